From an optimization exercise on the open Yosys and OpenROAD flow, aimed at small area; shortcuts taken in it are not production practice. RTL that was checked went through simulation tests only; none was proved equivalent to the original. Order is by start time. A run may have started before the one above it ended, and the first run may already hold edits. Some runs may be left out. An edit can pass the tests and still lose a function that they never use. For runs 4 and 5, only the layout was checked, not whether the RTL still works.

<file path="flow/design.v">
module as6s_fwft_prefetch_sfifo #(
    parameter int DATA_WIDTH     = 128,
    parameter int ADDR_WIDTH     = 4,
    parameter int FIFO_DEEP      = 1 << ADDR_WIDTH,
    parameter int RAM_PIPE_STAGE = 2
) (
    input  logic                  clk,
    input  logic                  rst,
    input  logic                  clear,
    input  logic [DATA_WIDTH-1:0] wr_data,
    input  logic                  wr_en,
    input  logic                  rd_en,
    input  logic [ADDR_WIDTH:0]   prog_full_assert_cfg,
    input  logic [ADDR_WIDTH:0]   prog_full_negate_cfg,
    input  logic [ADDR_WIDTH:0]   prog_empty_assert_cfg,
    input  logic [ADDR_WIDTH:0]   prog_empty_negate_cfg,
    output logic [DATA_WIDTH-1:0] rd_data,
    output logic                  rd_data_val,
    output logic                  empty,
    output logic                  full,
    output logic                  prog_full,
    output logic                  prog_empty,
    output logic [ADDR_WIDTH:0]   data_count,
    output logic                  ovf_int,
    output logic                  udf_int
);
    localparam int PRE_REG_NUM = RAM_PIPE_STAGE + 2;
    localparam int SW          = $clog2(PRE_REG_NUM);
    localparam int CW          = ADDR_WIDTH + 1;
    localparam logic [CW-1:0] DEEP_C = CW'(FIFO_DEEP);
    localparam logic [CW-1:0] PRE_C  = CW'(PRE_REG_NUM);
    logic                  srst;
    logic [CW-1:0]         wptr, rptr, ram_count;
    logic [DATA_WIDTH-1:0] mem [FIFO_DEEP];
    logic [SW-1:0]             in_ptr, out_ptr;
    logic [PRE_REG_NUM-1:0]    slot_valid;
    logic [DATA_WIDTH-1:0]     slot_data [PRE_REG_NUM];
    logic [RAM_PIPE_STAGE-1:0] pipe_val;
    logic [DATA_WIDTH-1:0]     pipe_data [RAM_PIPE_STAGE];
    logic [SW-1:0]             pipe_tag  [RAM_PIPE_STAGE];
    logic [CW-1:0]             inflight_cnt, slot_cnt;
    logic          full_i, wen, fetch, land, head_val, ren;
    logic [SW-1:0] land_tag;
    logic [CW-1:0] count_i;
    logic          prog_full_r, prog_empty_r, ovf_r, udf_r;
    function automatic logic [SW-1:0] slot_next(input logic [SW-1:0] p);
        slot_next = (p == SW'(PRE_REG_NUM - 1)) ? '0 : p + SW'(1);
    endfunction
    assign srst      = rst | clear;
    assign ram_count = wptr - rptr;
    assign full_i    = (ram_count == DEEP_C);
    assign wen       = wr_en & ~full_i;
    assign fetch     = (ram_count != '0) && ((slot_cnt + inflight_cnt) < PRE_C);
    assign land      = pipe_val[RAM_PIPE_STAGE-1];
    assign land_tag  = pipe_tag[RAM_PIPE_STAGE-1];
    assign head_val  = slot_valid[out_ptr];
    assign ren       = rd_en & head_val;
    assign count_i    = ram_count + inflight_cnt + slot_cnt;
    always_ff @(posedge clk) begin
        if (wen && !srst) mem[wptr[ADDR_WIDTH-1:0]] <= wr_data;
        pipe_data[0] <= mem[rptr[ADDR_WIDTH-1:0]];
        pipe_tag[0]  <= in_ptr;
        for (int i = 1; i < RAM_PIPE_STAGE; i++) begin
            pipe_data[i] <= pipe_data[i-1];
            pipe_tag[i]  <= pipe_tag[i-1];
        end
        if (land) slot_data[land_tag] <= pipe_data[RAM_PIPE_STAGE-1];
    end
    always_ff @(posedge clk) begin
        if (srst) begin
            wptr         <= '0;
            rptr         <= '0;
            in_ptr       <= '0;
            out_ptr      <= '0;
            slot_valid   <= '0;
            pipe_val     <= '0;
            inflight_cnt <= '0;
            slot_cnt     <= '0;
        end else begin
            if (wen) wptr <= wptr + CW'(1);
            if (fetch) begin
                rptr   <= rptr + CW'(1);
                in_ptr <= slot_next(in_ptr);
            end
            pipe_val[0] <= fetch;
            for (int i = 1; i < RAM_PIPE_STAGE; i++) pipe_val[i] <= pipe_val[i-1];
            if (land) slot_valid[land_tag] <= 1'b1;
            if (ren) begin
                slot_valid[out_ptr] <= 1'b0;
                out_ptr             <= slot_next(out_ptr);
            end
            inflight_cnt <= inflight_cnt + CW'(fetch) - CW'(land);
            slot_cnt     <= slot_cnt + CW'(land) - CW'(ren);
        end
    end
    always_ff @(posedge clk) begin
        if (srst) begin
            prog_full_r  <= 1'b0;
            prog_empty_r <= 1'b1;
            ovf_r        <= 1'b0;
            udf_r        <= 1'b0;
        end else begin
            if (count_i >= prog_full_assert_cfg)       prog_full_r <= 1'b1;
            else if (count_i <= prog_full_negate_cfg)  prog_full_r <= 1'b0;
            if (count_i <= prog_empty_assert_cfg)      prog_empty_r <= 1'b1;
            else if (count_i >= prog_empty_negate_cfg) prog_empty_r <= 1'b0;
            ovf_r <= wr_en & full_i;
            udf_r <= rd_en & ~head_val;
        end
    end
    assign rd_data     = head_val ? slot_data[out_ptr] : '0;
    assign rd_data_val = head_val;
    assign empty       = ~head_val;
    assign full        = full_i;
    assign prog_full   = prog_full_r;
    assign prog_empty  = prog_empty_r;
    assign data_count  = count_i;
    assign ovf_int     = ovf_r;
    assign udf_int     = udf_r;
endmodule
</file>
<file path="flow/run.sh">
#!/bin/bash
# synth_recipe.tcl (not shown) runs the flow's synth.tcl, then flattens the netlist and writes it again
# the make line also repeats each setting of config.mk as NAME=value (left out here)
make -C /OpenROAD-flow-scripts/flow DESIGN_CONFIG=/design/flow/config.mk WORK_HOME=/design/flow/orfs CLKGATE_MAP_FILE= SYNTH_SCRIPT=/design/flow/synth_recipe.tcl finish
</file>
<file path="flow/config.mk">
export PLATFORM = sky130hd
export DESIGN_NAME = as6s_fwft_prefetch_sfifo
export DESIGN_NICKNAME = as6s_fwft_prefetch_sfifo
export VERILOG_FILES = /design/flow/design.v
export SDC_FILE = /design/flow/constraint.sdc
export NUM_CORES = 4
export LEC_CHECK = 0
export CAP_MARGIN = 20
export CORE_MARGIN = 2
export CORE_UTILIZATION = 40
export SLEW_MARGIN = 20
</file>
<file path="flow/constraint.sdc">
create_clock -name core_clock -period 5.0 [get_ports {clk}]
set_input_delay 1.0000 -clock core_clock [delete_from_list [all_inputs] [get_ports {clk}]]
set_output_delay 1.0000 -clock core_clock [all_outputs]
set_load 0.01 [all_outputs]
</file>
==> results of run 1 <==
-- synth_stat cells (2+ instances only) --
cell,count,area [sq um]
sky130_fd_sc_hd__nor3_1,8,40.0
sky130_fd_sc_hd__inv_1,45,169
sky130_fd_sc_hd__xnor2_1,10,87.6
sky130_fd_sc_hd__buf_2,58,290
sky130_fd_sc_hd__and3_1,130,813
sky130_fd_sc_hd__a31oi_1,129,807
sky130_fd_sc_hd__ha_1,51,638
sky130_fd_sc_hd__a21o_1,6,45.0
sky130_fd_sc_hd__nand2b_1,6,37.5
sky130_fd_sc_hd__mux2i_1,2,20.0
sky130_fd_sc_hd__and2_1,132,826
sky130_fd_sc_hd__or3_1,5,31.3
sky130_fd_sc_hd__mux4_2,640,14400
sky130_fd_sc_hd__dfxtp_1,296,5930
sky130_fd_sc_hd__nand3_1,13,65.1
sky130_fd_sc_hd__o21ai_0,15,75.1
sky130_fd_sc_hd__and3b_1,2,17.5
sky130_fd_sc_hd__buf_6,2,22.5
sky130_fd_sc_hd__nor2b_1,4,25.0
sky130_fd_sc_hd__nor2_1,35,131
sky130_fd_sc_hd__fa_1,8,160
sky130_fd_sc_hd__clkbuf_1,165,619
sky130_fd_sc_hd__buf_1,6,22.5
sky130_fd_sc_hd__edfxtp_1,2560,76900
sky130_fd_sc_hd__xor2_1,10,87.6
sky130_fd_sc_hd__o21ai_1,2,10.0
sky130_fd_sc_hd__buf_4,18,135
sky130_fd_sc_hd__nor3b_1,2,15.0
sky130_fd_sc_hd__o21a_1,4,30.0
sky130_fd_sc_hd__nand2_1,522,1960
sky130_fd_sc_hd__a21oi_1,24,120
-- per-layer routing --
metal	up-vias	part of all wire [%]	track usage, %
met2	1264	49	30.0
met5	-	0.093	0
met4	38	2.4	5.12
li1	20900	-	-
met3	374	6.0	3.65
met1	26400	42	24.7
-- cells by family (layout without fill, tap and decap cells) --
group / after synthesis / count (layout) / synth area share (%)
buffers and inverters: 295 / 990 / 1.21
multiplexers: 643 / 643 / 13.8
flip-flops: 2856 / 2856 / 79.1
adder cells (fa/ha/maj): 59 / 59 / 0.762
AO/OA/AOI/OAI: 190 / 190 / 1.16
other: 0 / 13 / 0
AND/OR/NAND/NOR: 864 / 864 / 3.82
XOR/XNOR: 20 / 20 / 0.167
-- registers in the layout, summed over array words and instances (netlist names), named ones only --
register,count
pipe_tag,4
rptr,5
pipe_val,2
slot_cnt,5
inflight_cnt,5
prog_empty_r,1
wptr,5
udf_r,1
mem,2048
slot_valid,4
pipe_data,256
prog_full_r,1
slot_data,512
ovf_r,1
in_ptr,2
out_ptr,2
-- cell type report --
| class | count | area share [%] |
|---|---|---|
| sequential | 2856 | 67.6 |
| timing repair buffer | 420 | 3.78 |
| multi-input combinational | 1776 | 17.1 |
| inverter | 45 | 0.152 |
| clock buffer | 423 | 6.92 |
| clock inverter | 102 | 0.880 |
| tap | 3496 | 3.57 |
| antenna | 13 | 0.0265 |
-- timing repair --
item | in CTS | in global routing
endpoints found under the setup margin | 58 | 14
pin swaps | 2 | 2
gates cloned | 0 | 0
setup buffers | 2 | 0
gates resized for setup | 11 | 7
-- through the flow --
stage	hold WS [ns]	cell area [sq um]	utilization, %
2_1_floorplan	0.310	105000	-
3_3_place_gp	0.310	113000	43.4
3_5_place_dp	0.312	113000	43.4
4_1_cts	0.294	123000	47.1
5_1_grt	0.295	123000	47.2
6_report	0.287	123000	47.2
-- critical path: cells and delay by family (launching register included) --
| kind | cells | cell delay (ns) |
|---|---|---|
| compound gates | 2 | 0.40 |
| simple gates | 2 | 0.57 |
| buf+inv | 4 | 0.38 |
| fa+ha+maj | 3 | 0.86 |
| flops | 1 | 0.38 |
| xor+xnor | 2 | 0.30 |
-- how the worst max path moves through the flow --
stage,start,to,slack [ns],depth (start not counted)
detailed placement,wptr[1],data_count[4],0.36,12
finish,rptr[2],data_count[4],0.19,13
global placement,wptr[1],data_count[4],0.36,12
floorplan,rptr[2],mem[7][0],-0.70,12
global route,rptr[1],data_count[4],0.03,13
CTS,rptr[2],data_count[4],-0.03,13
==> results.yml, run 1 <==
run_status:
  status: "no timing/DRC/antenna violations"
critical_path:
  reg2reg_depth: 11
  timing.critical_path.cells: "inv_6, ha_4, a21o_4, or3_4, and2_4, inv_1, fa_1, inv_1, ha_4, a21oi_2, xnor2_2, xnor2_2, buf_2"
  crit_required_ns: 4.00
  cp-end-kind: "output port"
  crit_arrival_ns: 3.81
  worst_path_largest_cell_delay_ns: 0.40
  cp-start-kind: "register"
  cp_slowest_cell: "sky130_fd_sc_hd__fa_1"
  reg2reg_from: "wptr[0]"
  crit-reg2reg-capture: "mem[8][106]"
  reg2reg_slack_ns: 1.05
  worst-path-max-fanout: 4
  critical_path_class: "reg2out"
sta:
  period_minus_slack_ns: 4.81
  worstMarginPinSlew_ns: 1.07
  timing_max_transition_violations_final: 0
  setup_viol: 0
  rsz0062_at_grt: "false"
  highest_clock_rate_mhz: 208
  worst_slew_margin_rel_pct: 28.9
  post-route-period-util_pct: 96.2
  hold_violation_count_in_the_final_report: 0
  finalSetupTns_ns: 0
  layout_setup_ws_ns: 0.191
  worst_clock_skew_ns: 0.0628
synth:
  synth.distinct_cells: 48
  syn_avg_cell_area_sq_um: 21.2
  async_reset_ff_share_pct: 0
  synth_seq_cells: 2856
  mappedNetlistNets: 5139
  number_of_enable_flip_flop_cells_after_synthesis: 2560
  synth_ff_type: "sky130_fd_sc_hd__edfxtp_1"
  synth.cell_area_sq_mm: 0.105
  post_synth_inst_count: 4927
  ys_warn_count: 3
  share_of_synthesized_area_occupied_by_flip_flops_and_latches_pct: 79.1
floorplan:
  floorplan.io_pins: 293
  initial_utilization_pct: 40.3
  die_x_um: 516
  rows: 187
  die_height_um: 516
  full_die_area_sq_mm: 0.266
  core_area_sq_mm: 0.260
finish:
  synthToLayoutAreaGrowth_pct: 17.1
  final_net_count: 5613
  final_cell_mix: "2560 x sky130_fd_sc_hd__edfxtp_1, 640 x sky130_fd_sc_hd__mux4_2, 522 x sky130_fd_sc_hd__nand2_1"
  final_common_cell: "sky130_fd_sc_hd__edfxtp_1"
  seq_area_sq_mm: 0.0828
  area_of_combinational_cells_with_multiple_inputs_sq_mm: 0.0210
  layout.cells.non_filler: 9131
  final.fill_count: 21300
  drive_gt1_share_pct: 22.2
clock_tree:
  clkSinkCount: 2856
  insertion_delay_ns: 0.93
  cts-buffers-inserted: 302
  ctsRootBufferMaster: "sky130_fd_sc_hd__clkbuf_16"
  cts_max_path_buffers: 4
  clkSlewWorstSetupHoldPaths_ns: 0.06
  cts_tree: "done"
  cts-hold-fix-buffers: 0
  number_of_levels_in_the_clock_h_tree: 5
detailed_routing:
  first_iter_violations: 4198
  detail_route.wirelength_um: 243000
  detailedRoute.firstPassIterationCount: 5
  drt-wirelength-per-cell_um: 26.6
  postRouteAntennaNets: 0
  drc_errors: 0
  drt-vias-per-instance: 5.36
  via_count: 48900
global_route:
  grt_pass1_wl_um: 353000
  overflow: 0
  pin_count_of_the_biggest_net_entering_global_routing: 143
  via_count_of_the_first_global_routing_pass: 50800
  antenna_found_initial: 54
  grt.total_usage_pct: 18.2
worst_hold_path:
  worstHoldPathType: "reg2reg"
  holdCritStartpoint: "pipe_data[0][10]"
  holdPathEnd: "pipe_data[1][10]"
  hold-path-cell-count: 0
job:
  maxCapViolations: 0
placement:
  post-place-ws_ns: 0.363
  gp_congestion: 0.730
  post_detail_place_hpwl_um: 126000
  placed_cells: 8591
  numPortBuffers: 292
Power of run 1 is not shown: the default activity estimate is doubtful for this run.
==> run 2: changes to the inputs <==
==> flow/design.v (replaced) <==
module as6s_fwft_prefetch_sfifo #(
    parameter int DATA_WIDTH     = 128,
    parameter int ADDR_WIDTH     = 4,
    parameter int FIFO_DEEP      = 1 << ADDR_WIDTH,
    parameter int RAM_PIPE_STAGE = 2
) (
    input  logic                  clk,
    input  logic                  rst,
    input  logic                  clear,
    input  logic [DATA_WIDTH-1:0] wr_data,
    input  logic                  wr_en,
    input  logic                  rd_en,
    input  logic [ADDR_WIDTH:0]   prog_full_assert_cfg,
    input  logic [ADDR_WIDTH:0]   prog_full_negate_cfg,
    input  logic [ADDR_WIDTH:0]   prog_empty_assert_cfg,
    input  logic [ADDR_WIDTH:0]   prog_empty_negate_cfg,
    output logic [DATA_WIDTH-1:0] rd_data,
    output logic                  rd_data_val,
    output logic                  empty,
    output logic                  full,
    output logic                  prog_full,
    output logic                  prog_empty,
    output logic [ADDR_WIDTH:0]   data_count,
    output logic                  ovf_int,
    output logic                  udf_int
);
    localparam int DW   = DATA_WIDTH;
    localparam int CW   = ADDR_WIDTH + 1;
    localparam int ROWS = FIFO_DEEP + RAM_PIPE_STAGE + 2;
    logic          srst;
    logic [CW-1:0] ram_cnt;    
    logic [2:0]    slot_cnt;   
    logic          pv0, pv1;   
    logic [CW-1:0] cnt;        
    logic          prog_full_r, prog_empty_r, ovf_r, udf_r;
    logic [ROWS-1:0] wsel;     
    logic [ROWS-1:0] hsel;     
    logic [ROWS-1:0] ph;       
    logic [ROWS-1:0] we, hold;
    logic [4:0]      wptr;     
    logic [DW-1:0]   q [ROWS];
    logic full_i, wen, fetch, head_val, ren, head_ph;
    logic [DW-1:0] rd_raw;
    assign srst     = rst | clear;
    assign full_i   = ram_cnt[CW-1];
    assign wen      = wr_en & ~full_i & ~srst;
    assign fetch    = (ram_cnt != '0) && ({1'b0, slot_cnt} + {3'b0, pv0} + {3'b0, pv1} < 4'd4);
    assign head_val = (slot_cnt != '0);
    assign ren      = rd_en & head_val;
    assign we       = wsel & {ROWS{wen}};
    always_comb
        for (int i = 0; i < ROWS; i++) hold[i] = ~(wen && wptr == 5'(i));
    always_ff @(posedge clk) begin
        for (int i = 0; i < ROWS; i++) begin
            q[i]  <= ~((q[i] | {DW{we[i]}}) & (wr_data | {DW{hold[i]}}));
            ph[i] <= ~(ph[i] | we[i]);
        end
    end
    always_ff @(posedge clk) begin
        if (srst) begin
            ram_cnt  <= '0;
            slot_cnt <= '0;
            pv0      <= 1'b0;
            pv1      <= 1'b0;
            cnt      <= '0;
            wsel     <= ROWS'(1);
            wptr     <= '0;
            hsel     <= ROWS'(1);
        end else begin
            ram_cnt  <= ram_cnt + CW'(wen) - CW'(fetch);
            slot_cnt <= slot_cnt + 3'(pv1) - 3'(ren);
            pv0      <= fetch;
            pv1      <= pv0;
            cnt      <= cnt + CW'(wen) - CW'(ren);
            if (wen) wsel <= {wsel[ROWS-2:0], wsel[ROWS-1]};
            if (wen) wptr <= (wptr == 5'(ROWS - 1)) ? '0 : wptr + 5'd1;
            if (ren) hsel <= {hsel[ROWS-2:0], hsel[ROWS-1]};
        end
    end
    always_ff @(posedge clk) begin
        if (srst) begin
            prog_full_r  <= 1'b0;
            prog_empty_r <= 1'b1;
            ovf_r        <= 1'b0;
            udf_r        <= 1'b0;
        end else begin
            if (cnt >= prog_full_assert_cfg)       prog_full_r <= 1'b1;
            else if (cnt <= prog_full_negate_cfg)  prog_full_r <= 1'b0;
            if (cnt <= prog_empty_assert_cfg)      prog_empty_r <= 1'b1;
            else if (cnt >= prog_empty_negate_cfg) prog_empty_r <= 1'b0;
            ovf_r <= wr_en & full_i;
            udf_r <= rd_en & ~head_val;
        end
    end
    always_comb begin
        rd_raw  = '1;
        head_ph = 1'b1;
        for (int i = 0; i < ROWS; i++) begin
            rd_raw  = rd_raw & (q[i] | {DW{~hsel[i]}});
            head_ph = head_ph & (ph[i] | ~hsel[i]);
        end
    end
    assign rd_data     = rd_raw ^ {DW{~head_ph}};
    assign rd_data_val = head_val;
    assign empty       = ~head_val;
    assign full        = full_i;
    assign prog_full   = prog_full_r;
    assign prog_empty  = prog_empty_r;
    assign data_count  = cnt;
    assign ovf_int     = ovf_r;
    assign udf_int     = udf_r;
endmodule
--- a/flow/config.mk
+++ b/flow/config.mk
@@ -8,4 +8,5 @@
 export CAP_MARGIN = 20
 export CORE_MARGIN = 2
-export CORE_UTILIZATION = 40
+export CORE_UTILIZATION = 65
+export CTS_BUF_LIST = sky130_fd_sc_hd__clkbuf_4 sky130_fd_sc_hd__clkbuf_8
 export SLEW_MARGIN = 20
==> results.yml, run 2 <==
detailed_routing:
  first_iter_violations: 14400
  drc_errors: 0
  detail_route.wirelength_um: 371000
  drt-vias-per-instance: 7.72
  postRouteAntennaNets: 0
  detail_route.wirelength.met1_um: 135000
  detailroute.wirelength.met3_um: 55400
  detailedRoute.firstPassIterationCount: 9
  max_used_layer: "met5"
  via_count: 85000
  drt-wirelength-per-cell_um: 33.7
  met2WireLength_um: 156000
synth:
  adder_cell_fraction_of_synth_area_pct: 0.604
  synth.cell_area_sq_mm: 0.0929
  share_of_synthesized_area_occupied_by_flip_flops_and_latches_pct: 57.0
  synth_commonest_cells: "3311 x sky130_fd_sc_hd__o22ai_1, 2644 x sky130_fd_sc_hd__dfxtp_1, 561 x sky130_fd_sc_hd__clkbuf_1, 428 x sky130_fd_sc_hd__nor2_1, 385 x sky130_fd_sc_hd__nand2b_1"
  synthSimpleGateAreaFrac_pct: 6.61
  number_of_enable_flip_flop_cells_after_synthesis: 0
  yosys.area.top_type: "sky130_fd_sc_hd__dfxtp_1"
  synth_ff_type: "sky130_fd_sc_hd__dfxtp_1"
  synth.distinct_cells: 48
  ys_warn_count: 2
  async_reset_ff_share_pct: 0
  post_synth_mux_area_share_pct: 0
  synth_seq_cells: 2644
  syn_avg_cell_area_sq_um: 10.3
  complex_gate_fraction_of_the_synthesized_area_pct: 27.8
  yosys.cell_count.top_type: "sky130_fd_sc_hd__o22ai_1"
  dominant_combinational_cell_family_by_area_after_synthesis: "compound AO/OA/AOI/OAI gates"
  post_synth_xor_area_fraction_pct: 1.27
  post_synth_inst_count: 9016
  mappedNetlistNets: 9212
  yosys-top-cells-area: "sky130_fd_sc_hd__dfxtp_1 57%, sky130_fd_sc_hd__o22ai_1 22%, sky130_fd_sc_hd__o22ai_2 3.8%"
  share_of_yosys_cell_area_claimed_by_the_top_area_cell_type_pct: 57.0
sta:
  period_minus_slack_ns: 5.06
  post-route-period-util_pct: 101
  layout_setup_ws_ns: -0.0648
  highest_clock_rate_mhz: 197
  rsz0062_at_grt: "false"
  setup_viol: 4
  hold_violation_count_in_the_final_report: 0
  timing_max_transition_violations_final: 0
  worstMarginPinSlew_ns: 1.19
  worst_slew_margin_rel_pct: 20.4
  worst_clock_skew_ns: 0.0538
floorplan:
  core_area_sq_mm: 0.142
  rows: 138
  die_height_um: 382
  die_x_um: 382
  initial_utilization_pct: 65.5
  floorplan.io_pins: 293
  full_die_area_sq_mm: 0.146
placement:
  numPortBuffers: 292
  gp_congestion: 0.861
  post_detail_place_hpwl_um: 193000
  placed_cells: 10300
critical_path:
  cp_slowest_cell: "sky130_fd_sc_hd__nor3_1"
  crit_path_start: "hsel[13]"
  cp.depth: 7
  worst-path-max-fanout: 88
  setup.worst_path.end: "rd_data[6]"
  cpLargestDelayFamily: "buffers and inverters"
  crit_required_ns: 4.00
  cp_num_buf_inv: 3
  crit_arrival_ns: 4.06
  timing.critical_path.cells: "inv_4, buf_16, o22ai_1, nor3_1, nand4_1, xor2_1, clkdlybuf4s50_1"
  cp-end-kind: "output port"
  reg2reg_from: "wptr[2]"
  cp-start-kind: "register"
  crit-reg2reg-capture: "q[7][49]"
  critical_path_class: "reg2out"
  reg2reg_depth: 5
  reg2reg_slack_ns: 1.87
  worst_path_largest_cell_delay_ns: 0.64
finish:
  largest_register_ffs: 2560
  finalCoreUtilization_pct: 73.9
  final_cell_mix: "3311 x sky130_fd_sc_hd__o22ai_1, 2633 x sky130_fd_sc_hd__dfxtp_1, 537 x sky130_fd_sc_hd__clkbuf_8"
  synthToLayoutAreaGrowth_pct: 12.8
  layout.cells.non_filler: 11000
  final_net_count: 9013
  final_common_cell: "sky130_fd_sc_hd__o22ai_1"
  drive_gt1_share_pct: 14.3
run_status:
  violatedChecks: "setup timing"
  status: "finished with violations"
clock_tree:
  cts_tree: "done"
  cts_max_path_buffers: 4
  number_of_levels_in_the_clock_h_tree: 5
  cts-buffers-inserted: 412
  insertion_delay_ns: 1.05
  clkSlewWorstSetupHoldPaths_ns: 0.06
  ctsRootBufferMaster: "sky130_fd_sc_hd__clkbuf_8"
  clkSinkCount: 2644
worst_hold_path:
  worstHoldPathType: "reg2reg"
  holdCritStartpoint: "ph[9]"
global_route:
  grt_pass1_wl_um: 532000
  grt.total_usage_pct: 48.4
  overflow: 0
  via_count_of_the_first_global_routing_pass: 80800
  antenna_found_initial: 16
  pin_count_of_the_biggest_net_entering_global_routing: 129
job:
  maxCapViolations: 0
==> run 2: changes by cell type in the layout (fill, tap and decap cells not counted), sizes merged, moves of 129 or more <==
cell and delta:
o22ai +3591, o2111ai +130, nand2b +379, dfxtp +2348
mux4 -640, nor2 +395, edfxtp -2560, nand2 -459
nand4 +131, a31oi -129, clkbuf +235
==> run 2: logic make-up after synthesis <==
| group | Yosys count |
|---|---|
| buffers and inverters | 1202 |
| AND/OR/NAND/NOR | 1196 |
| XOR/XNOR | 135 |
| adder cells (fa/ha/maj) | 43 |
| AO/OA/AOI/OAI | 3796 |
| flip-flops | 2644 |
==> run 2: cell type report <==
class                   count  area (sq um)
repair buffers            524          6210
multi-input cells        5170         34000
flip-flops and latches   2644         53000
diodes                     11          27.5
clock inverters            51           533
repair inverters            1          8.76
fillers                 10300         37000
clock buffers             657          8290
well taps                1890          2360
inverters                  64           367
==> run 2: how the worst min path moves through the flow <==
stage,slack (ns),end,cells after the start
after detailed placement,0.40,ph[4],1
after floorplan,0.38,ph[10],1
final,0.40,ph[9],1
after global routing,0.41,ph[4],1
after global placement,0.39,ph[9],1
after CTS,0.40,ph[4],1
==> run 2: worst register-to-register path, cell delays in order, from the launching register on <==
cell                      delay [ns]
sky130_fd_sc_hd__dfxtp_1        0.65
sky130_fd_sc_hd__nor2b_1        0.92
sky130_fd_sc_hd__nand2_4        0.58
sky130_fd_sc_hd__buf_12         0.44
sky130_fd_sc_hd__buf_4          0.32
sky130_fd_sc_hd__o22ai_1        0.14
==> run 2: what timing repair did <==
item,4_1_cts,5_1_grt
setup buffers,2,0
gates resized for setup,8,22
pin swaps,1,2
setup endpoints to repair,125,96
gates cloned,1,1
hold buffers,0,0
==> run 2: stage by stage <==
| stage | setup WS (ns) | area, sq um | setup TNS (ns) | hold slack [ns] |
|---|---|---|---|---|
| finish | -0.0648 | 105000 | -0.143 | 0.403 |
| CTS | 0.0181 | 105000 | 0 | 0.404 |
| global placement | 0.858 | 95700 | 0 | 0.391 |
| floorplan | 2.09 | 92900 | 0 | 0.383 |
| detailed placement | 0.757 | 95700 | 0 | 0.395 |
| global route | 0.00784 | 105000 | 0 | 0.412 |
==> run 2: metal layers <==
layer | vias to the layer above | GRT usage, %
met5 | - | 0
met4 | 12 | 28.1
met3 | 1782 | 13.3
met2 | 7825 | 71.6
met1 | 41100 | 63.6
li1 | 34300 | -
Power of run 2 is not shown: the default activity estimate is doubtful for this run.
==> run 3: changes to the inputs <==
==> flow/flow/run.sh (new file) <==
#!/bin/bash
# The standard layout, with the port buffers made of buf_2 cells instead of the
# delay cells buffer_ports picks by default. Each step's full log stays under orfs/logs;
# make's own output goes to standard.log.
bash standard.sh 'BUFFER_PORTS_ARGS=-buffer_cell sky130_fd_sc_hd__buf_2' finish > standard.log 2>&1
==> flow/standard.sh (new file) <==
#!/bin/bash
# synth_recipe.tcl (not shown) runs the flow's synth.tcl, then flattens the netlist and writes it again
# the make line also repeats each setting of config.mk as NAME=value (left out here)
make -C /OpenROAD-flow-scripts/flow DESIGN_CONFIG=/design/flow/config.mk WORK_HOME=/design/flow/orfs CLKGATE_MAP_FILE= SYNTH_SCRIPT=/design/flow/synth_recipe.tcl "${@:-finish}"
--- a/flow/config.mk
+++ b/flow/config.mk
@@ -8,5 +8,8 @@
 export CAP_MARGIN = 20
 export CORE_MARGIN = 2
-export CORE_UTILIZATION = 65
-export CTS_BUF_LIST = sky130_fd_sc_hd__clkbuf_4 sky130_fd_sc_hd__clkbuf_8
+export CORE_UTILIZATION = 55
+export CTS_BUF_LIST = sky130_fd_sc_hd__clkbuf_16
+export CTS_CLUSTER_DIAMETER = 60
+export CTS_CLUSTER_SIZE = 30
+export SETUP_SLACK_MARGIN = 0.05
 export SLEW_MARGIN = 20
removed: flow/run.sh
==> results.yml, run 3 <==
placement:
  gp_congestion: 0.847
  post_detail_place_hpwl_um: 204000
  post-place-ws_ns: 1.10
  placed_cells: 10600
  numPortBuffers: 292
synth:
  synth.cell_area_sq_mm: 0.0929
  number_of_enable_flip_flop_cells_after_synthesis: 0
  synth.distinct_cells: 48
  yosys.cell_count.top_type: "sky130_fd_sc_hd__o22ai_1"
  share_of_synthesized_area_occupied_by_flip_flops_and_latches_pct: 57.0
  synth_ff_type: "sky130_fd_sc_hd__dfxtp_1"
  yosys.area.top_type: "sky130_fd_sc_hd__dfxtp_1"
  yosys-top-cells-area: "sky130_fd_sc_hd__dfxtp_1 57%, sky130_fd_sc_hd__o22ai_1 22%, sky130_fd_sc_hd__o22ai_2 3.8%"
  synth_seq_cells: 2644
  mappedNetlistNets: 9212
  async_reset_ff_share_pct: 0
  syn_avg_cell_area_sq_um: 10.3
  share_of_yosys_cell_area_claimed_by_the_top_area_cell_type_pct: 57.0
  ys_warn_count: 2
  post_synth_inst_count: 9016
  synth_commonest_cells: "3311 x sky130_fd_sc_hd__o22ai_1, 2644 x sky130_fd_sc_hd__dfxtp_1, 561 x sky130_fd_sc_hd__clkbuf_1, 428 x sky130_fd_sc_hd__nor2_1, 385 x sky130_fd_sc_hd__nand2b_1"
global_route:
  via_count_of_the_first_global_routing_pass: 77100
  grt.total_usage_pct: 43.1
  antenna_found_initial: 22
  grt_pass1_wl_um: 551000
  overflow: 0
  pin_count_of_the_biggest_net_entering_global_routing: 120
sta:
  setup_viol: 0
  hold_violation_count_in_the_final_report: 0
  rsz0062_at_grt: "false"
  worstMarginPinSlew_ns: 1.23
  worst_clock_skew_ns: 0.0381
  worst_slew_margin_rel_pct: 17.8
  highest_clock_rate_mhz: 207
  period_minus_slack_ns: 4.83
  finalSetupTns_ns: 0
  layout_setup_ws_ns: 0.173
  post-route-period-util_pct: 96.5
  timing_max_transition_violations_final: 0
floorplan:
  floorplan.io_pins: 293
  initial_utilization_pct: 55.5
  die_height_um: 415
  core_area_sq_mm: 0.167
  rows: 150
  full_die_area_sq_mm: 0.172
  die_x_um: 415
finish:
  final_common_cell: "sky130_fd_sc_hd__o22ai_1"
  synthToLayoutAreaGrowth_pct: 7.78
  final_net_count: 8749
  largest_register_ffs: 2560
  final_cell_mix: "3311 x sky130_fd_sc_hd__o22ai_1, 2635 x sky130_fd_sc_hd__dfxtp_1, 426 x sky130_fd_sc_hd__nor2_1"
  finalCoreUtilization_pct: 59.8
  drive_gt1_share_pct: 13.3
  layout.cells.non_filler: 10900
  final.fill_count: 14200
clock_tree:
  cts_max_path_buffers: 3
  cts-buffers-inserted: 155
  cts-hold-fix-buffers: 0
  ctsRootBufferMaster: "sky130_fd_sc_hd__clkbuf_16"
  number_of_levels_in_the_clock_h_tree: 4
  cts-resized-gates: 0
  cts_tree: "done"
  clkSlewWorstSetupHoldPaths_ns: 0.08
  clkSinkCount: 2644
  insertion_delay_ns: 0.88
  number_of_setup_buffers_added_after_cts: 0
critical_path:
  cpLargestDelayFamily: "buffers and inverters"
  cp_slowest_cell: "sky130_fd_sc_hd__inv_6"
  worst-path-max-fanout: 42
  reg2reg_from: "slot_cnt[1]"
  crit_path_start: "hsel[1]"
  cp_num_buf_inv: 3
  crit_required_ns: 4.00
  timing.critical_path.cells: "inv_6, buf_4, o22ai_1, nor3_1, nand4_1, xor2_1, buf_2"
  critical_path_class: "reg2out"
  cp-end-kind: "output port"
  cp.depth: 7
  cp-start-kind: "register"
  reg2reg_depth: 14
  crit_arrival_ns: 3.83
  reg2reg_slack_ns: 1.38
  worst_path_largest_cell_delay_ns: 0.74
detailed_routing:
  detail_route.wirelength_um: 390000
  drc_errors: 0
  postRouteAntennaNets: 0
  drt-vias-per-instance: 7.54
  drt-wirelength-per-cell_um: 35.7
  detailedRoute.firstPassIterationCount: 11
  via_count: 82200
  first_iter_violations: 12400
worst_hold_path:
  holdCritStartpoint: "rd_en"
  worstHoldPathType: "in2reg"
  hold-path-cell-count: 2
run_status:
  status: "no timing/DRC/antenna violations"
job:
  maxCapViolations: 0
## run 3: cell counts after synthesis
Identical to the previous run, type by type.
## run 3: worst reg2reg max path, stage by stage (launching register included)
cell	delay, ns
sky130_fd_sc_hd__dfxtp_1	0.37
sky130_fd_sc_hd__or3_1	0.44
sky130_fd_sc_hd__nand2_1	0.19
sky130_fd_sc_hd__buf_4	0.32
sky130_fd_sc_hd__inv_1	0.50
sky130_fd_sc_hd__ha_1	0.48
sky130_fd_sc_hd__inv_1	0.06
sky130_fd_sc_hd__ha_1	0.15
sky130_fd_sc_hd__inv_1	0.06
sky130_fd_sc_hd__fa_1	0.39
sky130_fd_sc_hd__inv_1	0.10
sky130_fd_sc_hd__a21o_1	0.11
sky130_fd_sc_hd__a21oi_1	0.07
sky130_fd_sc_hd__xnor2_1	0.19
sky130_fd_sc_hd__nor2_1	0.05
## run 3: layout make-up
class                   count  area, sq um  share of cell area [%]
diodes                     21         52.6                  0.0525
clock buffers             161         4030                    4.03
repair buffers            518         4370                    4.37
well taps                2204         2760                    2.76
clock inverters           126         1630                    1.63
multi-input cells        5170        34000                    33.9
inverters                  64          338                   0.338
flip-flops and latches   2644        53000                    52.9
## run 3: final timing paths
path | endpoint
setup / recovery | rd_data[3]
hold / removal | udf_r
setup reg to reg | cnt[4]
hold reg to reg | ph[1]
## run 3: cells by family (layout without fill, tap and decap cells)
kind of cell / after synthesis / in the layout / synth area share, %
AO/OA/AOI/OAI: 3796 / 3796 / 27.8
flip-flops: 2644 / 2644 / 57.0
buffers and inverters: 1202 / 869 / 6.72
AND/OR/NAND/NOR: 1196 / 1196 / 6.61
XOR/XNOR: 135 / 135 / 1.27
adder cells (fa/ha/maj): 43 / 43 / 0.604
other: 0 / 21 / 0
## run 3: stage by stage
step	instance area, sq um	hold WS [ns]
4_1_cts	100000	0.372
3_3_place_gp	94400	0.391
5_1_grt	100000	0.411
6_report	100000	0.404
2_1_floorplan	92900	0.383
3_5_place_dp	94400	0.394
## run 3: routing by layer
layer / track usage, % / part of all wire (%)
met5: 0.0834 / 0
met2: 65.9 / 44
met3: 8.08 / 12
met1: 58.5 / 39
met4: 21.6 / 5.5
Power of run 3 is not shown: the default activity estimate is doubtful for this run.
==> run 4: changes to the inputs <==
--- a/flow/design.v
+++ b/flow/design.v
@@ -25,7 +25,8 @@
     output logic                  udf_int
 );
-    localparam int DW   = DATA_WIDTH;
-    localparam int CW   = ADDR_WIDTH + 1;
-    localparam int ROWS = FIFO_DEEP + RAM_PIPE_STAGE + 2;
+    localparam int DW    = DATA_WIDTH;
+    localparam int CW    = ADDR_WIDTH + 1;
+    localparam int ROWS  = FIFO_DEEP + RAM_PIPE_STAGE + 2;
+    localparam int PAIRS = ROWS / 2;
     logic          srst;
     logic [CW-1:0] ram_cnt;    
@@ -34,12 +35,13 @@
     logic [CW-1:0] cnt;        
     logic          prog_full_r, prog_empty_r, ovf_r, udf_r;
-    logic [ROWS-1:0] wsel;     
-    logic [ROWS-1:0] hsel;     
+    logic [4:0]      wptr;     
+    logic [ROWS-1:0] hsel_n;   
     logic [ROWS-1:0] ph;       
-    logic [ROWS-1:0] we, hold;
-    logic [4:0]      wptr;     
-    logic [DW-1:0]   q [ROWS];
+    logic [ROWS-1:0] we;
+    logic [DW-1:0]   q  [ROWS];
+    logic [DW-1:0]   nq [ROWS];
+    logic [PAIRS*DW-1:0] pr;
     logic full_i, wen, fetch, head_val, ren, head_ph;
-    logic [DW-1:0] rd_raw;
+    logic [DW-1:0] rd_n;
     assign srst     = rst | clear;
     assign full_i   = ram_cnt[CW-1];
@@ -48,10 +50,12 @@
     assign head_val = (slot_cnt != '0);
     assign ren      = rd_en & head_val;
-    assign we       = wsel & {ROWS{wen}};
     always_comb
-        for (int i = 0; i < ROWS; i++) hold[i] = ~(wen && wptr == 5'(i));
+        for (int i = 0; i < ROWS; i++) we[i] = wen && (wptr == 5'(i));
+    for (genvar i = 0; i < ROWS; i++) begin : g_row
+        fwft_row_next #(.W(DW)) u_next (.q(q[i]), .d(wr_data), .w(we[i]), .h(~we[i]), .y(nq[i]));
+    end
     always_ff @(posedge clk) begin
         for (int i = 0; i < ROWS; i++) begin
-            q[i]  <= ~((q[i] | {DW{we[i]}}) & (wr_data | {DW{hold[i]}}));
+            q[i]  <= nq[i];
             ph[i] <= ~(ph[i] | we[i]);
         end
@@ -64,7 +68,6 @@
             pv1      <= 1'b0;
             cnt      <= '0;
-            wsel     <= ROWS'(1);
             wptr     <= '0;
-            hsel     <= ROWS'(1);
+            hsel_n   <= ~ROWS'(1);
         end else begin
             ram_cnt  <= ram_cnt + CW'(wen) - CW'(fetch);
@@ -73,7 +76,6 @@
             pv1      <= pv0;
             cnt      <= cnt + CW'(wen) - CW'(ren);
-            if (wen) wsel <= {wsel[ROWS-2:0], wsel[ROWS-1]};
-            if (wen) wptr <= (wptr == 5'(ROWS - 1)) ? '0 : wptr + 5'd1;
-            if (ren) hsel <= {hsel[ROWS-2:0], hsel[ROWS-1]};
+            if (wen) wptr   <= (wptr == 5'(ROWS - 1)) ? '0 : wptr + 5'd1;
+            if (ren) hsel_n <= {hsel_n[ROWS-2:0], hsel_n[ROWS-1]};
         end
     end
@@ -93,13 +95,14 @@
         end
     end
+    for (genvar j = 0; j < PAIRS; j++) begin : g_pair
+        fwft_pair_pick #(.W(DW)) u_pick (.qa(q[2*j]), .qb(q[2*j+1]),
+                                         .sa_n(hsel_n[2*j]), .sb_n(hsel_n[2*j+1]), .y(pr[j*DW +: DW]));
+    end
+    fwft_or10 #(.W(DW)) u_or (.a(pr), .y(rd_n));
     always_comb begin
-        rd_raw  = '1;
         head_ph = 1'b1;
-        for (int i = 0; i < ROWS; i++) begin
-            rd_raw  = rd_raw & (q[i] | {DW{~hsel[i]}});
-            head_ph = head_ph & (ph[i] | ~hsel[i]);
-        end
+        for (int i = 0; i < ROWS; i++) head_ph = head_ph & (ph[i] | hsel_n[i]);
     end
-    assign rd_data     = rd_raw ^ {DW{~head_ph}};
+    assign rd_data     = rd_n ^ {DW{head_ph}};
     assign rd_data_val = head_val;
     assign empty       = ~head_val;
@@ -111,2 +114,30 @@
     assign udf_int     = udf_r;
 endmodule
+module fwft_row_next #(parameter int W = 128) (
+    input  logic [W-1:0] q,
+    input  logic [W-1:0] d,
+    input  logic         w,
+    input  logic         h,
+    output logic [W-1:0] y
+);
+    assign y = ~((q | {W{w}}) & (d | {W{h}}));
+endmodule
+module fwft_pair_pick #(parameter int W = 128) (
+    input  logic [W-1:0] qa,
+    input  logic [W-1:0] qb,
+    input  logic         sa_n,
+    input  logic         sb_n,
+    output logic [W-1:0] y
+);
+    assign y = ~((qa | {W{sa_n}}) & (qb | {W{sb_n}}));
+endmodule
+module fwft_or10 #(parameter int W = 128) (
+    input  logic [10*W-1:0] a,
+    output logic [W-1:0]    y
+);
+    logic [W-1:0] n0, n1, n2;
+    assign n0 = ~(a[0*W +: W] | a[1*W +: W] | a[2*W +: W] | a[3*W +: W]);
+    assign n1 = ~(a[4*W +: W] | a[5*W +: W] | a[6*W +: W]);
+    assign n2 = ~(a[7*W +: W] | a[8*W +: W] | a[9*W +: W]);
+    assign y  = ~(n0 & n1 & n2);
+endmodule
--- a/flow/config.mk
+++ b/flow/config.mk
@@ -9,7 +9,8 @@
 export CORE_MARGIN = 2
 export CORE_UTILIZATION = 55
-export CTS_BUF_LIST = sky130_fd_sc_hd__clkbuf_16
-export CTS_CLUSTER_DIAMETER = 60
-export CTS_CLUSTER_SIZE = 30
+export CTS_BUF_LIST = sky130_fd_sc_hd__clkbuf_8
+export CTS_CLUSTER_DIAMETER = 40
+export CTS_CLUSTER_SIZE = 16
 export SETUP_SLACK_MARGIN = 0.05
 export SLEW_MARGIN = 20
+export SYNTH_HIERARCHICAL = 1
==> results.yml, run 4 <==
global_route:
  overflow: 0
  antenna_found_initial: 28
  grt_pass1_wl_um: 487000
  via_count_of_the_first_global_routing_pass: 74600
  grt.total_usage_pct: 37.8
  pin_count_of_the_biggest_net_entering_global_routing: 132
critical_path:
  cp-start-kind: "register"
  critical_path_class: "reg2out"
  reg2reg_from: "wptr[2]"
  reg2reg_depth: 7
  crit-reg2reg-capture: "q[16][2]"
  crit_required_ns: 4.00
  worst-path-max-fanout: 33
  crit_arrival_ns: 3.95
  cp-end-kind: "output port"
  reg2reg_slack_ns: 1.28
clock_tree:
  number_of_setup_buffers_added_after_cts: 0
  insertion_delay_ns: 1.08
  clkSlewWorstSetupHoldPaths_ns: 0.08
  cts-resized-gates: 0
  cts_max_path_buffers: 4
  cts_tree: "done"
  cts-buffers-inserted: 324
  clkSinkCount: 2624
  ctsRootBufferMaster: "sky130_fd_sc_hd__clkbuf_8"
  number_of_levels_in_the_clock_h_tree: 5
  cts-hold-fix-buffers: 0
worst_hold_path:
  hold-path-cell-count: 2
  worstHoldPathType: "in2reg"
  holdCritStartpoint: "rd_en"
  holdPathEnd: "udf_r"
synth:
  syn_avg_cell_area_sq_um: 11.0
  synth_commonest_cells: "3848 x sky130_fd_sc_hd__o22ai_1, 2624 x sky130_fd_sc_hd__dfxtp_1, 391 x sky130_fd_sc_hd__buf_6, 360 x sky130_fd_sc_hd__buf_4, 256 x sky130_fd_sc_hd__nor4_1"
  async_reset_ff_share_pct: 0
  synth_ff_type: "sky130_fd_sc_hd__dfxtp_1"
  yosys.cell_count.top_type: "sky130_fd_sc_hd__o22ai_1"
  share_of_synthesized_area_occupied_by_flip_flops_and_latches_pct: 57.7
  yosys.area.top_type: "sky130_fd_sc_hd__dfxtp_1"
  share_of_yosys_cell_area_claimed_by_the_top_area_cell_type_pct: 57.7
  post_synth_inst_count: 8292
  synth_seq_cells: 2624
  synth.distinct_cells: 47
  yosys-top-cells-area: "sky130_fd_sc_hd__dfxtp_1 58%, sky130_fd_sc_hd__o22ai_1 26%, sky130_fd_sc_hd__buf_6 4.8%"
  number_of_enable_flip_flop_cells_after_synthesis: 0
  ys_warn_count: 10
  synth.cell_area_sq_mm: 0.0911
  mappedNetlistNets: 8488
sta:
  worst_slew_margin_rel_pct: -3.30
  timing_max_transition_violations_final: 53
  worstMarginPinSlew_ns: 1.55
  period_minus_slack_ns: 4.95
  highest_clock_rate_mhz: 202
  post-route-period-util_pct: 99.0
  setup_viol: 0
  hold_violation_count_in_the_final_report: 0
  worst_clock_skew_ns: 0.0703
  finalSetupTns_ns: 0
  rsz0062_at_grt: "false"
detailed_routing:
  drc_errors: 0
  detail_route.wirelength_um: 335000
  via_count: 77700
  detailedRoute.firstPassIterationCount: 8
  drt-wirelength-per-cell_um: 31.4
  postRouteAntennaNets: 0
  first_iter_violations: 10500
  drt-vias-per-instance: 7.29
placement:
  post_detail_place_hpwl_um: 167000
  numPortBuffers: 292
  gp_congestion: 0.821
run_status:
  status: "finished with violations"
  violatedChecks: "slew limit"
finish:
  largest_register_ffs: 2560
  final_cell_mix: "3848 x sky130_fd_sc_hd__o22ai_1, 2604 x sky130_fd_sc_hd__dfxtp_1, 360 x sky130_fd_sc_hd__clkbuf_8"
  synthToLayoutAreaGrowth_pct: 6.53
  final.fill_count: 14100
  final_common_cell: "sky130_fd_sc_hd__o22ai_1"
  final_net_count: 8410
  drive_gt1_share_pct: 14.1
floorplan:
  die_x_um: 411
  die_height_um: 411
  rows: 149
  floorplan.io_pins: 293
  initial_utilization_pct: 55.3
  core_area_sq_mm: 0.165
  full_die_area_sq_mm: 0.169
job:
  maxCapViolations: 0
## run 4: changes by cell type after synthesis, sizes merged, moves of 20 or more
cell / before / now
and3: 26 / 5
buf: 577 / 859
clkbuf: 561 / 6
dfxtp: 2644 / 2624
nand2b: 385 / 4
nand3: 5 / 133
nand4: 131 / 3
nor2: 430 / 181
nor3: 133 / 2
nor4: 1 / 257
o2111ai: 130 / 1
o22ai: 3591 / 3849
## run 4: worst max-delay path by stage
stage | startpoint | to | slack [ns] | cells past startpoint
floorplan | clear | cnt[4] | 1.75 | 14
global placement | clear | q[13][126] | 1.03 | 8
detailed placement | clear | q[13][126] | 1.0 | 8
CTS | hsel_n[0] | rd_data[53] | 0.19 | 6
global route | hsel_n[0] | rd_data[68] | 0.06 | 6
finish | hsel_n[0] | rd_data[68] | 0.05 | 6
## run 4: critical path, cell delays in order (launching register included)
cell	delay (ns)
sky130_fd_sc_hd__dfxtp_4	0.84
sky130_fd_sc_hd__buf_4	0.30
sky130_fd_sc_hd__o22ai_1	0.10
sky130_fd_sc_hd__nor4_1	0.96
sky130_fd_sc_hd__nand3_1	0.28
sky130_fd_sc_hd__xor2_2	0.23
sky130_fd_sc_hd__buf_2	0.16
## run 4: cell type report
class | count | area [sq um] | share of cell area [%]
multi-input combinational | 4742 | 30700 | 31.6
inverter | 61 | 384 | 0.396
clock inverter | 212 | 2140 | 2.21
sequential | 2624 | 52600 | 54.2
antenna | 16 | 40.0 | 0.0413
timing repair buffer | 461 | 3530 | 3.63
tap | 2189 | 2740 | 2.82
clock buffer | 360 | 4950 | 5.11
## run 4: kinds of logic (layout without fill, tap and decap cells)
| kind of cell | after synthesis | in the layout | share of synthesized area (%) |
|---|---|---|---|
| compound gates | 3905 | 3905 | 26.8 |
| xor+xnor | 136 | 136 | 2.30 |
| fa+ha+maj | 43 | 43 | 0.615 |
| buf+inv | 926 | 1094 | 8.88 |
| flops | 2624 | 2624 | 57.7 |
| other cells | 0 | 16 | 0 |
| simple gates | 658 | 658 | 3.73 |
## run 4: stage by stage
stage,util (%),hold WS (ns),setup WS [ns],area (sq um),instances
after floorplan,-,0.392,1.75,91100,8292
after global placement,54.5,0.400,1.03,89900,10100
after detailed placement,54.5,0.403,0.997,89900,10100
after CTS,58.8,0.157,0.193,97000,10600
after global routing,58.9,0.215,0.0608,97000,10700
final,58.9,0.248,0.0493,97100,10700
## run 4: per-layer routing
| metal | routed length, um | part of all wire (%) | track usage, % | vias up |
|---|---|---|---|---|
| met4 | 14100 | 4.2 | 17.3 | 12 |
| li1 | - | - | - | 33000 |
| met2 | 149000 | 44 | 57.7 | 5057 |
| met5 | 82 | 0.025 | 0 | - |
| met3 | 37000 | 11 | 8.53 | 926 |
| met1 | 135000 | 40 | 51.2 | 38700 |
Power of run 4 is not shown: the default activity estimate is doubtful for this run.
==> run 5: changes to the inputs <==
--- a/flow/config.mk
+++ b/flow/config.mk
@@ -9,7 +9,7 @@
 export CORE_MARGIN = 2
 export CORE_UTILIZATION = 55
-export CTS_BUF_LIST = sky130_fd_sc_hd__clkbuf_8
-export CTS_CLUSTER_DIAMETER = 40
-export CTS_CLUSTER_SIZE = 16
+export CTS_BUF_LIST = sky130_fd_sc_hd__clkbuf_16
+export CTS_CLUSTER_DIAMETER = 50
+export CTS_CLUSTER_SIZE = 26
 export SETUP_SLACK_MARGIN = 0.05
 export SLEW_MARGIN = 20
==> results.yml, run 5 <==
floorplan:
  initial_utilization_pct: 55.3
  floorplan.io_pins: 293
  core_area_sq_mm: 0.165
  full_die_area_sq_mm: 0.169
  rows: 149
  die_height_um: 411
  die_x_um: 411
sta:
  period_minus_slack_ns: 4.77
  worst_clock_skew_ns: 0.0300
  post-route-period-util_pct: 95.4
  highest_clock_rate_mhz: 210
  worstMarginPinSlew_ns: 1.54
  rsz0062_at_grt: "false"
  timing_max_transition_violations_final: 46
  setup_viol: 0
  worst_slew_margin_rel_pct: -2.45
  hold_violation_count_in_the_final_report: 0
  finalSetupTns_ns: 0
synth:
  synth.distinct_cells: 47
  yosys.area.top_type: "sky130_fd_sc_hd__dfxtp_1"
  yosys.cell_count.top_type: "sky130_fd_sc_hd__o22ai_1"
  yosys-top-cells-area: "sky130_fd_sc_hd__dfxtp_1 58%, sky130_fd_sc_hd__o22ai_1 26%, sky130_fd_sc_hd__buf_6 4.8%"
  ys_warn_count: 10
  syn_avg_cell_area_sq_um: 11.0
  share_of_yosys_cell_area_claimed_by_the_top_area_cell_type_pct: 57.7
  mappedNetlistNets: 8488
  synth_seq_cells: 2624
  async_reset_ff_share_pct: 0
  post_synth_inst_count: 8292
  number_of_enable_flip_flop_cells_after_synthesis: 0
  synth.cell_area_sq_mm: 0.0911
  share_of_synthesized_area_occupied_by_flip_flops_and_latches_pct: 57.7
  synth_commonest_cells: "3848 x sky130_fd_sc_hd__o22ai_1, 2624 x sky130_fd_sc_hd__dfxtp_1, 391 x sky130_fd_sc_hd__buf_6, 360 x sky130_fd_sc_hd__buf_4, 256 x sky130_fd_sc_hd__nor4_1"
  synth_ff_type: "sky130_fd_sc_hd__dfxtp_1"
global_route:
  busiest_layer: "met2"
  grt.met1_usage_pct: 51.2
  antenna_found_initial: 30
  grt_pass1_wl_um: 483000
  via_count_of_the_first_global_routing_pass: 73400
  pin_count_of_the_biggest_net_entering_global_routing: 132
  grt_use_met2_pct: 57.7
  overflow: 0
  grt.total_usage_pct: 37.5
  met3_usage_pct: 8.00
critical_path:
  crit_arrival_ns: 3.77
  cp-start-kind: "register"
  critical_path_class: "reg2out"
  cp_num_buf_inv: 2
  worst-path-max-fanout: 33
  worst_path_largest_cell_delay_ns: 0.96
  cp-end-kind: "output port"
  timing.critical_path.cells: "buf_4, o22ai_1, nor4_1, nand3_1, xor2_2, buf_2"
  setup.worst_path.end: "rd_data[68]"
  cp.depth: 6
  reg2reg_from: "wptr[2]"
  cp_slowest_cell: "sky130_fd_sc_hd__nor4_1"
  cpLargestDelayFamily: "simple AND/OR/NAND/NOR gates"
  crit-reg2reg-capture: "q[16][6]"
  crit_required_ns: 4.00
  crit_path_start: "hsel_n[0]"
  reg2reg_depth: 7
  reg2reg_slack_ns: 1.31
worst_hold_path:
  worstHoldPathType: "in2reg"
placement:
  post_detail_place_hpwl_um: 167000
  gp_congestion: 0.821
  numPortBuffers: 292
detailed_routing:
  drt-wirelength-per-cell_um: 31.8
  drt-vias-per-instance: 7.38
  via_count: 76900
  detailedRoute.firstPassIterationCount: 6
  drc_errors: 0
  postRouteAntennaNets: 0
  first_iter_violations: 10500
  detail_route.wirelength_um: 332000
clock_tree:
  insertion_delay_ns: 0.86
  number_of_setup_buffers_added_after_cts: 0
  cts_max_path_buffers: 3
  number_of_levels_in_the_clock_h_tree: 4
  cts-hold-fix-buffers: 0
  cts-buffers-inserted: 179
  cts-resized-gates: 0
  clkSlewWorstSetupHoldPaths_ns: 0.08
  ctsRootBufferMaster: "sky130_fd_sc_hd__clkbuf_16"
  cts_tree: "done"
  clkSinkCount: 2624
run_status:
  violatedChecks: "slew limit"
  status: "finished with violations"
finish:
  final_common_cell: "sky130_fd_sc_hd__o22ai_1"
  drive_gt1_share_pct: 11.7
  synthToLayoutAreaGrowth_pct: 5.77
  largest_register_ffs: 2560
  final_cell_mix: "3848 x sky130_fd_sc_hd__o22ai_1, 2604 x sky130_fd_sc_hd__dfxtp_1, 292 x sky130_fd_sc_hd__buf_2"
  final_net_count: 8265
job:
  maxCapViolations: 0
run 5: cell count changes in the layout (fill, tap and decap cells not counted), sizes merged:
cell and change:
clkinvlp -27, clkbuf -178, clkinv +6, diode -4
bufinv -17, inv -21
run 5: metrics by stage:
step	cell area (sq um)	utilization, %	std cells	hold slack, ns	worst slack, ns
finish	96400	58.5	10400	0.401	0.228
global route	96300	58.5	10400	0.402	0.261
CTS	96300	58.4	10400	0.358	0.417
detailed placement	89900	54.5	10100	0.403	0.997
global placement	89900	54.5	10100	0.400	1.03
floorplan	91100	-	8292	0.392	1.75
run 5: cell type report:
type | count | area, sq um
inverters | 61 | 384
flip-flops and latches | 2624 | 52600
clock inverters | 153 | 1860
well taps | 2189 | 2740
multi-input cells | 4742 | 30700
fillers | 14000 | 68400
repair buffers | 461 | 3530
clock buffers | 182 | 4550
diodes | 12 | 30.0
run 5: cell families after synthesis:
group                      share of synthesized area (%)
xor gates and xnor gates                            2.30
adders and majority gates                          0.615
AOI/OAI and AO/OA                                   26.8
DFF                                                 57.7
and+or+nand+nor                                     3.73
buffers and inverters                               8.88
run 5: layer usage:
layer / wire (um) / vias to the layer above
li1: - / 32600
met1: 135000 / 38500
met4: 13800 / 22
met5: 150 / -
met2: 148000 / 4828
met3: 35800 / 897
run 5: worst register-to-register path, cell delays in order, from the launching register on:
cell and delay [ns]:
sky130_fd_sc_hd__dfxtp_1 0.68, sky130_fd_sc_hd__nor2_1 0.33, sky130_fd_sc_hd__nand2_1 0.28, sky130_fd_sc_hd__nor2_4 0.12, sky130_fd_sc_hd__nand2_8 0.25, sky130_fd_sc_hd__buf_4 0.75, sky130_fd_sc_hd__buf_4 0.88, sky130_fd_sc_hd__o22ai_1 0.25
run 5: how the worst min path moves through the flow:
stage           start      to  slack, ns  cells after the start
6_report        rd_en   udf_r       0.40                      2
5_1_grt         rd_en   udf_r       0.40                      2
4_1_cts         rd_en   udf_r       0.36                      2
3_5_place_dp   ph[16]  ph[16]       0.40                      1
3_3_place_gp   ph[14]  ph[14]       0.40                      1
2_1_floorplan  ph[16]  ph[16]       0.39                      1
Power of run 5 is not shown: the default activity estimate is doubtful for this run.
==> run 6: changes to the inputs <==
--- a/flow/design.v
+++ b/flow/design.v
@@ -69,5 +69,5 @@
             cnt      <= '0;
             wptr     <= '0;
-            hsel_n   <= ~ROWS'(1);
+            hsel_n   <= {{(ROWS-1){1'b1}}, 1'b0};
         end else begin
             ram_cnt  <= ram_cnt + CW'(wen) - CW'(fetch);
@@ -104,5 +104,5 @@
         for (int i = 0; i < ROWS; i++) head_ph = head_ph & (ph[i] | hsel_n[i]);
     end
-    assign rd_data     = rd_n ^ {DW{head_ph}};
+    fwft_flip #(.W(DW)) u_flip (.a(rd_n), .p(head_ph), .y(rd_data));
     assign rd_data_val = head_val;
     assign empty       = ~head_val;
@@ -142,2 +142,9 @@
     assign y  = ~(n0 & n1 & n2);
 endmodule
+module fwft_flip #(parameter int W = 128) (
+    input  logic [W-1:0] a,
+    input  logic         p,
+    output logic [W-1:0] y
+);
+    assign y = a ^ {W{p}};
+endmodule
--- a/flow/config.mk
+++ b/flow/config.mk
@@ -10,7 +10,7 @@
 export CORE_UTILIZATION = 55
 export CTS_BUF_LIST = sky130_fd_sc_hd__clkbuf_16
-export CTS_CLUSTER_DIAMETER = 50
-export CTS_CLUSTER_SIZE = 26
+export CTS_CLUSTER_DIAMETER = 60
+export CTS_CLUSTER_SIZE = 30
 export SETUP_SLACK_MARGIN = 0.05
-export SLEW_MARGIN = 20
+export SLEW_MARGIN = 35
 export SYNTH_HIERARCHICAL = 1
==> results.yml, run 6 <==
clock_tree:
  number_of_setup_buffers_added_after_cts: 0
  cts-buffers-inserted: 148
  insertion_delay_ns: 0.83
  cts_tree: "done"
  ctsRootBufferMaster: "sky130_fd_sc_hd__clkbuf_16"
  clkSinkCount: 2624
  clkSlewWorstSetupHoldPaths_ns: 0.09
  number_of_levels_in_the_clock_h_tree: 4
  cts_max_path_buffers: 3
detailed_routing:
  first_iter_violations: 11000
  max_used_layer: "met5"
  detailedRoute.firstPassIterationCount: 9
  detailroute.wirelength.met3_um: 38200
  detail_route.wirelength.met1_um: 137000
  drt-wirelength-per-cell_um: 32.9
  drc_errors: 0
  via_count: 77300
  detail_route.wirelength_um: 341000
  met2WireLength_um: 152000
  postRouteAntennaNets: 0
  drt-vias-per-instance: 7.47
synth:
  yosys.cell_count.top_type: "sky130_fd_sc_hd__o22ai_1"
  share_of_synthesized_area_occupied_by_flip_flops_and_latches_pct: 58.3
  synth_ff_type: "sky130_fd_sc_hd__dfxtp_1"
  ys_warn_count: 10
  synth.cell_area_sq_mm: 0.0902
  share_of_yosys_cell_area_claimed_by_the_top_area_cell_type_pct: 58.3
  yosys-top-cells-area: "sky130_fd_sc_hd__dfxtp_1 58%, sky130_fd_sc_hd__o22ai_1 27%, sky130_fd_sc_hd__buf_6 4.9%"
  synth_seq_cells: 2624
  yosys.area.top_type: "sky130_fd_sc_hd__dfxtp_1"
  synth.distinct_cells: 42
  syn_avg_cell_area_sq_um: 10.9
  number_of_enable_flip_flop_cells_after_synthesis: 0
  post_synth_inst_count: 8291
  synth_commonest_cells: "3849 x sky130_fd_sc_hd__o22ai_1, 2624 x sky130_fd_sc_hd__dfxtp_1, 391 x sky130_fd_sc_hd__buf_6, 361 x sky130_fd_sc_hd__buf_4, 257 x sky130_fd_sc_hd__nor4_1"
  mappedNetlistNets: 8487
  async_reset_ff_share_pct: 0
finish:
  final_cell_mix: "3849 x sky130_fd_sc_hd__o22ai_1, 2604 x sky130_fd_sc_hd__dfxtp_1, 292 x sky130_fd_sc_hd__buf_2"
  finalCoreUtilization_pct: 58.0
  drive_gt1_share_pct: 9.67
  final.fill_count: 13900
  final_net_count: 8236
  layout.cells.non_filler: 10300
  final_common_cell: "sky130_fd_sc_hd__o22ai_1"
  largest_register_ffs: 2560
  synthToLayoutAreaGrowth_pct: 4.62
sta:
  hold_violation_count_in_the_final_report: 0
  timing_max_transition_violations_final: 0
  setup_viol: 0
  worstMarginPinSlew_ns: 1.19
  finalSetupTns_ns: 0
  rsz0062_at_grt: "false"
  layout_setup_ws_ns: 0.203
  worst_clock_skew_ns: 0.0363
  period_minus_slack_ns: 4.80
  highest_clock_rate_mhz: 208
  worst_slew_margin_rel_pct: 21.0
  post-route-period-util_pct: 95.9
critical_path:
  cp-start-kind: "register"
  worst-path-max-fanout: 36
  crit_required_ns: 4.00
  critical_path_class: "reg2out"
  crit_arrival_ns: 3.80
  cp-end-kind: "output port"
global_route:
  pin_count_of_the_biggest_net_entering_global_routing: 131
  grt_pass1_wl_um: 492000
  via_count_of_the_first_global_routing_pass: 72500
  grt.total_usage_pct: 38.7
  antenna_found_initial: 31
  overflow: 0
run_status:
  status: "no timing/DRC/antenna violations"
floorplan:
  core_area_sq_mm: 0.163
  die_height_um: 409
  floorplan.io_pins: 293
  rows: 148
  full_die_area_sq_mm: 0.167
  initial_utilization_pct: 55.4
  die_x_um: 409
placement:
  gp_congestion: 0.802
  placed_cells: 10100
  post_detail_place_hpwl_um: 171000
  numPortBuffers: 292
  post-place-ws_ns: 0.874
job:
  maxCapViolations: 0
worst_hold_path:
  worstHoldPathType: "in2reg"
## run 6: cell count changes after synthesis, moves of 5 or more
cell	previous run	this run
sky130_fd_sc_hd__a21oi_1	31	11
sky130_fd_sc_hd__nand3_1	133	149
sky130_fd_sc_hd__nor3_1	2	7
sky130_fd_sc_hd__xor2_1	12	131
sky130_fd_sc_hd__xor2_2	120	0
## run 6: cells by family (layout without fill, tap and decap cells)
kind of cell / count (synthesis) / count (layout) / synth area share, %
flops: 2624 / 2624 / 58.3
fa+ha+maj: 43 / 43 / 0.622
buf+inv: 927 / 792 / 8.98
simple gates: 678 / 678 / 3.86
other cells: 0 / 15 / 0
xor+xnor: 135 / 135 / 1.31
compound gates: 3883 / 3883 / 27.0
mux: 1 / 1 / 0.0111
## run 6: routing by layer
layer	up-vias	global-route usage, %
met5	-	0
met4	24	15.8
met3	879	8.74
met2	5159	59.7
met1	38600	52.5
li1	32600	-
## run 6: what timing repair did
item	CTS	global route
resized for setup	0	1
endpoints found under the setup margin	0	1
hold buffers	0	0
## run 6: final timing paths
| check | startpoint | endpoint | slack [ns] | depth (start not counted) |
|---|---|---|---|---|
| max | hsel_n[0] | rd_data[86] | 0.20 | 6 |
| min | rd_en | udf_r | 0.40 | 2 |
| max reg2reg | ram_cnt[4] | q[19][124] | 1.39 | 6 |
| min reg2reg | ph[14] | ph[14] | 0.42 | 1 |
## run 6: area by class of cell
type | instances | area (sq um) | share of cell area [%]
Sequential cell | 2624 | 52600 | 55.8
Inverter | 62 | 423 | 0.448
Clock inverter | 113 | 1340 | 1.42
Timing Repair Buffer | 464 | 3680 | 3.90
Clock buffer | 153 | 3830 | 4.06
Multi-Input combinational cell | 4740 | 29700 | 31.5
Antenna cell | 15 | 37.5 | 0.0398
Tap cell | 2175 | 2720 | 2.88
## run 6: worst max-delay path, cell delays in order (launching register included)
cell and delay (ns):
sky130_fd_sc_hd__dfxtp_4 0.61, sky130_fd_sc_hd__buf_4 0.67, sky130_fd_sc_hd__o22ai_1 0.19, sky130_fd_sc_hd__nor4_1 0.85, sky130_fd_sc_hd__nand3_1 0.24, sky130_fd_sc_hd__xor2_1 0.19, sky130_fd_sc_hd__buf_2 0.16
## run 6: per-stage QoR
step	hold slack, ns	area, sq um
after floorplan	0.393	90200
after CTS	0.356	94000
after detailed placement	0.404	88800
after global routing	0.385	94300
final	0.400	94300
after global placement	0.400	88600
Power of run 6 is not shown: the default activity estimate is doubtful for this run.
==> run 7: changes to the inputs <==
--- a/flow/config.mk
+++ b/flow/config.mk
@@ -10,7 +10,7 @@
 export CORE_UTILIZATION = 55
 export CTS_BUF_LIST = sky130_fd_sc_hd__clkbuf_16
-export CTS_CLUSTER_DIAMETER = 60
-export CTS_CLUSTER_SIZE = 30
+export CTS_CLUSTER_DIAMETER = 50
+export CTS_CLUSTER_SIZE = 26
 export SETUP_SLACK_MARGIN = 0.05
-export SLEW_MARGIN = 35
+export SLEW_MARGIN = 30
 export SYNTH_HIERARCHICAL = 1
==> results.yml, run 7 <==
sta:
  finalHoldWorstSlack_ns: 0.402
  highest_clock_rate_mhz: 207
  period_minus_slack_ns: 4.84
  post-route-period-util_pct: 96.8
  finalSetupTns_ns: 0
  worst_slew_margin_rel_pct: 14.8
  hold_violation_count_in_the_final_report: 0
  timing_max_transition_violations_final: 0
  rsz0062_at_grt: "false"
  setup_viol: 0
  worstMarginPinSlew_ns: 1.28
  worst_clock_skew_ns: 0.0321
critical_path:
  crit_required_ns: 4.00
  timing.critical_path.cells: "o22ai_1, nor2_1, nand3_1, nor4_2, buf_12, xor2_1, buf_2"
  crit_arrival_ns: 3.84
  critical_path_class: "reg2out"
  worst-path-max-fanout: 50
  cp_slowest_cell: "sky130_fd_sc_hd__dfxtp_4"
  worst_path_largest_cell_delay_ns: 0.73
  cp-start-kind: "register"
  cpLargestDelayFamily: "simple AND/OR/NAND/NOR gates"
  cp_num_buf_inv: 2
  cp-end-kind: "output port"
clock_tree:
  cts-buffers-inserted: 182
  ctsRootBufferMaster: "sky130_fd_sc_hd__clkbuf_16"
  cts_tree: "done"
  number_of_setup_buffers_added_after_cts: 0
  cts_max_path_buffers: 3
  insertion_delay_ns: 0.85
  cts-hold-fix-buffers: 0
  clkSlewWorstSetupHoldPaths_ns: 0.08
  cts-resized-gates: 0
  clkSinkCount: 2624
  number_of_levels_in_the_clock_h_tree: 4
finish:
  synthToLayoutAreaGrowth_pct: 5.73
  drive_gt1_share_pct: 10.3
  final_common_cell: "sky130_fd_sc_hd__o22ai_1"
  largest_register_ffs: 2560
  final_net_count: 8255
  final_cell_mix: "3849 x sky130_fd_sc_hd__o22ai_1, 2604 x sky130_fd_sc_hd__dfxtp_1, 292 x sky130_fd_sc_hd__buf_2"
detailed_routing:
  postRouteAntennaNets: 0
  via_count: 78200
  drt-wirelength-per-cell_um: 33.0
  detail_route.wirelength_um: 344000
  drt-vias-per-instance: 7.51
  detailedRoute.firstPassIterationCount: 9
  drc_errors: 0
  first_iter_violations: 10900
global_route:
  overflow: 0
  antenna_found_initial: 33
  grt.total_usage_pct: 38.9
  pin_count_of_the_biggest_net_entering_global_routing: 131
  grt_pass1_wl_um: 495000
  via_count_of_the_first_global_routing_pass: 73500
floorplan:
  die_height_um: 409
  rows: 148
  die_x_um: 409
  core_area_sq_mm: 0.163
  initial_utilization_pct: 55.4
  full_die_area_sq_mm: 0.167
  floorplan.io_pins: 293
synth:
  synth.distinct_cells: 42
  share_of_synthesized_area_occupied_by_flip_flops_and_latches_pct: 58.3
  post_synth_inst_count: 8291
  syn_avg_cell_area_sq_um: 10.9
  synth_commonest_cells: "3849 x sky130_fd_sc_hd__o22ai_1, 2624 x sky130_fd_sc_hd__dfxtp_1, 391 x sky130_fd_sc_hd__buf_6, 361 x sky130_fd_sc_hd__buf_4, 257 x sky130_fd_sc_hd__nor4_1"
  number_of_enable_flip_flop_cells_after_synthesis: 0
  mappedNetlistNets: 8487
  synth_ff_type: "sky130_fd_sc_hd__dfxtp_1"
  async_reset_ff_share_pct: 0
  synth.cell_area_sq_mm: 0.0902
  yosys.cell_count.top_type: "sky130_fd_sc_hd__o22ai_1"
  synth_seq_cells: 2624
  ys_warn_count: 10
  share_of_yosys_cell_area_claimed_by_the_top_area_cell_type_pct: 58.3
  yosys.area.top_type: "sky130_fd_sc_hd__dfxtp_1"
  yosys-top-cells-area: "sky130_fd_sc_hd__dfxtp_1 58%, sky130_fd_sc_hd__o22ai_1 27%, sky130_fd_sc_hd__buf_6 4.9%"
run_status:
  status: "no timing/DRC/antenna violations"
placement:
  gp_congestion: 0.802
  post_detail_place_hpwl_um: 169000
  numPortBuffers: 292
job:
  maxCapViolations: 0
worst_hold_path:
  worstHoldPathType: "in2reg"
==> run 7: kinds of logic (layout without fill, tap and decap cells) <==
family	count (synthesis)	after routing	share of synthesized area (%)
simple gates	678	678	3.86
xor+xnor	135	135	1.31
other cells	0	15	0
buf+inv	927	854	8.98
fa+ha+maj	43	43	0.622
flops	2624	2624	58.3
compound gates	3883	3883	27.0
mux	1	1	0.0111
==> run 7: per-stage QoR <==
stage / std cells / util, % / worst slack (ns) / instance area (sq um)
after floorplan: 8291 / - / 1.96 / 90200
after global placement: 10000 / 54.5 / 0.958 / 88600
after detailed placement: 10000 / 54.5 / 0.893 / 88700
after CTS: 10400 / 58.5 / 0.203 / 95300
after global routing: 10400 / 58.6 / 0.0579 / 95300
final: 10400 / 58.6 / 0.158 / 95300
==> run 7: path summary, 6_finish.rpt <==
check / from / endpoint / slack, ns / cells after the start
worst max-delay path: hsel_n[6] / rd_data[8] / 0.16 / 7
worst min-delay path: rd_en / udf_r / 0.40 / 2
worst max register to register: ram_cnt[4] / q[16][73] / 1.31 / 6
worst min register to register: ph[14] / ph[14] / 0.42 / 1
==> run 7: area by class of cell <==
type	instances	area, sq um
Tap cell	2175	2720
Clock inverter	155	1900
Multi-Input combinational cell	4740	29700
Antenna cell	15	37.5
Sequential cell	2624	52600
Fill cell	13800	67400
Timing Repair Buffer	449	3270
Inverter	62	408
Clock buffer	188	4700
==> run 7: metal layers <==
metal,share of wire (%),global-route usage (%),up-vias
met5,0.066,0,-
met2,44,59.7,5454
met1,40,52.8,39000
li1,-,-,32700
met4,4.4,16.6,32
met3,11,8.79,1026
Power of run 7 is not shown: the default activity estimate is doubtful for this run.
==> run 8: changes to the inputs <==
==> flow/flow/run.sh (replaced) <==
#!/bin/bash
# The standard layout, with the port buffers made of buf_1 cells instead of the
# delay cells buffer_ports picks by default. Each step's full log stays under orfs/logs;
# make's own output goes to standard.log.
bash standard.sh 'BUFFER_PORTS_ARGS=-buffer_cell sky130_fd_sc_hd__buf_1' finish > standard.log 2>&1
--- a/flow/config.mk
+++ b/flow/config.mk
@@ -10,7 +10,7 @@
 export CORE_UTILIZATION = 55
 export CTS_BUF_LIST = sky130_fd_sc_hd__clkbuf_16
-export CTS_CLUSTER_DIAMETER = 50
-export CTS_CLUSTER_SIZE = 26
+export CTS_CLUSTER_DIAMETER = 60
+export CTS_CLUSTER_SIZE = 34
 export SETUP_SLACK_MARGIN = 0.05
-export SLEW_MARGIN = 30
+export SLEW_MARGIN = 35
 export SYNTH_HIERARCHICAL = 1
==> results.yml, run 8 <==
global_route:
  grt.total_usage_pct: 37.9
  pin_count_of_the_biggest_net_entering_global_routing: 130
  antenna_found_initial: 22
  grt_pass1_wl_um: 485000
  via_count_of_the_first_global_routing_pass: 73000
  overflow: 0
job:
  maxCapViolations: 0
critical_path:
  crit_arrival_ns: 3.70
  cp_num_buf_inv: 2
  reg2reg_depth: 5
  crit-reg2reg-capture: "q[15][62]"
  cpLargestDelayFamily: "simple AND/OR/NAND/NOR gates"
  cp_slowest_cell: "sky130_fd_sc_hd__nor4_1"
  cp-start-kind: "register"
  crit_path_start: "hsel_n[0]"
  cp-end-kind: "output port"
  worst_path_largest_cell_delay_ns: 0.75
  reg2reg_slack_ns: 1.78
  critical_path_class: "reg2out"
  timing.critical_path.cells: "buf_4, o22ai_1, nor4_1, nand3_1, xor2_1, buf_1"
  reg2reg_from: "ram_cnt[4]"
  worst-path-max-fanout: 31
  crit_required_ns: 4.00
floorplan:
  die_x_um: 409
  full_die_area_sq_mm: 0.167
  rows: 148
  initial_utilization_pct: 55.4
  floorplan.io_pins: 293
  core_area_sq_mm: 0.163
  die_height_um: 409
clock_tree:
  clkSinkCount: 2624
  cts-resized-gates: 0
  cts_max_path_buffers: 3
  cts_tree: "done"
  number_of_levels_in_the_clock_h_tree: 4
  cts-buffers-inserted: 144
  number_of_setup_buffers_added_after_cts: 0
  clkSlewWorstSetupHoldPaths_ns: 0.09
  cts-hold-fix-buffers: 0
  insertion_delay_ns: 0.85
  ctsRootBufferMaster: "sky130_fd_sc_hd__clkbuf_16"
synth:
  number_of_enable_flip_flop_cells_after_synthesis: 0
  yosys-top-cells-area: "sky130_fd_sc_hd__dfxtp_1 58%, sky130_fd_sc_hd__o22ai_1 27%, sky130_fd_sc_hd__buf_6 4.9%"
  yosys.area.top_type: "sky130_fd_sc_hd__dfxtp_1"
  synth.distinct_cells: 42
  synth.cell_area_sq_mm: 0.0902
  share_of_yosys_cell_area_claimed_by_the_top_area_cell_type_pct: 58.3
  ys_warn_count: 10
  synth_seq_cells: 2624
  syn_avg_cell_area_sq_um: 10.9
  post_synth_inst_count: 8291
  synth_commonest_cells: "3849 x sky130_fd_sc_hd__o22ai_1, 2624 x sky130_fd_sc_hd__dfxtp_1, 391 x sky130_fd_sc_hd__buf_6, 361 x sky130_fd_sc_hd__buf_4, 257 x sky130_fd_sc_hd__nor4_1"
  async_reset_ff_share_pct: 0
  synth_ff_type: "sky130_fd_sc_hd__dfxtp_1"
  share_of_synthesized_area_occupied_by_flip_flops_and_latches_pct: 58.3
  mappedNetlistNets: 8487
  yosys.cell_count.top_type: "sky130_fd_sc_hd__o22ai_1"
sta:
  worst_slew_margin_rel_pct: 31.1
  period_minus_slack_ns: 4.70
  layout_setup_ws_ns: 0.299
  rsz0062_at_grt: "false"
  timing_max_transition_violations_final: 0
  setup_viol: 0
  worst_clock_skew_ns: 0.0287
  highest_clock_rate_mhz: 213
  hold_violation_count_in_the_final_report: 0
  post-route-period-util_pct: 94.0
  finalSetupTns_ns: 0
  worstMarginPinSlew_ns: 1.03
finish:
  area_of_combinational_cells_with_multiple_inputs_sq_mm: 0.0297
  largest_register_ffs: 2560
  seq_area_sq_mm: 0.0526
  final_net_count: 8221
  design_area_sq_mm: 0.0939
  final_common_cell: "sky130_fd_sc_hd__o22ai_1"
  final_cell_mix: "3849 x sky130_fd_sc_hd__o22ai_1, 2604 x sky130_fd_sc_hd__dfxtp_1, 254 x sky130_fd_sc_hd__nor4_1"
  final.fill_count: 14000
  layout.cells.non_filler: 10300
  drive_gt1_share_pct: 7.00
  synthToLayoutAreaGrowth_pct: 4.18
placement:
  post_detail_place_hpwl_um: 161000
  placed_cells: 10000
  post-place-ws_ns: 1.14
  numPortBuffers: 292
  detailed_place.area_sq_mm: 0.0884
  gp_congestion: 0.807
worst_hold_path:
  holdCritStartpoint: "ph[14]"
  holdPathEnd: "ph[14]"
  worstHoldPathType: "reg2reg"
  hold-path-cell-count: 1
detailed_routing:
  drt-vias-per-instance: 7.46
  drt-wirelength-per-cell_um: 32.3
  drc_errors: 0
  first_iter_violations: 10600
  detail_route.wirelength_um: 333000
  via_count: 77100
  postRouteAntennaNets: 0
  detailedRoute.firstPassIterationCount: 6
run_status:
  status: "no timing/DRC/antenna violations"
[run 8: cell types whose count changed in the layout (fill, tap and decap cells not counted), sizes merged]
cell,before,now
diode,15,9
clkinvlp,5,7
clkinv,66,43
bufinv,5,14
clkbuf,188,227
buf,449,380
inv,141,107
[run 8: cell families (layout without fill, tap and decap cells)]
family | Yosys count | after routing | synth area share (%)
AO/OA/AOI/OAI | 3883 | 3883 | 27.0
flip-flops | 2624 | 2624 | 58.3
buffers and inverters | 927 | 778 | 8.98
AND/OR/NAND/NOR | 678 | 678 | 3.86
XOR/XNOR | 135 | 135 | 1.31
adder cells (fa/ha/maj) | 43 | 43 | 0.622
multiplexers | 1 | 1 | 0.0111
other | 0 | 9 | 0
[run 8: metrics by stage]
stage               utilization (%)  hold slack, ns
detailed placement             54.3           0.402
global route                   57.7           0.416
CTS                            57.5           0.394
global placement               54.2           0.401
finish                         57.7           0.415
floorplan                         -           0.393
[run 8: worst max path at each step]
stage,endpoint,slack [ns],cells after the start
after floorplan,ram_cnt[4],1.96,11
after global placement,ram_cnt[4],1.19,13
after detailed placement,q[14][73],1.14,7
after CTS,rd_data[78],0.33,6
after global routing,rd_data[78],0.20,8
final,rd_data[24],0.30,6
[run 8: final cells by class]
class / instances / share of cell area, %
Antenna cell: 9 / 0.0240
Clock buffer: 154 / 4.10
Clock inverter: 109 / 1.49
Inverter: 62 / 0.471
Multi-Input combinational cell: 4740 / 31.6
Sequential cell: 2624 / 56.0
Tap cell: 2175 / 2.90
Timing Repair Buffer: 453 / 3.40
[run 8: per-layer routing]
metal  track usage (%)  wire length [um]  vias up
met5                 0               118        -
met4              16.4             13400       18
met3              7.64             35700      847
met2              58.8            148000     4813
met1              51.4            136000    38800
li1                  -                 -    32600
Power of run 8 is not shown: the default activity estimate is doubtful for this run.
==> run 9: changes to the inputs <==
--- a/flow/config.mk
+++ b/flow/config.mk
@@ -8,8 +8,8 @@
 export CAP_MARGIN = 20
 export CORE_MARGIN = 2
-export CORE_UTILIZATION = 55
+export CORE_UTILIZATION = 65
 export CTS_BUF_LIST = sky130_fd_sc_hd__clkbuf_16
 export CTS_CLUSTER_DIAMETER = 60
-export CTS_CLUSTER_SIZE = 34
+export CTS_CLUSTER_SIZE = 30
 export SETUP_SLACK_MARGIN = 0.05
 export SLEW_MARGIN = 35
==> results.yml, run 9 <==
clock_tree:
  cts_tree: "done"
  cts-resized-gates: 0
  clkSinkCount: 2624
  number_of_setup_buffers_added_after_cts: 0
  number_of_levels_in_the_clock_h_tree: 4
  cts-buffers-inserted: 145
  cts-hold-fix-buffers: 0
  clkSlewWorstSetupHoldPaths_ns: 0.10
  insertion_delay_ns: 0.81
  ctsRootBufferMaster: "sky130_fd_sc_hd__clkbuf_16"
  cts_max_path_buffers: 3
finish:
  final_net_count: 8218
  area_of_combinational_cells_with_multiple_inputs_sq_mm: 0.0297
  largest_register_ffs: 2560
  synthToLayoutAreaGrowth_pct: 3.06
  seq_area_sq_mm: 0.0526
  final_cell_mix: "3849 x sky130_fd_sc_hd__o22ai_1, 2604 x sky130_fd_sc_hd__dfxtp_1, 254 x sky130_fd_sc_hd__nor4_1"
  drive_gt1_share_pct: 6.75
  final.fill_count: 10800
  final_common_cell: "sky130_fd_sc_hd__o22ai_1"
job:
  maxCapViolations: 0
critical_path:
  critical_path_class: "reg2out"
  cp-start-kind: "register"
  cp-end-kind: "output port"
  crit_top_cell: "sky130_fd_sc_hd__buf_4"
  timing.critical_path.cells: "o22a_1, o221ai_1, nor4_2, buf_4, buf_4, xor2_1, buf_1"
  cp_slowest_cell: "sky130_fd_sc_hd__dfxtp_4"
  crit_required_ns: 4.00
  worst_path_largest_cell_delay_ns: 0.92
  reg2reg_slack_ns: 1.70
  worst-path-max-fanout: 40
  crit_arrival_ns: 3.66
placement:
  post_detail_place_hpwl_um: 158000
  gp_congestion: 0.815
  numPortBuffers: 292
floorplan:
  rows: 136
  full_die_area_sq_mm: 0.142
  die_x_um: 376
  initial_utilization_pct: 65.5
  die_height_um: 376
  floorplan.io_pins: 293
  core_area_sq_mm: 0.138
global_route:
  busiest_layer: "met2"
  pin_count_of_the_biggest_net_entering_global_routing: 130
  grt_pass1_wl_um: 461000
  met3_usage_pct: 10.0
  antenna_found_initial: 9
  grt_use_met2_pct: 64.3
  overflow: 0
  via_count_of_the_first_global_routing_pass: 72200
  grt.total_usage_pct: 42.4
  grt.met1_usage_pct: 58.0
sta:
  period_minus_slack_ns: 4.66
  timing_max_transition_violations_final: 0
  worst_clock_skew_ns: 0.0308
  worstMarginPinSlew_ns: 1.04
  post-route-period-util_pct: 93.2
  highest_clock_rate_mhz: 215
  worst_slew_margin_rel_pct: 30.3
  hold_violation_count_in_the_final_report: 0
  finalSetupTns_ns: 0
  setup_viol: 0
  rsz0062_at_grt: "false"
worst_hold_path:
  worstHoldPathType: "reg2reg"
synth:
  syn_avg_cell_area_sq_um: 10.9
  yosys.cell_count.top_type: "sky130_fd_sc_hd__o22ai_1"
  mappedNetlistNets: 8487
  number_of_enable_flip_flop_cells_after_synthesis: 0
  synth_ff_type: "sky130_fd_sc_hd__dfxtp_1"
  share_of_synthesized_area_occupied_by_flip_flops_and_latches_pct: 58.3
  ys_warn_count: 10
  post_synth_inst_count: 8291
  yosys-top-cells-area: "sky130_fd_sc_hd__dfxtp_1 58%, sky130_fd_sc_hd__o22ai_1 27%, sky130_fd_sc_hd__buf_6 4.9%"
  async_reset_ff_share_pct: 0
  synth.cell_area_sq_mm: 0.0902
  synth.distinct_cells: 42
  synth_commonest_cells: "3849 x sky130_fd_sc_hd__o22ai_1, 2624 x sky130_fd_sc_hd__dfxtp_1, 391 x sky130_fd_sc_hd__buf_6, 361 x sky130_fd_sc_hd__buf_4, 257 x sky130_fd_sc_hd__nor4_1"
  share_of_yosys_cell_area_claimed_by_the_top_area_cell_type_pct: 58.3
  yosys.area.top_type: "sky130_fd_sc_hd__dfxtp_1"
  synth_seq_cells: 2624
detailed_routing:
  detail_route.wirelength_um: 316000
  drt-vias-per-instance: 7.81
  via_count: 77500
  drc_errors: 0
  postRouteAntennaNets: 0
  first_iter_violations: 11500
  drt-wirelength-per-cell_um: 31.9
  detailedRoute.firstPassIterationCount: 9
run_status:
  status: "no timing/DRC/antenna violations"
-- run 9: cell types whose count changed in the layout (fill, tap and decap cells not counted), sizes merged --
cell / delta
diode: -2
buf: +1
clkinvlp: +8
clkbuf: -14
bufinv: -4
inv: -3
clkinv: -6
-- run 9: path summary, 6_finish.rpt --
check	startpoint	depth (start not counted)	end
worst max-delay path	hsel_n[19]	7	rd_data[114]
worst min-delay path	ph[13]	1	ph[13]
worst max register to register	wptr[2]	6	q[16][57]
worst min register to register	ph[13]	1	ph[13]
-- run 9: through the flow --
| stage | setup slack (ns) | instances | area [sq um] | hold WS [ns] | utilization [%] |
|---|---|---|---|---|---|
| global placement | 0.995 | 9660 | 87700 | 0.400 | 63.7 |
| floorplan | 1.96 | 8291 | 90200 | 0.393 | - |
| detailed placement | 0.935 | 9661 | 87800 | 0.404 | 63.8 |
| global route | 0.262 | 9925 | 92900 | 0.433 | 67.5 |
| finish | 0.339 | 9925 | 92900 | 0.419 | 67.5 |
| CTS | 0.365 | 9910 | 92600 | 0.417 | 67.3 |
-- run 9: area by class of cell --
| class | count | share of cell area, % |
|---|---|---|
| clock buffers | 145 | 3.90 |
| diodes | 7 | 0.0188 |
| repair buffers | 449 | 3.38 |
| clock inverters | 104 | 1.25 |
| inverters | 62 | 0.460 |
| multi-input cells | 4740 | 32.0 |
| flip-flops and latches | 2624 | 56.6 |
| well taps | 1794 | 2.42 |
-- run 9: routing by layer --
| layer | vias to the layer above | share of wire [%] |
|---|---|---|
| met5 | - | 0.0022 |
| met4 | 2 | 4.3 |
| met3 | 965 | 13 |
| met2 | 5749 | 44 |
| met1 | 38200 | 39 |
| li1 | 32600 | - |
-- run 9: critical path, delay by kind of cell (launching register included) --
| family | cells | cell delay [ns] |
|---|---|---|
| and+or+nand+nor | 1 | 0.25 |
| DFF | 1 | 0.92 |
| xor gates and xnor gates | 1 | 0.36 |
| buffers and inverters | 3 | 0.96 |
| AOI/OAI and AO/OA | 2 | 0.34 |
-- run 9: logic make-up (layout without fill, tap and decap cells) --
kind of cell,after synthesis,after routing,share of synthesized area [%]
compound gates,3883,3883,27.0
flops,2624,2624,58.3
buf+inv,927,760,8.98
simple gates,678,678,3.86
xor+xnor,135,135,1.31
fa+ha+maj,43,43,0.622
mux,1,1,0.0111
other cells,0,7,0
Power of run 9 is not shown: the default activity estimate is doubtful for this run.
==> run 10: changes to the inputs <==
--- a/flow/config.mk
+++ b/flow/config.mk
@@ -8,8 +8,8 @@
 export CAP_MARGIN = 20
 export CORE_MARGIN = 2
-export CORE_UTILIZATION = 65
+export CORE_UTILIZATION = 70
 export CTS_BUF_LIST = sky130_fd_sc_hd__clkbuf_16
 export CTS_CLUSTER_DIAMETER = 60
-export CTS_CLUSTER_SIZE = 30
+export CTS_CLUSTER_SIZE = 34
 export SETUP_SLACK_MARGIN = 0.05
 export SLEW_MARGIN = 35
==> results.yml, run 10 <==
run_status:
  status: "no timing/DRC/antenna violations"
floorplan:
  die_height_um: 363
  die_x_um: 363
  core_area_sq_mm: 0.128
  floorplan.io_pins: 293
  initial_utilization_pct: 70.6
  rows: 131
  full_die_area_sq_mm: 0.132
synth:
  dominant_combinational_cell_family_by_area_after_synthesis: "compound AO/OA/AOI/OAI gates"
  synth_ff_type: "sky130_fd_sc_hd__dfxtp_1"
  adder_cell_fraction_of_synth_area_pct: 0.622
  number_of_enable_flip_flop_cells_after_synthesis: 0
  complex_gate_fraction_of_the_synthesized_area_pct: 27.0
  share_of_synthesized_area_occupied_by_flip_flops_and_latches_pct: 58.3
  synth_seq_cells: 2624
  share_of_yosys_cell_area_claimed_by_the_top_area_cell_type_pct: 58.3
  syn_avg_cell_area_sq_um: 10.9
  synthSimpleGateAreaFrac_pct: 3.86
  yosys.area.top_type: "sky130_fd_sc_hd__dfxtp_1"
  mappedNetlistNets: 8487
  synth.cell_area_sq_mm: 0.0902
  yosys-top-cells-area: "sky130_fd_sc_hd__dfxtp_1 58%, sky130_fd_sc_hd__o22ai_1 27%, sky130_fd_sc_hd__buf_6 4.9%"
  synth.distinct_cells: 42
  post_synth_xor_area_fraction_pct: 1.31
  post_synth_mux_area_share_pct: 0.0111
  post_synth_inst_count: 8291
  yosys.cell_count.top_type: "sky130_fd_sc_hd__o22ai_1"
  synth_commonest_cells: "3849 x sky130_fd_sc_hd__o22ai_1, 2624 x sky130_fd_sc_hd__dfxtp_1, 391 x sky130_fd_sc_hd__buf_6, 361 x sky130_fd_sc_hd__buf_4, 257 x sky130_fd_sc_hd__nor4_1"
  ys_warn_count: 10
  async_reset_ff_share_pct: 0
critical_path:
  timing.critical_path.cells: "buf_12, o22ai_1, nor4_1, nand3_1, xor2_1, buf_1"
  cp_slowest_cell: "sky130_fd_sc_hd__nor4_1"
  cp-end-kind: "output port"
  worst-path-max-fanout: 44
  critical_path_class: "reg2out"
  crit_arrival_ns: 3.63
  cp-start-kind: "register"
  worst_path_largest_cell_delay_ns: 0.77
  crit_required_ns: 4.00
detailed_routing:
  drt-vias-per-instance: 8.05
  max_used_layer: "met5"
  met2WireLength_um: 138000
  detail_route.wirelength_um: 323000
  drc_errors: 0
  detail_route.wirelength.met1_um: 121000
  first_iter_violations: 13500
  postRouteAntennaNets: 0
  detailroute.wirelength.met3_um: 46900
  drt-wirelength-per-cell_um: 32.7
  via_count: 79200
  detailedRoute.firstPassIterationCount: 9
clock_tree:
  cts-buffers-inserted: 145
  cts-hold-fix-buffers: 0
  clkSlewWorstSetupHoldPaths_ns: 0.10
  cts-resized-gates: 0
  number_of_levels_in_the_clock_h_tree: 4
  clkSinkCount: 2624
  ctsRootBufferMaster: "sky130_fd_sc_hd__clkbuf_16"
  number_of_setup_buffers_added_after_cts: 0
  cts_max_path_buffers: 3
  insertion_delay_ns: 0.84
  cts_tree: "done"
global_route:
  grt_pass1_wl_um: 466000
  antenna_found_initial: 22
  overflow: 0
  via_count_of_the_first_global_routing_pass: 73700
  pin_count_of_the_biggest_net_entering_global_routing: 131
  grt.total_usage_pct: 46.4
sta:
  setup_viol: 0
  worst_slew_margin_rel_pct: 27.4
  hold_violation_count_in_the_final_report: 0
  rsz0062_at_grt: "false"
  layout_setup_ws_ns: 0.368
  period_minus_slack_ns: 4.63
  highest_clock_rate_mhz: 216
  finalSetupTns_ns: 0
  worst_clock_skew_ns: 0.0312
  timing_max_transition_violations_final: 0
  post-route-period-util_pct: 92.6
  worstMarginPinSlew_ns: 1.09
placement:
  gp_congestion: 0.831
  numPortBuffers: 292
  post_detail_place_hpwl_um: 161000
  post-place-ws_ns: 1.24
  placed_cells: 9554
finish:
  final.fill_count: 9261
  layout.cells.non_filler: 9849
  largest_register_ffs: 2560
  drive_gt1_share_pct: 7.11
  final_common_cell: "sky130_fd_sc_hd__o22ai_1"
  final_net_count: 8243
  synthToLayoutAreaGrowth_pct: 3.76
  final_cell_mix: "3849 x sky130_fd_sc_hd__o22ai_1, 2604 x sky130_fd_sc_hd__dfxtp_1, 255 x sky130_fd_sc_hd__nor4_1"
  finalCoreUtilization_pct: 73.3
worst_hold_path:
  worstHoldPathType: "reg2reg"
job:
  maxCapViolations: 0
## run 10: cell counts after synthesis
No cell type changed its count.
## run 10: path summary, 6_finish.rpt
check / start / to / slack [ns] / cells after the start
worst max-delay path: hsel_n[6] / rd_data[63] / 0.37 / 6
worst min-delay path: ph[19] / ph[19] / 0.42 / 1
worst max register to register: slot_cnt[1] / cnt[4] / 1.43 / 12
worst min register to register: ph[19] / ph[19] / 0.42 / 1
## run 10: routing by layer
layer  track usage, %  vias to the layer above
li1                 -                    32600
met1             62.7                    38500
met2             68.3                     6848
met3             12.5                     1285
met4             24.3                       12
met5                0                        -
## run 10: cell type report
class	count	area, sq um	share of cell area (%)
timing repair buffer	474	3380	3.62
antenna	17	42.5	0.0455
clock inverter	111	1350	1.44
tap	1662	2080	2.22
multi-input combinational	4740	29700	31.8
clock buffer	159	3980	4.25
inverter	62	413	0.441
sequential	2624	52600	56.2
## run 10: metrics by stage
step | hold slack [ns] | area (sq um)
detailed placement | 0.405 | 88000
floorplan | 0.393 | 90200
finish | 0.422 | 93600
global route | 0.431 | 93600
CTS | 0.418 | 93300
global placement | 0.401 | 87900
## run 10: cell families after synthesis
logic type | count (synthesis)
compound gates | 3883
xor+xnor | 135
fa+ha+maj | 43
buf+inv | 927
flops | 2624
mux | 1
simple gates | 678
## run 10: critical path, delay by kind of cell (launching register included)
kind                      cells  cell delay, ns
AOI/OAI and AO/OA             1            0.15
and+or+nand+nor               2            1.08
xor gates and xnor gates      1            0.25
DFF                           1            0.74
buffers and inverters         2            0.53
Power of run 10 is not shown: the default activity estimate is doubtful for this run.
==> run 11: changes to the inputs <==
--- a/flow/config.mk
+++ b/flow/config.mk
@@ -8,8 +8,8 @@
 export CAP_MARGIN = 20
 export CORE_MARGIN = 2
-export CORE_UTILIZATION = 70
+export CORE_UTILIZATION = 65
 export CTS_BUF_LIST = sky130_fd_sc_hd__clkbuf_16
 export CTS_CLUSTER_DIAMETER = 60
-export CTS_CLUSTER_SIZE = 34
+export CTS_CLUSTER_SIZE = 40
 export SETUP_SLACK_MARGIN = 0.05
 export SLEW_MARGIN = 35
==> results.yml, run 11 <==
floorplan:
  die_height_um: 376
  full_die_area_sq_mm: 0.142
  floorplan.io_pins: 293
  rows: 136
  core_area_sq_mm: 0.138
  die_x_um: 376
  initial_utilization_pct: 65.5
sta:
  hold_violation_count_in_the_final_report: 0
  period_minus_slack_ns: 4.68
  worst_slew_margin_rel_pct: 29.9
  post-route-period-util_pct: 93.6
  finalSetupTns_ns: 0
  rsz0062_at_grt: "false"
  setup_viol: 0
  highest_clock_rate_mhz: 214
  worstMarginPinSlew_ns: 1.04
  timing_max_transition_violations_final: 0
  worst_clock_skew_ns: 0.0328
clock_tree:
  ctsRootBufferMaster: "sky130_fd_sc_hd__clkbuf_16"
  insertion_delay_ns: 0.82
  clkSlewWorstSetupHoldPaths_ns: 0.08
  cts_max_path_buffers: 3
  cts-hold-fix-buffers: 0
  cts_tree: "done"
  cts-resized-gates: 0
  number_of_levels_in_the_clock_h_tree: 4
  cts-buffers-inserted: 145
  number_of_setup_buffers_added_after_cts: 0
  clkSinkCount: 2624
synth:
  synthSimpleGateAreaFrac_pct: 3.86
  yosys.area.top_type: "sky130_fd_sc_hd__dfxtp_1"
  complex_gate_fraction_of_the_synthesized_area_pct: 27.0
  synth_seq_cells: 2624
  adder_cell_fraction_of_synth_area_pct: 0.622
  synth_commonest_cells: "3849 x sky130_fd_sc_hd__o22ai_1, 2624 x sky130_fd_sc_hd__dfxtp_1, 391 x sky130_fd_sc_hd__buf_6, 361 x sky130_fd_sc_hd__buf_4, 257 x sky130_fd_sc_hd__nor4_1"
  async_reset_ff_share_pct: 0
  syn_avg_cell_area_sq_um: 10.9
  synth.distinct_cells: 42
  post_synth_inst_count: 8291
  synth_ff_type: "sky130_fd_sc_hd__dfxtp_1"
  post_synth_mux_area_share_pct: 0.0111
  yosys.cell_count.top_type: "sky130_fd_sc_hd__o22ai_1"
  post_synth_xor_area_fraction_pct: 1.31
  yosys-top-cells-area: "sky130_fd_sc_hd__dfxtp_1 58%, sky130_fd_sc_hd__o22ai_1 27%, sky130_fd_sc_hd__buf_6 4.9%"
  number_of_enable_flip_flop_cells_after_synthesis: 0
  mappedNetlistNets: 8487
  share_of_synthesized_area_occupied_by_flip_flops_and_latches_pct: 58.3
  synth.cell_area_sq_mm: 0.0902
  ys_warn_count: 10
  dominant_combinational_cell_family_by_area_after_synthesis: "compound AO/OA/AOI/OAI gates"
  share_of_yosys_cell_area_claimed_by_the_top_area_cell_type_pct: 58.3
critical_path:
  cp-start-kind: "register"
  crit_arrival_ns: 3.68
  crit_top_cell: "sky130_fd_sc_hd__buf_4"
  cp-end-kind: "output port"
  worst-path-max-fanout: 39
  timing.critical_path.cells: "buf_12, buf_4, buf_4, o22ai_1, nor4_1, nand3_1, xor2_1, buf_1"
  reg2reg_depth: 6
  worst_path_largest_cell_delay_ns: 0.73
  crit_required_ns: 4.00
  cp_slowest_cell: "sky130_fd_sc_hd__nor4_1"
  critical_path_class: "reg2out"
placement:
  gp_congestion: 0.815
  post_detail_place_hpwl_um: 158000
  numPortBuffers: 292
global_route:
  overflow: 0
  grt_pass1_wl_um: 462000
  antenna_found_initial: 12
  via_count_of_the_first_global_routing_pass: 72300
  grt.total_usage_pct: 42.5
  pin_count_of_the_biggest_net_entering_global_routing: 130
finish:
  finalCoreUtilization_pct: 67.8
  final_net_count: 8218
  final_cell_mix: "3849 x sky130_fd_sc_hd__o22ai_1, 2604 x sky130_fd_sc_hd__dfxtp_1, 255 x sky130_fd_sc_hd__nor4_1"
  drive_gt1_share_pct: 6.89
  largest_register_ffs: 2560
  synthToLayoutAreaGrowth_pct: 3.44
  final_common_cell: "sky130_fd_sc_hd__o22ai_1"
job:
  maxCapViolations: 0
detailed_routing:
  met2WireLength_um: 140000
  detail_route.wirelength.met1_um: 125000
  detailroute.wirelength.met3_um: 39200
  detailedRoute.firstPassIterationCount: 6
  detail_route.wirelength_um: 317000
  drc_errors: 0
  via_count: 77500
  postRouteAntennaNets: 0
  drt-vias-per-instance: 7.79
  max_used_layer: "met5"
  drt-wirelength-per-cell_um: 31.9
  first_iter_violations: 12000
run_status:
  status: "no timing/DRC/antenna violations"
worst_hold_path:
  hold-path-cell-count: 1
  worstHoldPathType: "reg2reg"
run 11: cell counts after synthesis:
Identical to the previous run, type by type.
run 11: metrics by stage:
| step | instances | setup slack [ns] | cell area (sq um) | hold slack, ns |
|---|---|---|---|---|
| floorplan | 8291 | 1.96 | 90200 | 0.393 |
| global placement | 9660 | 0.995 | 87700 | 0.400 |
| detailed placement | 9661 | 0.935 | 87800 | 0.404 |
| CTS | 9924 | 0.353 | 93000 | 0.417 |
| global route | 9940 | 0.234 | 93300 | 0.433 |
| finish | 9942 | 0.320 | 93300 | 0.420 |
run 11: cells by family after synthesis:
logic type / count (synthesis)
buf+inv: 927
fa+ha+maj: 43
simple gates: 678
compound gates: 3883
mux: 1
flops: 2624
xor+xnor: 135
run 11: per-layer routing:
layer | global-route usage, % | vias up
li1 | - | 32600
met1 | 58.0 | 38300
met2 | 64.5 | 5627
met3 | 10.1 | 903
met4 | 18.0 | 8
met5 | 0.343 | -
run 11: path summary, 6_finish.rpt:
path,from,end,slack (ns)
max,hsel_n[3],rd_data[111],0.32
min,ph[18],ph[18],0.42
max reg2reg,wptr[2],q[16][81],1.67
min reg2reg,ph[18],ph[18],0.42
run 11: worst max-delay path: cells and delay by family, from the launching register on:
kind	cells	cell delay (ns)
compound gates	1	0.08
buf+inv	4	0.97
flops	1	0.70
xor+xnor	1	0.18
simple gates	2	0.94
run 11: final cells by class:
class | instances | area [sq um]
clock inverters | 104 | 1160
clock buffers | 159 | 3980
flip-flops and latches | 2624 | 52600
fillers | 10700 | 44400
multi-input cells | 4740 | 29700
diodes | 10 | 25.0
repair buffers | 449 | 3140
inverters | 62 | 428
well taps | 1794 | 2240
Power of run 11 is not shown: the default activity estimate is doubtful for this run.

==> static timing again, ports no longer ideal <==
How much do the figures lean on ideal ports? The routed layouts below were timed once more, with nothing changed but the port constraints. Step 1 sets driving cells, clkbuf_16 on the clock port and buf_2 on the other inputs (assumed; they add their load-dependent delay and slew). Step 2 times the ports against the registers' clock, not the clock port: input delays grow and output delays shrink by t, the midpoint of the rising clock arrivals with the driver on. Three values: no drivers, after step 1, after step 2; two values: the first two.
run	t, ns	setup slack, ns	hold slack, ns	latest minus earliest clock arrival (ns)	worst slew at a driven data input, ns
run 1	0.984	0.191 / 0.105 / 0.893	0.287 / 0.287 / 0.287	0.070 / 0.069	0.19
run 2	1.107	-0.065 / -0.145 / 0.961	0.403 / 0.403 / 0.403	0.057 / 0.057	0.18
run 3	0.948	0.173 / 0.083 / 1.031	0.404 / 0.335 / 0.413	0.048 / 0.048	0.19
run 4	1.130	0.049 / -0.041 / 0.909	0.248 / 0.178 / 0.416	0.073 / 0.074	0.18
run 5	0.945	0.228 / 0.136 / 0.954	0.401 / 0.329 / 0.418	0.045 / 0.045	0.17
run 6	0.916	0.203 / 0.110 / 0.608	0.400 / 0.329 / 0.420	0.054 / 0.054	0.20
run 7	0.942	0.158 / 0.058 / 0.661	0.402 / 0.323 / 0.415	0.046 / 0.046	0.19
run 8	0.927	0.299 / 0.203 / 0.921	0.415 / 0.355 / 0.415	0.044 / 0.044	0.19
run 9	0.879	0.339 / 0.253 / 1.055	0.419 / 0.406 / 0.419	0.035 / 0.035	0.17
run 10	0.901	0.368 / 0.289 / 1.150	0.422 / 0.412 / 0.422	0.043 / 0.043	0.18
run 11	0.891	0.320 / 0.233 / 1.009	0.420 / 0.393 / 0.420	0.035 / 0.035	0.17
